From an optimization exercise on the open Yosys and OpenROAD flow, aimed at small area; shortcuts taken in it are not production practice. RTL that was checked went through simulation tests only; none was proved equivalent to the original. Runs are listed by start time; runs that overlapped did not see each other's results, and the first one shown may already differ from the original design. The series may have gaps, and a smaller design here may also do less where the tests do not look. Function not checked in run 1: the RTL went through the layout flow alone. No activity file was given, so power comes from the tool's default toggle rates.

===== config.mk =====
export PLATFORM = sky130hd
export DESIGN_NAME = decode_regfile
export DESIGN_NICKNAME = decode_regfile
export VERILOG_FILES = /design/flow/design.v
export SDC_FILE = /design/flow/constraint.sdc
export NUM_CORES = 8
export LEC_CHECK = 0
export CAP_MARGIN = 20
export CORE_MARGIN = 2
export CORE_UTILIZATION = 30
export PLACE_DENSITY = 0.5
export SLEW_MARGIN = 20
export SYNTH_HIERARCHICAL = 1

===== design.v =====
module decode_regfile #(
  parameter int PEND_DEPTH = 4
) (
  input  logic        clk,
  input  logic        rst,
  input  logic [31:0] instr,
  input  logic        instr_valid,
  output logic        instr_ready,
  output logic        r_i_s_instr_types,
  output logic [2:0]  funct3,
  output logic [31:0] a_out,
  output logic [31:0] b_out,
  output logic        out_valid,
  input  logic [31:0] wb_data,
  input  logic        wb_valid,
  output logic        illegal_instr,
  output logic        wb_underflow,
  input  logic [4:0]  dbg_addr,
  output logic [31:0] dbg_data
);
  localparam logic [6:0] OP_R   = 7'b0110011;
  localparam logic [6:0] OP_I   = 7'b0010011;
  localparam logic [6:0] OP_S   = 7'b0100011;
  localparam logic [6:0] OP_LUI = 7'b0110111;
  logic [31:1][31:0] rf, rf_d;
  logic [31:1]       rv;
  logic              ph;
  logic [4:0]        pend_rd [4];
  logic [3:0]        pend_vld;
  logic [1:0]        head, tail;
  logic [4:0]  rs1, rs2, rd;
  logic        is_r, is_i, is_s, is_l, legal, use_rs1, use_rs2;
  logic        full, empty, hazard, fire, vld_p0, pop;
  logic        en_a, en_b, sel_imm, hold;
  logic [4:0]  wrow;
  logic [31:1] we, we_n, s1, s2, sd;
  logic        pa, pb, pd;
  logic [31:0] wcol, imm, a_d, b_d;
  assign rs1 = instr[19:15];
  assign rs2 = instr[24:20];
  assign rd  = instr[11:7];
  assign is_r    = instr[6:0] == OP_R;
  assign is_i    = instr[6:0] == OP_I;
  assign is_s    = instr[6:0] == OP_S;
  assign is_l    = instr[6:0] == OP_LUI;
  assign legal   = is_r | is_i | is_s | is_l;
  assign use_rs1 = is_r | is_i | is_s;
  assign use_rs2 = is_r | is_s;
  always_comb begin
    hazard = 1'b0;
    for (int i = 0; i < 4; i++) begin
      if (pend_vld[i] && pend_rd[i] != 5'd0 &&
          ((use_rs1 && pend_rd[i] == rs1) || (use_rs2 && pend_rd[i] == rs2)))
        hazard = 1'b1;
    end
  end
  assign full        = &pend_vld;
  assign empty       = ~|pend_vld;
  assign instr_ready = !full && !hazard;
  assign fire        = instr_valid && instr_ready;
  assign vld_p0      = fire && legal;
  assign pop         = wb_valid && !empty;
  assign wrow        = pend_rd[head];
  assign hold    = !vld_p0;
  assign en_a    = vld_p0 && !instr[2];
  assign en_b    = vld_p0 && !instr[2] && instr[5] && instr[4];
  assign sel_imm = vld_p0 && !(!instr[2] && instr[5] && instr[4]);
  always_comb begin
    for (int i = 1; i < 32; i++) begin
      we[i]   = pop && wrow == 5'(i);
      we_n[i] = !we[i];
      s1[i]   = en_a && rs1 == 5'(i) && rv[i];
      s2[i]   = en_b && rs2 == 5'(i) && rv[i];
      sd[i]   = dbg_addr == 5'(i) && rv[i];
    end
  end
  assign pa = ph && (|s1);
  assign pb = ph && (|s2);
  assign pd = ph && (|sd);
  always_comb begin
    if (instr[2])         imm = {instr[31:12], 12'd0};
    else if (!instr[4])   imm = {{20{instr[31]}}, instr[31:25], instr[11:7]};
    else                  imm = {{20{instr[31]}}, instr[31:20]};
  end
  assign wcol = wb_data ^ {32{ph}};
  for (genvar i = 1; i < 32; i++) begin : g_row
    for (genvar j = 0; j < 32; j++) begin : g_bit
      drf_o22ai u_w (.a1(rf[i][j]), .a2(we[i]), .b1(we_n[i]), .b2(wcol[j]), .y(rf_d[i][j]));
    end
  end
  for (genvar j = 0; j < 32; j++) begin : g_col
    logic [31:0] ia, ib, id;
    logic [31:0] da, db, dd;
    for (genvar i = 1; i < 32; i++) begin : g_in
      assign ia[i] = s1[i];
      assign ib[i] = s2[i];
      assign id[i] = sd[i];
      assign da[i] = rf[i][j];
      assign db[i] = rf[i][j];
      assign dd[i] = rf[i][j];
    end
    assign ia[0] = hold;
    assign da[0] = a_out[j];
    assign ib[0] = hold;
    assign db[0] = b_out[j];
    assign id[0] = 1'b0;
    assign dd[0] = 1'b0;
    drf_rd32 u_a (.s(ia), .d(da), .x(1'b0), .xs(1'b0), .p(pa), .y(a_d[j]));
    drf_rd32 u_b (.s(ib), .d(db), .x(imm[j]), .xs(sel_imm), .p(pb), .y(b_d[j]));
    drf_rd31 u_d (.s(id[31:1]), .d(dd[31:1]), .p(pd), .y(dbg_data[j]));
  end
  always_ff @(posedge clk or posedge rst) begin
    if (rst) begin
      head     <= '0;
      tail     <= '0;
      pend_vld <= '0;
    end else begin
      if (pop) begin
        pend_vld[head] <= 1'b0;
        head           <= head + 1'b1;
      end
      if (vld_p0) begin
        pend_vld[tail] <= 1'b1;
        tail           <= tail + 1'b1;
      end
    end
  end
  always_ff @(posedge clk) begin
    if (vld_p0) pend_rd[tail] <= instr[4] ? rd : 5'd0;
  end
  always_ff @(posedge clk or posedge rst) begin
    if (rst) begin
      rv <= '0;
      ph <= 1'b0;
    end else begin
      rv <= rv | we;
      ph <= !ph;
    end
  end
  always_ff @(posedge clk) begin
    rf <= rf_d;
  end
  always_ff @(posedge clk or posedge rst) begin
    if (rst) begin
      out_valid         <= 1'b0;
      illegal_instr     <= 1'b0;
      wb_underflow      <= 1'b0;
      funct3            <= '0;
      r_i_s_instr_types <= 1'b0;
      a_out             <= '0;
      b_out             <= '0;
    end else begin
      out_valid     <= vld_p0;
      illegal_instr <= fire && !legal;
      if (wb_valid && empty) wb_underflow <= 1'b1;
      if (fire) funct3 <= instr[14:12];
      if (vld_p0) r_i_s_instr_types <= instr[4] && !instr[2];
      a_out <= a_d;
      b_out <= b_d;
    end
  end
endmodule
module drf_o22ai (input logic a1, a2, b1, b2, output logic y);
  assign y = ~((a1 | a2) & (b1 | b2));
endmodule
module drf_a222oi (input logic a1, a2, b1, b2, c1, c2, output logic y);
  assign y = ~((a1 & a2) | (b1 & b2) | (c1 & c2));
endmodule
module drf_a22oi (input logic a1, a2, b1, b2, output logic y);
  assign y = ~((a1 & a2) | (b1 & b2));
endmodule
module drf_nand2 (input logic a, b, output logic y);
  assign y = ~(a & b);
endmodule
module drf_nand3 (input logic a, b, c, output logic y);
  assign y = ~(a & b & c);
endmodule
module drf_nand4 (input logic a, b, c, d, output logic y);
  assign y = ~(a & b & c & d);
endmodule
module drf_or3 (input logic a, b, c, output logic y);
  assign y = a | b | c;
endmodule
module drf_xor2 (input logic a, b, output logic y);
  assign y = a ^ b;
endmodule
module drf_rd32 (
  input  logic [31:0] s, d,
  input  logic        x, xs, p,
  output logic        y
);
  logic [10:0] t;
  logic [2:0]  u;
  logic        v;
  for (genvar k = 0; k < 10; k++) begin : g_l1
    drf_a222oi u_l1 (.a1(s[3*k]), .a2(d[3*k]), .b1(s[3*k+1]), .b2(d[3*k+1]),
                     .c1(s[3*k+2]), .c2(d[3*k+2]), .y(t[k]));
  end
  drf_a222oi u_l1x (.a1(s[30]), .a2(d[30]), .b1(s[31]), .b2(d[31]), .c1(xs), .c2(x), .y(t[10]));
  drf_nand4 u_l2a (.a(t[0]), .b(t[1]), .c(t[2]), .d(t[3]), .y(u[0]));
  drf_nand4 u_l2b (.a(t[4]), .b(t[5]), .c(t[6]), .d(t[7]), .y(u[1]));
  drf_nand3 u_l2c (.a(t[8]), .b(t[9]), .c(t[10]), .y(u[2]));
  drf_or3   u_l3  (.a(u[0]), .b(u[1]), .c(u[2]), .y(v));
  drf_xor2  u_l4  (.a(v), .b(p), .y(y));
endmodule
module drf_rd31 (
  input  logic [31:1] s, d,
  input  logic        p,
  output logic        y
);
  logic [10:0] t;
  logic [2:0]  u;
  logic        v;
  for (genvar k = 0; k < 10; k++) begin : g_l1
    drf_a222oi u_l1 (.a1(s[3*k+1]), .a2(d[3*k+1]), .b1(s[3*k+2]), .b2(d[3*k+2]),
                     .c1(s[3*k+3]), .c2(d[3*k+3]), .y(t[k]));
  end
  drf_nand2 u_l1x (.a(s[31]), .b(d[31]), .y(t[10]));
  drf_nand4 u_l2a (.a(t[0]), .b(t[1]), .c(t[2]), .d(t[3]), .y(u[0]));
  drf_nand4 u_l2b (.a(t[4]), .b(t[5]), .c(t[6]), .d(t[7]), .y(u[1]));
  drf_nand3 u_l2c (.a(t[8]), .b(t[9]), .c(t[10]), .y(u[2]));
  drf_or3   u_l3  (.a(u[0]), .b(u[1]), .c(u[2]), .y(v));
  drf_xor2  u_l4  (.a(v), .b(p), .y(y));
endmodule

===== constraint.sdc =====
create_clock -name core_clock -period 6.5 [get_ports {clk}]
set_input_delay 1.3000 -clock core_clock [delete_from_list [all_inputs] [get_ports {clk}]]
set_output_delay 1.3000 -clock core_clock [all_outputs]
set_load 0.01 [all_outputs]

===== run.sh =====
#!/bin/bash
# synth_recipe.tcl (not shown) runs the flow's synth.tcl, then flattens the netlist and writes it again
# the make line also repeats each setting of config.mk as NAME=value (left out here)
make -C /OpenROAD-flow-scripts/flow DESIGN_CONFIG=/design/flow/config.mk WORK_HOME=/design/flow/orfs CLKGATE_MAP_FILE= SYNTH_SCRIPT=/design/flow/synth_recipe.tcl finish

==> flow_summary.json, run 1 <==
{
  "p_leak_nw": 20.8,
  "crit_path_max_fanout": 17,
  "wl_per_cell_um": 42.2,
  "r2r_cells": 15,
  "cts.clk_slew.worst_paths_ns": 0.06,
  "status": "failed layout checks",
  "maxCapViolCount": 0,
  "ys_seq_area_frac": 0.490,
  "internal_power_w": 0.0137,
  "seqPwrFrac": 0.485,
  "cts_resized": 0,
  "crit_type": "in -> out",
  "comb_power_share": 0.128,
  "yosys-top-cells-count": "1024 x a222oi_1, 997 x o22ai_1, 992 x dfxtp_1",
  "fin_ws_ns": -0.0160,
  "finalInstanceArea_um2": 59400,
  "utilization": 0.379,
  "synth_ff_type": "dfxtp_1",
  "cts_tree": "done",
  "avgViaCountPerCell": 7.70,
  "fin_crit_sh": 1.00,
  "cts_setup_buffers": 0,
  "holdBufCountCts": 0,
  "drt_pre_antenna_iters": 15,
  "ys_ff_latch": 1123,
  "grt_pass1_wl_mm": 410,
  "so_faults": "negative setup slack",
  "period_minus_slack_ns": 6.52,
  "place_area_um2": 55000,
  "gp_congestion": 0.990,
  "async_reset_ff_frac": 0.0988,
  "grt_start_max_net_pins": 80,
  "synthToLayoutAreaGrowth_pct": 25.1,
  "critPathLaunch": "dbg_addr[1]",
  "root_buffer": "clkbuf_16",
  "grt.total_usage": 0.351,
  "grt_pass1_vias": 50100,
  "rows": 145,
  "ios": 177,
  "regToRegEndpoint": "b_out[2]",
  "htree_num_levels": 3,
  "slew_headroom": 0.225,
  "synth_area_leaders": "dfxtp_1 42%, a222oi_1 22%, o22ai_1 13%",
  "synth_edf_count": 20,
  "clkSinkCount": 1123,
  "clock.fmax_ghz": 0.153,
  "clk_latency_ns": 0.78,
  "worst_slew_pin_slew_ns": 1.16,
  "ff2ff_setup_slack_ns": 1.61,
  "fp.dieH_um": 402,
  "synth_cells": 4391,
  "fin_skew_ns": 0.0403,
  "finalSetupViolCount": 3,
  "synth.distinct_cells": 60,
  "critPathCapture": "dbg_data[9]",
  "grt_overflow": 0,
  "switching_share": 0.305,
  "setup.worst_path.end_class": "output port",
  "fin_setup_tns_ns": -0.0454,
  "worstHoldPathType": "reg -> reg",
  "fill_cells": 15500,
  "dieArea_um2": 161000,
  "synth_top_cell_by_area": "dfxtp_1",
  "hold_viol_final": 0,
  "drt_iter0_drc": 14500,
  "holdWs_ns": 0.460,
  "final_max_slew_viol_count": 0,
  "dp_hpwl_mm": 194,
  "dp_slack_ns": 0.138,
  "routed_wl_mm": 300,
  "ir_drop_uv": 238,
  "ant_nets": 0,
  "r2r-start": "pend_rd[3][3]",
  "drive_gt1_frac": 0.132,
  "initial_core_util": 0.303,
  "via_count": 54800,
  "numCtsBuffers": 121,
  "switching_power_w": 0.00601,
  "port-buffer-count": 176,
  "antenna_found_initial": 29,
  "drcViolationCount": 0,
  "fin_nets": 5019,
  "start_kind": "input port",
  "clkPwrFrac": 0.387,
  "die_x_um": 402,
  "power_density_nw_per_um2": 332,
  "grt_setup_unrepaired": "no",
  "yosysTopAreaCellShare": 0.418,
  "yosysMostFrequentCell": "a222oi_1",
  "avgSynthCellArea_um2": 10.8,
  "core_area_um2": 157000,
  "syn-cell-area_um2": 47500,
  "yosysWarnings": 7,
  "critical_path_required_ns": 5.20,
  "cts.path.max_buffers": 3,
  "cp.arrival_ns": 5.22
}
[power by group through the flow]
stage | Clock, W | Sequential, W | Combinational, W
2_1_floorplan | 0 | 0.00904 | 0.00144
6_report | 0.00763 | 0.00955 | 0.00252
3_5_place_dp | 0 | 0.00958 | 0.00244
5_1_grt | 0.00791 | 0.00965 | 0.00266
4_1_cts | 0.00765 | 0.00945 | 0.00244
3_3_place_gp | 0 | 0.00958 | 0.00239
[worst min path at each step]
stage,from,depth (start not counted),endpoint,slack [ns]
after floorplan,rf[160],1,rf[160],0.46
after global placement,wb_underflow,1,wb_underflow,0.45
after detailed placement,wb_underflow,1,wb_underflow,0.45
after CTS,wb_underflow,1,wb_underflow,0.47
after global routing,wb_underflow,1,wb_underflow,0.48
final,wb_underflow,1,wb_underflow,0.46
[layout by cell type (no fill, tap or decap), types with 43 or more instances in the layout]
cell / netlist / routed
nand3_1: 122 / 118
dfrtp_1: 111 / 110
nand2_1: 170 / 164
nand4_1: 193 / 193
or3_1: 97 / 97
o22ai_1: 997 / 997
conb_1: 1 / 64
buf_12: 0 / 43
buf_4: 33 / 226
xor2_1: 164 / 131
a222oi_1: 1024 / 1024
clkbuf_16: 0 / 125
clkdlybuf4s50_1: 0 / 175
dfxtp_1: 992 / 992
[Yosys stat by module, one instance, submodules excluded, a selection]
module / cell area (um^2) / flip-flops and latches
drf_nand3: 5.00 / 0
drf_nand2: 3.75 / 0
drf_or3: 6.26 / 0
drf_o22ai: 6.26 / 0
drf_a222oi: 10.0 / 0
decode_regfile: 27800 / 1123
drf_nand4: 6.26 / 0
drf_xor2: 8.76 / 0
[flip-flops by register name (all words and copies together) (netlist names)]
register / count
rv: 31
rf: 992
pend_rd: 20
a_out: 32
tail: 2
out_valid: 1
wb_underflow: 1
pend_vld: 4
b_out: 32
head: 2
r_i_s_instr_types: 1
illegal_instr: 1
ph: 1
funct3: 3
[area by class of cell]
class,count,area [um^2],share of cell area
inverter,44,175,0.00295
sequential,1123,23200,0.391
multi-input combinational,3200,24700,0.416
clock inverter,58,764,0.0129
timing repair buffer,446,4340,0.0731
antenna,13,32.5,0.000548
tap,2058,2570,0.0434
clock buffer,170,3580,0.0602
[critical path, cell delays in order]
cell	delay (ns)
clkdlybuf4s50_1	0.46
and2_0	0.34
and3_2	0.55
buf_4	0.35
a222oi_1	0.37
nand4_1	0.46
or3_1	0.51
xor2_1	0.15
buf_4	0.16
clkdlybuf4s50_1	0.53
[cell families after synthesis]
logic type	share of synthesized area
AOI/OAI and AO/OA	0.357
DFF	0.490
and+or+nand+nor	0.0989
xor gates and xnor gates	0.0314
buffers and inverters	0.0137
muxes	0.00664
adders and majority gates	0.00264
other	0.0000790
[routing by layer]
metal | part of all wire | GRT usage | wire length (um) | vias up
li1 | - | - | - | 21500
met1 | 0.37 | 0.452 | 111000 | 27100
met2 | 0.41 | 0.514 | 124000 | 4987
met3 | 0.16 | 0.140 | 47400 | 1196
met4 | 0.057 | 0.158 | 17100 | 26
met5 | 0.00059 | 0 | 177 | -
[stage by stage]
step | power, W | cells
final | 0.0197 | 7112
after global routing | 0.0202 | 7100
after CTS | 0.0195 | 7098
after detailed placement | 0.0120 | 6870
after global placement | 0.0120 | 6870
after floorplan | 0.0105 | 4454
==> run 2: changes to the inputs <==
--- a/design.v
+++ b/design.v
@@ -66,16 +66,37 @@
   assign en_b    = vld_p0 && !instr[2] && instr[5] && instr[4];
   assign sel_imm = vld_p0 && !(!instr[2] && instr[5] && instr[4]);
-  always_comb begin
-    for (int i = 1; i < 32; i++) begin
-      we[i]   = pop && wrow == 5'(i);
-      we_n[i] = !we[i];
-      s1[i]   = en_a && rs1 == 5'(i) && rv[i];
-      s2[i]   = en_b && rs2 == 5'(i) && rv[i];
-      sd[i]   = dbg_addr == 5'(i) && rv[i];
-    end
+  logic [7:0] h1, h2, hd, hw;
+  logic [3:0] l1, l2, ld, lw;
+  always_comb begin
+    for (int k = 0; k < 8; k++) begin
+      h1[k] = rs1[4:2] == 3'(k);
+      h2[k] = rs2[4:2] == 3'(k);
+      hd[k] = dbg_addr[4:2] == 3'(k);
+      hw[k] = wrow[4:2] == 3'(k);
+    end
+    for (int k = 0; k < 4; k++) begin
+      l1[k] = en_a && rs1[1:0] == 2'(k);
+      l2[k] = en_b && rs2[1:0] == 2'(k);
+      ld[k] = dbg_addr[1:0] == 2'(k);
+      lw[k] = pop && wrow[1:0] == 2'(k);
+    end
+  end
+  for (genvar i = 1; i < 32; i++) begin : g_sel
+    drf_and3  u_s1 (.a(h1[i/4]), .b(l1[i%4]), .c(rv[i]), .y(s1[i]));
+    drf_and3  u_s2 (.a(h2[i/4]), .b(l2[i%4]), .c(rv[i]), .y(s2[i]));
+    drf_and3  u_sd (.a(hd[i/4]), .b(ld[i%4]), .c(rv[i]), .y(sd[i]));
+    drf_nand2 u_wn (.a(hw[i/4]), .b(lw[i%4]), .y(we_n[i]));
+    drf_inv   u_we (.a(we_n[i]), .y(we[i]));
+  end
+  logic [31:0] rvx;
+  logic [7:0]  gd;
+  assign rvx = {rv, 1'b0};
+  always_comb begin
+    for (int k = 0; k < 8; k++)
+      gd[k] = |(ld & rvx[4*k +: 4]);
   end
   assign pa = ph && (|s1);
   assign pb = ph && (|s2);
-  assign pd = ph && (|sd);
+  assign pd = ph && (|(hd & gd));
   always_comb begin
     if (instr[2])         imm = {instr[31:12], 12'd0};
@@ -90,6 +111,6 @@
   end
   for (genvar j = 0; j < 32; j++) begin : g_col
-    logic [31:0] ia, ib, id;
-    logic [31:0] da, db, dd;
+    logic [31:0] ia, ib, da, db;
+    logic [31:1] id, dd;
     for (genvar i = 1; i < 32; i++) begin : g_in
       assign ia[i] = s1[i];
@@ -104,9 +125,7 @@
     assign ib[0] = hold;
     assign db[0] = b_out[j];
-    assign id[0] = 1'b0;
-    assign dd[0] = 1'b0;
-    drf_rd32 u_a (.s(ia), .d(da), .x(1'b0), .xs(1'b0), .p(pa), .y(a_d[j]));
+    drf_rd32a u_a (.s(ia), .d(da), .p(pa), .y(a_d[j]));
     drf_rd32 u_b (.s(ib), .d(db), .x(imm[j]), .xs(sel_imm), .p(pb), .y(b_d[j]));
-    drf_rd31 u_d (.s(id[31:1]), .d(dd[31:1]), .p(pd), .y(dbg_data[j]));
+    drf_rd31 u_d (.s(id), .d(dd), .p(pd), .y(dbg_data[j]));
   end
   always_ff @(posedge clk or posedge rst) begin
@@ -167,6 +186,9 @@
   assign y = ~((a1 & a2) | (b1 & b2) | (c1 & c2));
 endmodule
-module drf_a22oi (input logic a1, a2, b1, b2, output logic y);
-  assign y = ~((a1 & a2) | (b1 & b2));
+module drf_and3 (input logic a, b, c, output logic y);
+  assign y = a & b & c;
+endmodule
+module drf_inv (input logic a, output logic y);
+  assign y = ~a;
 endmodule
 module drf_nand2 (input logic a, b, output logic y);
@@ -204,4 +226,24 @@
   drf_xor2  u_l4  (.a(v), .b(p), .y(y));
 endmodule
+module drf_rd32a (
+  input  logic [31:0] s, d,
+  input  logic        p,
+  output logic        y
+);
+  logic [11:0] t;
+  logic [2:0]  u;
+  logic        v;
+  for (genvar k = 0; k < 10; k++) begin : g_l1
+    drf_a222oi u_l1 (.a1(s[3*k]), .a2(d[3*k]), .b1(s[3*k+1]), .b2(d[3*k+1]),
+                     .c1(s[3*k+2]), .c2(d[3*k+2]), .y(t[k]));
+  end
+  drf_nand2 u_l1x (.a(s[30]), .b(d[30]), .y(t[10]));
+  drf_nand2 u_l1y (.a(s[31]), .b(d[31]), .y(t[11]));
+  drf_nand4 u_l2a (.a(t[0]), .b(t[1]), .c(t[2]), .d(t[3]), .y(u[0]));
+  drf_nand4 u_l2b (.a(t[4]), .b(t[5]), .c(t[6]), .d(t[7]), .y(u[1]));
+  drf_nand4 u_l2c (.a(t[8]), .b(t[9]), .c(t[10]), .d(t[11]), .y(u[2]));
+  drf_or3   u_l3  (.a(u[0]), .b(u[1]), .c(u[2]), .y(v));
+  drf_xor2  u_l4  (.a(v), .b(p), .y(y));
+endmodule
 module drf_rd31 (
   input  logic [31:1] s, d,
==> flow/run.sh (new file) <==
#!/bin/bash
# The standard layout (standard.sh) in two calls:
#  1. the standard synthesis, unchanged;
#  2. the rest of the ORFS flow with three knobs changed: port buffers use the smallest
#     buffer cell; clock tree synthesis uses clkbuf_16 with up to 22 sinks per leaf buffer
#     (90 um cluster diameter) and inserts no dummy loads; and the resizer may not use the strongest (_4 and up, except
#     buf_4) logic and buffer cells, on top of the platform's own don't-use list.
# make's full output goes to synth.log and layout.log here; ORFS keeps each step's log
# under orfs/logs/.
set -euo pipefail
PLATFORM_DONT_USE="sky130_fd_sc_hd__probe_p_8 sky130_fd_sc_hd__probec_p_8 sky130_fd_sc_hd__lpflow_bleeder_1 sky130_fd_sc_hd__lpflow_clkbufkapwr_1 sky130_fd_sc_hd__lpflow_clkbufkapwr_16 sky130_fd_sc_hd__lpflow_clkbufkapwr_2 sky130_fd_sc_hd__lpflow_clkbufkapwr_4 sky130_fd_sc_hd__lpflow_clkbufkapwr_8 sky130_fd_sc_hd__lpflow_clkinvkapwr_1 sky130_fd_sc_hd__lpflow_clkinvkapwr_16 sky130_fd_sc_hd__lpflow_clkinvkapwr_2 sky130_fd_sc_hd__lpflow_clkinvkapwr_4 sky130_fd_sc_hd__lpflow_clkinvkapwr_8 sky130_fd_sc_hd__lpflow_decapkapwr_12 sky130_fd_sc_hd__lpflow_decapkapwr_3 sky130_fd_sc_hd__lpflow_decapkapwr_4 sky130_fd_sc_hd__lpflow_decapkapwr_6 sky130_fd_sc_hd__lpflow_decapkapwr_8 sky130_fd_sc_hd__lpflow_inputiso0n_1 sky130_fd_sc_hd__lpflow_inputiso0p_1 sky130_fd_sc_hd__lpflow_inputiso1n_1 sky130_fd_sc_hd__lpflow_inputiso1p_1 sky130_fd_sc_hd__lpflow_inputisolatch_1 sky130_fd_sc_hd__lpflow_isobufsrc_1 sky130_fd_sc_hd__lpflow_isobufsrc_16 sky130_fd_sc_hd__lpflow_isobufsrc_2 sky130_fd_sc_hd__lpflow_isobufsrc_4 sky130_fd_sc_hd__lpflow_isobufsrc_8 sky130_fd_sc_hd__lpflow_isobufsrckapwr_16 sky130_fd_sc_hd__lpflow_lsbuf_lh_hl_isowell_tap_1 sky130_fd_sc_hd__lpflow_lsbuf_lh_hl_isowell_tap_2 sky130_fd_sc_hd__lpflow_lsbuf_lh_hl_isowell_tap_4 sky130_fd_sc_hd__lpflow_lsbuf_lh_isowell_4 sky130_fd_sc_hd__lpflow_lsbuf_lh_isowell_tap_1 sky130_fd_sc_hd__lpflow_lsbuf_lh_isowell_tap_2 sky130_fd_sc_hd__lpflow_lsbuf_lh_isowell_tap_4"
EXTRA_DONT_USE="sky130_fd_sc_hd__a2111o_4 sky130_fd_sc_hd__a2111oi_4 sky130_fd_sc_hd__a211o_4 sky130_fd_sc_hd__a211oi_4 sky130_fd_sc_hd__a21bo_4 sky130_fd_sc_hd__a21boi_4 sky130_fd_sc_hd__a21o_4 sky130_fd_sc_hd__a21oi_4 sky130_fd_sc_hd__a221o_4 sky130_fd_sc_hd__a221oi_4 sky130_fd_sc_hd__a22o_4 sky130_fd_sc_hd__a22oi_4 sky130_fd_sc_hd__a2bb2o_4 sky130_fd_sc_hd__a2bb2oi_4 sky130_fd_sc_hd__a311o_4 sky130_fd_sc_hd__a311oi_4 sky130_fd_sc_hd__a31o_4 sky130_fd_sc_hd__a31oi_4 sky130_fd_sc_hd__a32o_4 sky130_fd_sc_hd__a32oi_4 sky130_fd_sc_hd__a41o_4 sky130_fd_sc_hd__a41oi_4 sky130_fd_sc_hd__and2_4 sky130_fd_sc_hd__and2b_4 sky130_fd_sc_hd__and3_4 sky130_fd_sc_hd__and3b_4 sky130_fd_sc_hd__and4_4 sky130_fd_sc_hd__and4b_4 sky130_fd_sc_hd__and4bb_4 sky130_fd_sc_hd__buf_12 sky130_fd_sc_hd__buf_16 sky130_fd_sc_hd__buf_6 sky130_fd_sc_hd__buf_8 sky130_fd_sc_hd__bufbuf_16 sky130_fd_sc_hd__bufbuf_8 sky130_fd_sc_hd__bufinv_16 sky130_fd_sc_hd__bufinv_8 sky130_fd_sc_hd__dfstp_4 sky130_fd_sc_hd__dlclkp_4 sky130_fd_sc_hd__dlrtn_4 sky130_fd_sc_hd__dlrtp_4 sky130_fd_sc_hd__dlxtn_4 sky130_fd_sc_hd__ebufn_4 sky130_fd_sc_hd__ebufn_8 sky130_fd_sc_hd__einvn_4 sky130_fd_sc_hd__einvn_8 sky130_fd_sc_hd__einvp_4 sky130_fd_sc_hd__einvp_8 sky130_fd_sc_hd__fa_4 sky130_fd_sc_hd__ha_4 sky130_fd_sc_hd__inv_12 sky130_fd_sc_hd__inv_16 sky130_fd_sc_hd__inv_4 sky130_fd_sc_hd__inv_6 sky130_fd_sc_hd__inv_8 sky130_fd_sc_hd__maj3_4 sky130_fd_sc_hd__mux2_4 sky130_fd_sc_hd__mux2_8 sky130_fd_sc_hd__mux2i_4 sky130_fd_sc_hd__mux4_4 sky130_fd_sc_hd__nand2_4 sky130_fd_sc_hd__nand2_8 sky130_fd_sc_hd__nand2b_4 sky130_fd_sc_hd__nand3_4 sky130_fd_sc_hd__nand3b_4 sky130_fd_sc_hd__nand4_4 sky130_fd_sc_hd__nand4b_4 sky130_fd_sc_hd__nand4bb_4 sky130_fd_sc_hd__nor2_4 sky130_fd_sc_hd__nor2_8 sky130_fd_sc_hd__nor2b_4 sky130_fd_sc_hd__nor3_4 sky130_fd_sc_hd__nor3b_4 sky130_fd_sc_hd__nor4_4 sky130_fd_sc_hd__nor4b_4 sky130_fd_sc_hd__nor4bb_4 sky130_fd_sc_hd__o2111a_4 sky130_fd_sc_hd__o2111ai_4 sky130_fd_sc_hd__o211a_4 sky130_fd_sc_hd__o211ai_4 sky130_fd_sc_hd__o21a_4 sky130_fd_sc_hd__o21ai_4 sky130_fd_sc_hd__o21ba_4 sky130_fd_sc_hd__o21bai_4 sky130_fd_sc_hd__o221a_4 sky130_fd_sc_hd__o221ai_4 sky130_fd_sc_hd__o22a_4 sky130_fd_sc_hd__o22ai_4 sky130_fd_sc_hd__o2bb2a_4 sky130_fd_sc_hd__o2bb2ai_4 sky130_fd_sc_hd__o311a_4 sky130_fd_sc_hd__o311ai_4 sky130_fd_sc_hd__o31a_4 sky130_fd_sc_hd__o31ai_4 sky130_fd_sc_hd__o32a_4 sky130_fd_sc_hd__o32ai_4 sky130_fd_sc_hd__o41a_4 sky130_fd_sc_hd__o41ai_4 sky130_fd_sc_hd__or2_4 sky130_fd_sc_hd__or2b_4 sky130_fd_sc_hd__or3_4 sky130_fd_sc_hd__or3b_4 sky130_fd_sc_hd__or4_4 sky130_fd_sc_hd__or4b_4 sky130_fd_sc_hd__or4bb_4 sky130_fd_sc_hd__sdfstp_4 sky130_fd_sc_hd__sdlclkp_4 sky130_fd_sc_hd__xnor2_4 sky130_fd_sc_hd__xnor3_4 sky130_fd_sc_hd__xor2_4 sky130_fd_sc_hd__xor3_4 "
bash standard.sh synth > synth.log 2>&1
bash standard.sh \
  'BUFFER_PORTS_ARGS=-buffer_cell sky130_fd_sc_hd__buf_1' \
  'CTS_ARGS=-sink_clustering_enable -repair_clock_nets -dont_use_dummy_load -sink_clustering_size 22 -sink_clustering_max_diameter 90 -buf_list sky130_fd_sc_hd__clkbuf_16' \
  "DONT_USE_CELLS=$PLATFORM_DONT_USE $EXTRA_DONT_USE" \
  finish > layout.log 2>&1
==> standard.sh (new file) <==
#!/bin/bash
# synth_recipe.tcl (not shown) runs the flow's synth.tcl, then flattens the netlist and writes it again
# the make line also repeats each setting of config.mk as NAME=value (left out here)
make -C /OpenROAD-flow-scripts/flow DESIGN_CONFIG=/design/flow/config.mk WORK_HOME=/design/flow/orfs CLKGATE_MAP_FILE= SYNTH_SCRIPT=/design/flow/synth_recipe.tcl "${@:-finish}"
--- a/config.mk
+++ b/config.mk
@@ -7,7 +7,9 @@
 export LEC_CHECK = 0
 export CAP_MARGIN = 20
+export CELL_PAD_IN_SITES_DETAIL_PLACEMENT = 1
+export CELL_PAD_IN_SITES_GLOBAL_PLACEMENT = 1
 export CORE_MARGIN = 2
-export CORE_UTILIZATION = 30
-export PLACE_DENSITY = 0.5
+export CORE_UTILIZATION = 45
+export PLACE_DENSITY = 0.55
 export SLEW_MARGIN = 20
 export SYNTH_HIERARCHICAL = 1
removed: run.sh
==> run 2 against run 1 <==
The layout still fails its checks (negative setup slack). Sequential power up about 40%. Sequential share of layout area increased by 4.9 points. Sequential cell count is the same. Worst setup slack worse by 0.073 ns.
==> flow_summary.json, run 2 <==
{
  "status": "failed layout checks",
  "so_faults": "negative setup slack",
  "critical_path_required_ns": 5.20,
  "fin_nets": 4933,
  "cp_slowest_stage_delay_ns": 0.95,
  "synth_ff_type": "dfxtp_1",
  "drive_gt1_frac": 0.104,
  "grt_setup_unrepaired": "no",
  "rows": 118,
  "drcViolationCount": 0,
  "fin_crit_sh": 1.01,
  "fin_setup_tns_ns": -0.260,
  "seqPwrFrac": 0.654,
  "holdBufCountCts": 0,
  "synth_top_cell_by_area": "dfxtp_1",
  "crit_type": "in -> out",
  "grt_start_max_net_pins": 55,
  "setup.worst_path.end_class": "output port",
  "final_common_cell": "o22ai_1",
  "worstHoldPathType": "reg -> reg",
  "synth.distinct_cells": 49,
  "fin_skew_ns": 0.0862,
  "die_x_um": 326,
  "synth_edf_count": 20,
  "yosys-top-cells-count": "993 x o22ai_1, 992 x a222oi_1, 992 x dfxtp_1",
  "grt_pass1_vias": 52500,
  "internal_power_w": 0.0128,
  "crit_top_cell": "buf_1",
  "numCtsBuffers": 58,
  "place_area_um2": 51200,
  "antenna_found_initial": 48,
  "cts_tree": "done",
  "slowest_stage": "and3_1",
  "placedCellCount": 6165,
  "r2r-start": "pend_rd[2][3]",
  "fin_ws_ns": -0.0892,
  "cts.clk_slew.worst_paths_ns": 0.07,
  "r2r_cells": 14,
  "ys_seq_area_frac": 0.498,
  "cts_resized": 0,
  "avgViaCountPerCell": 9.08,
  "drt_pre_antenna_iters": 17,
  "ant_nets": 0,
  "switching_share": 0.377,
  "worst_slew_pin_slew_ns": 1.33,
  "critPathCapture": "dbg_data[3]",
  "port-buffer-count": 176,
  "dp_slack_ns": 0.281,
  "ios": 177,
  "cp.arrival_ns": 5.29,
  "ys_ff_latch": 1123,
  "clkSinkCount": 1123,
  "utilization": 0.512,
  "wl_per_cell_um": 50.0,
  "avgSynthCellArea_um2": 10.9,
  "clkPwrFrac": 0.197,
  "critPathLaunch": "dbg_addr[1]",
  "yosysMostFrequentCell": "o22ai_1",
  "clk_latency_ns": 0.78,
  "largest_reg_flops": 992,
  "final_cell_mix": "993 x o22ai_1, 992 x a222oi_1, 992 x dfxtp_1",
  "final_cells": 6265,
  "cp_cell_sequence": "buf_1 -> nor2b_1 -> and3_1 -> buf_2 -> a222oi_1 -> nand4_1 -> or3_1 -> xor2_1 -> buf_1",
  "period_minus_slack_ns": 6.59,
  "maxCapViolCount": 0,
  "synthToLayoutAreaGrowth_pct": 13.1,
  "ff2ff_setup_slack_ns": 1.36,
  "core_area_um2": 103000,
  "fp.dieH_um": 326,
  "crit_path_max_fanout": 16,
  "initial_core_util": 0.452,
  "regToRegEndpoint": "a_out[23]",
  "synth_cells": 4267,
  "grt.total_usage": 0.562,
  "htree_num_levels": 2,
  "top_register": "rf",
  "start_kind": "input port",
  "hold_viol_final": 0,
  "grt_pass1_wl_mm": 426,
  "syn-cell-area_um2": 46700,
  "p_leak_nw": 19.7,
  "path_buf_inv": 3,
  "cts.path.max_buffers": 3,
  "gp_congestion": 1.06,
  "synth_area_leaders": "dfxtp_1 43%, a222oi_1 21%, o22ai_1 13%",
  "finalSetupViolCount": 5,
  "power_density_nw_per_um2": 390,
  "crit_cells": 9,
  "finalInstanceArea_um2": 52800,
  "grt_overflow": 0,
  "yosysTopAreaCellShare": 0.425,
  "routed_wl_mm": 313,
  "largestRegisters": "rf x992, a_out x32, b_out x32",
  "slew_headroom": 0.113,
  "cts_setup_buffers": 0,
  "path_delay_family": "simple AND/OR/NAND/NOR gates",
  "clock.fmax_ghz": 0.152,
  "async_reset_ff_frac": 0.0988,
  "yosysWarnings": 7,
  "root_buffer": "clkbuf_16",
  "drt_iter0_drc": 16600,
  "ir_drop_uv": 285,
  "comb_power_share": 0.150,
  "dieArea_um2": 106000,
  "final_max_slew_viol_count": 0,
  "dp_hpwl_mm": 210,
  "via_count": 56900,
  "switching_power_w": 0.00776
}
run 2: power groups by stage:
stage          registers (W)  logic, W  clock network, W
2_1_floorplan         0.0118   0.00218                 0
3_3_place_gp          0.0132   0.00276                 0
3_5_place_dp          0.0132   0.00294                 0
4_1_cts               0.0131   0.00294           0.00396
5_1_grt               0.0136   0.00328           0.00420
6_report              0.0134   0.00308           0.00405
run 2: routing by layer:
metal  up-vias  track usage  part of all wire
met5         -       0.0226            0.0015
met4        38        0.415              0.10
met3      1712        0.306              0.18
met2      6132        0.745              0.38
met1     28100        0.674              0.34
li1      20900            -                 -
run 2: cell families after synthesis:
group                    count (synthesis)  share of synthesized area
buffers and inverters                  110                     0.0121
adder cells (fa/ha/maj)                 12                    0.00322
AND/OR/NAND/NOR                        820                     0.0977
XOR/XNOR                               170                     0.0319
AO/OA/AOI/OAI                         2009                      0.349
flip-flops                            1123                      0.498
multiplexers                            23                    0.00831
run 2: layout make-up:
cell class | instances | area, um^2
diodes | 39 | 97.6
multi-input cells | 3034 | 23200
repair buffers | 582 | 2850
well taps | 1380 | 1730
fillers | 11300 | 50400
flip-flops and latches | 1123 | 23200
clock buffers | 58 | 1450
inverters | 49 | 189
run 2: worst min-delay path by stage:
stage | startpoint | end | slack (ns) | depth (start not counted)
detailed placement | wb_underflow | wb_underflow | 0.45 | 1
finish | wb_underflow | wb_underflow | 0.46 | 1
global placement | wb_underflow | wb_underflow | 0.44 | 1
global route | wb_underflow | wb_underflow | 0.49 | 1
floorplan | rf[160] | rf[160] | 0.46 | 1
CTS | wb_underflow | wb_underflow | 0.47 | 1
run 2: through the flow:
step	hold slack, ns	power (W)
finish	0.461	0.0206
floorplan	0.463	0.0140
CTS	0.465	0.0200
global placement	0.439	0.0159
detailed placement	0.450	0.0161
global route	0.489	0.0211
run 2: per-module statistics from Yosys, one instance, submodules excluded, excerpt:
module / copies in the design / cells inside
drf_nand2: 127 / 1
drf_or3: 96 / 1
drf_o22ai: 992 / 1
drf_a222oi: 992 / 1
drf_nand3: 64 / 1
drf_nand4: 224 / 1
drf_and3: 93 / 1
decode_regfile: 1 / 1552
drf_xor2: 96 / 1
drf_inv: 31 / 1
==> run 3: changes to the inputs <==
--- a/config.mk
+++ b/config.mk
@@ -12,4 +12,5 @@
 export CORE_UTILIZATION = 45
 export PLACE_DENSITY = 0.55
+export SETUP_SLACK_MARGIN = 0.8
 export SLEW_MARGIN = 20
 export SYNTH_HIERARCHICAL = 1
==> run 3 against run 2 <==
The run now finishes clean. Non-clock buffer count grew 17. Worst setup slack better by 0.73 ns. Via count is 1.1% lower. Register-to-register slack worse by 0.19 ns. Core utilization up 0.11 points. Maximum frequency increased by 12%. Combinational power about the same. Routed wire length fell by 3.5%. Critical endpoint is now dbg_data[21]. Largest power group unchanged. Highest routed layer unchanged.
==> flow_summary.json, run 3 <==
{
  "fin_nets": 4951,
  "total_power_w": 0.0203,
  "avgSynthCellArea_um2": 10.9,
  "port-buffer-count": 176,
  "finalSetupViolCount": 0,
  "synth.distinct_cells": 49,
  "grt.total_usage": 0.539,
  "critical_path_required_ns": 5.20,
  "cts.path.max_buffers": 3,
  "switching_power_w": 0.00750,
  "fin_setup_tns_ns": 0,
  "maxCapViolCount": 0,
  "p_leak_nw": 19.9,
  "final_cell_mix": "993 x o22ai_1, 992 x a222oi_1, 992 x dfxtp_1",
  "hold_viol_final": 0,
  "synth_cells": 4267,
  "ys_seq_area_frac": 0.498,
  "initial_core_util": 0.452,
  "antenna_found_initial": 50,
  "syn-cell-area_um2": 46700,
  "r2r-start": "head[0]",
  "synth_comb_area_leader": "compound AO/OA/AOI/OAI gates",
  "top_register": "rf",
  "drt_iter0_drc": 14900,
  "ys_ff_latch": 1123,
  "internal_power_w": 0.0128,
  "grt_pass1_wl_mm": 412,
  "worstHoldStart": "wb_underflow",
  "yosysMostFrequentCell": "o22ai_1",
  "synth_area_leaders": "dfxtp_1 43%, a222oi_1 21%, o22ai_1 13%",
  "synth_edf_count": 20,
  "largest_reg_flops": 992,
  "drcViolationCount": 0,
  "synth_compound_area_frac": 0.349,
  "dieArea_um2": 106000,
  "crit_type": "in -> out",
  "core_area_um2": 103000,
  "crit_path_max_fanout": 12,
  "yosysTopAreaCellShare": 0.425,
  "fp.dieH_um": 326,
  "setup.worst_path.end_class": "output port",
  "cts.clk_slew.worst_paths_ns": 0.09,
  "critPathLaunch": "dbg_addr[1]",
  "clock.fmax_ghz": 0.171,
  "largestRegisters": "rf x992, a_out x32, b_out x32",
  "synthXorXnorAreaFrac": 0.0319,
  "synth_top_cell_by_area": "dfxtp_1",
  "yosys.area_share.adder": 0.00322,
  "worst_slew_pin_slew_ns": 1.36,
  "start_kind": "input port",
  "htree_num_levels": 2,
  "via_count": 56300,
  "async_reset_ff_frac": 0.0988,
  "grt_start_max_net_pins": 59,
  "ios": 177,
  "fin_crit_sh": 0.902,
  "comb_power_share": 0.151,
  "root_buffer": "clkbuf_16",
  "final_common_cell": "o22ai_1",
  "status": "complete, no violations",
  "yosys-top-cells-count": "993 x o22ai_1, 992 x a222oi_1, 992 x dfxtp_1",
  "ir_drop_uv": 288,
  "worstHoldPathType": "reg -> reg",
  "fin_skew_ns": 0.0474,
  "synthToLayoutAreaGrowth_pct": 13.3,
  "yosysWarnings": 7,
  "final_max_slew_viol_count": 0,
  "rows": 118,
  "drt_pre_antenna_iters": 15,
  "gp_congestion": 1.07,
  "seqPwrFrac": 0.649,
  "power_density_nw_per_um2": 385,
  "avgViaCountPerCell": 8.98,
  "synth_ff_type": "dfxtp_1",
  "grt_setup_unrepaired": "no",
  "dp_hpwl_mm": 210,
  "clk_latency_ns": 0.74,
  "slew_headroom": 0.0944,
  "switching_share": 0.369,
  "routed_wl_mm": 302,
  "ant_nets": 0,
  "grt_pass1_vias": 51900,
  "period_minus_slack_ns": 5.86,
  "clkPwrFrac": 0.200,
  "utilization": 0.513,
  "synthMuxAreaShare": 0.00831,
  "wl_per_cell_um": 48.3,
  "die_x_um": 326,
  "cts_tree": "done",
  "drive_gt1_frac": 0.107,
  "clkSinkCount": 1123,
  "grt_overflow": 0,
  "cp.arrival_ns": 4.56,
  "yosys.area_share.simple": 0.0977,
  "numCtsBuffers": 59
}
[run 3: per-module statistics from Yosys, one instance, submodules excluded, a selection]
module          cell area, um^2  times used  cells inside
decode_regfile            26200           1          1552
drf_a222oi                 10.0         992             1
drf_nand4                  6.26         224             1
drf_o22ai                  6.26         992             1
drf_and3                   6.26          93             1
drf_nand2                  3.75         127             1
drf_or3                    6.26          96             1
[run 3: worst max-delay path, stage by stage]
cell and delay [ns]:
clkbuf_4 0.20, and2_2 0.28, and3_2 0.37, buf_4 0.24
a222oi_1 0.60, nand4_1 0.63, or3_1 0.56, xor2_1 0.20
clkbuf_2 0.17
[run 3: area by class of cell]
class,instances,area (um^2)
fill,11400,50300
timing repair buffer,599,3000
inverter,49,189
multi-input combinational,3034,23200
antenna,18,45.0
clock buffer,59,1480
tap,1380,1730
sequential,1123,23200
[run 3: cell families after synthesis]
group	count (synthesis)
AO/OA/AOI/OAI	2009
flip-flops	1123
AND/OR/NAND/NOR	820
XOR/XNOR	170
buffers and inverters	110
multiplexers	23
adder cells (fa/ha/maj)	12
[run 3: final timing paths]
path                                     end  slack (ns)  cells after the start
worst max-delay path            dbg_data[21]        0.64                      9
worst min-delay path            wb_underflow        0.46                      1
worst max register to register       rf[745]        1.17                      6
worst min register to register  wb_underflow        0.46                      1
max in group asynchronous                 ph        4.60                      3
min in group asynchronous            tail[1]        0.60                      2
[run 3: metrics by stage]
stage	cells	cell area, um^2	setup WS, ns	hold slack, ns
3_5_place_dp	6158	51100	0.326	0.446
6_report	6262	52900	0.638	0.465
3_3_place_gp	6153	51100	0.314	0.437
4_1_cts	6217	52700	0.679	0.466
2_1_floorplan	4267	46700	0.841	0.463
5_1_grt	6244	52900	0.782	0.515
[run 3: what timing repair did]
action / in CTS / in global routing
resized for setup: 11 / 21
endpoints found under the setup margin: 32 / 28
hold endpoints to repair: 0 / 0
hold buffers: 0 / 0
setup buffers: 0 / 23
pin swaps: 2 / 14
[run 3: routing by layer]
layer | vias up | wire (um) | GRT usage | part of all wire
met5 | - | 496 | 0.00399 | 0.0016
met2 | 5835 | 118000 | 0.752 | 0.39
met1 | 27800 | 105000 | 0.660 | 0.35
met3 | 1654 | 55100 | 0.282 | 0.18
li1 | 21000 | - | - | -
met4 | 54 | 23900 | 0.312 | 0.079
[run 3: power by group through the flow]
stage	clock, W	sequential, W	combinational, W
floorplan	0	0.0118	0.00218
finish	0.00407	0.0132	0.00308
global placement	0	0.0129	0.00276
global route	0.00425	0.0134	0.00327
CTS	0.00400	0.0129	0.00294
detailed placement	0	0.0130	0.00294
==> run 4: changes to the inputs <==
--- a/design.v
+++ b/design.v
@@ -82,10 +82,15 @@
     end
   end
+  logic [31:1] s1_n, s2_n, sd_n, wn0, we0;
   for (genvar i = 1; i < 32; i++) begin : g_sel
-    drf_and3  u_s1 (.a(h1[i/4]), .b(l1[i%4]), .c(rv[i]), .y(s1[i]));
-    drf_and3  u_s2 (.a(h2[i/4]), .b(l2[i%4]), .c(rv[i]), .y(s2[i]));
-    drf_and3  u_sd (.a(hd[i/4]), .b(ld[i%4]), .c(rv[i]), .y(sd[i]));
-    drf_nand2 u_wn (.a(hw[i/4]), .b(lw[i%4]), .y(we_n[i]));
-    drf_inv   u_we (.a(we_n[i]), .y(we[i]));
+    drf_nand3 u_s1n (.a(h1[i/4]), .b(l1[i%4]), .c(rv[i]), .y(s1_n[i]));
+    drf_inv   u_s1  (.a(s1_n[i]), .y(s1[i]));
+    drf_nand3 u_s2n (.a(h2[i/4]), .b(l2[i%4]), .c(rv[i]), .y(s2_n[i]));
+    drf_inv   u_s2  (.a(s2_n[i]), .y(s2[i]));
+    drf_nand3 u_sdn (.a(hd[i/4]), .b(ld[i%4]), .c(rv[i]), .y(sd_n[i]));
+    drf_inv   u_sd  (.a(sd_n[i]), .y(sd[i]));
+    drf_nand2 u_wn0 (.a(hw[i/4]), .b(lw[i%4]), .y(wn0[i]));
+    drf_inv   u_we  (.a(wn0[i]), .y(we[i]));
+    drf_inv   u_wn  (.a(we[i]), .y(we_n[i]));
   end
   logic [31:0] rvx;
@@ -104,5 +109,9 @@
     else                  imm = {{20{instr[31]}}, instr[31:20]};
   end
-  assign wcol = wb_data ^ {32{ph}};
+  logic [31:0] wcol_n;
+  for (genvar j = 0; j < 32; j++) begin : g_wcol
+    drf_xnor2 u_x (.a(wb_data[j]), .b(ph), .y(wcol_n[j]));
+    drf_inv   u_i (.a(wcol_n[j]), .y(wcol[j]));
+  end
   for (genvar i = 1; i < 32; i++) begin : g_row
     for (genvar j = 0; j < 32; j++) begin : g_bit
@@ -186,7 +195,4 @@
   assign y = ~((a1 & a2) | (b1 & b2) | (c1 & c2));
 endmodule
-module drf_and3 (input logic a, b, c, output logic y);
-  assign y = a & b & c;
-endmodule
 module drf_inv (input logic a, output logic y);
   assign y = ~a;
@@ -203,4 +209,7 @@
 module drf_or3 (input logic a, b, c, output logic y);
   assign y = a | b | c;
+endmodule
+module drf_xnor2 (input logic a, b, output logic y);
+  assign y = ~(a ^ b);
 endmodule
 module drf_xor2 (input logic a, b, output logic y);
==> run 4 against run 3 <==
Critical path depth up 1. Highest routed layer unchanged. Area after synthesis up 0.95%. Worst setup slack better by 0.069 ns. Total power down 0.84%. Still clean on timing, DRC and antenna. Clock-buffer cell count unchanged. Register-to-register slack better by 0.21 ns. Synthesized cell count up 3.5%. Sequential share of layout area up 0.48 points. Combinational power down 3%. Clock power about the same.
==> flow_summary.json, run 4 <==
{
  "status": "complete, no violations",
  "yosysTopAreaCellShare": 0.421,
  "drt_iter0_drc": 15600,
  "period_minus_slack_ns": 5.79,
  "fin_setup_tns_ns": 0,
  "drive_gt1_frac": 0.0726,
  "drt_pre_antenna_iters": 17,
  "fp.dieH_um": 328,
  "final_cells": 6299,
  "fill_cells": 11500,
  "grt_overflow": 0,
  "setup.worst_path.end_class": "output port",
  "root_buffer": "clkbuf_16",
  "clk_latency_ns": 0.75,
  "ant_nets": 0,
  "ys_ff_latch": 1123,
  "ys_seq_area_frac": 0.493,
  "fin_crit_sh": 0.891,
  "rows": 118,
  "yosysWarnings": 7,
  "ios": 177,
  "p_leak_nw": 19.8,
  "cts_tree": "done",
  "cts.path.max_buffers": 3,
  "final_max_slew_viol_count": 0,
  "crit_type": "in -> out",
  "grt_pass1_vias": 51900,
  "finalInstanceArea_um2": 52300,
  "cts.clk_slew.worst_paths_ns": 0.06,
  "top_register": "rf",
  "fin_skew_ns": 0.0626,
  "worst_slew_pin_slew_ns": 1.36,
  "dp_hpwl_mm": 192,
  "critical_path_required_ns": 5.20,
  "start_kind": "input port",
  "dp_slack_ns": 0.652,
  "maxCapViolCount": 0,
  "core_area_um2": 104000,
  "initial_core_util": 0.455,
  "synthToLayoutAreaGrowth_pct": 11.0,
  "grt_start_max_net_pins": 48,
  "place_area_um2": 50600,
  "final_common_cell": "o22ai_1",
  "port-buffer-count": 176,
  "avgViaCountPerCell": 8.80,
  "grt.total_usage": 0.521,
  "met2_length_mm": 115,
  "wl_met1_mm": 99.2,
  "syn-cell-area_um2": 47100,
  "via_count": 55500,
  "synth_cells": 4417,
  "slowest_stage": "inv_1",
  "dr.max_layer_used": "met5",
  "synth_top_cell_by_area": "dfxtp_1",
  "clkSinkCount": 1123,
  "gp_congestion": 1.04,
  "hold_viol_final": 0,
  "routed_wl_mm": 292,
  "finalSetupViolCount": 0,
  "grt_pass1_wl_mm": 403,
  "dieArea_um2": 107000,
  "synth_area_leaders": "dfxtp_1 42%, a222oi_1 21%, o22ai_1 13%",
  "fin_ws_ns": 0.707,
  "yosys-top-cells-count": "993 x o22ai_1, 992 x a222oi_1, 992 x dfxtp_1",
  "htree_num_levels": 2,
  "wl_met3_mm": 47.9,
  "largest_reg_flops": 992,
  "crit_top_cell": "buf_1",
  "clock.fmax_ghz": 0.173,
  "fin_nets": 4966,
  "avgSynthCellArea_um2": 10.7,
  "crit_path_max_fanout": 13,
  "antenna_found_initial": 35,
  "ir_drop_uv": 313,
  "power_density_nw_per_um2": 386,
  "grt_setup_unrepaired": "no",
  "synth_edf_count": 20,
  "yosysMostFrequentCell": "o22ai_1",
  "holdWs_ns": 0.469,
  "wl_per_cell_um": 46.3,
  "holdBufCountCts": 0,
  "synth_ff_type": "dfxtp_1",
  "cp.arrival_ns": 4.49,
  "worstHoldPathType": "reg -> reg",
  "synth.distinct_cells": 49,
  "final_cell_mix": "993 x o22ai_1, 992 x a222oi_1, 992 x dfxtp_1",
  "slew_headroom": 0.0955,
  "largestRegisters": "rf x992, a_out x32, b_out x32",
  "async_reset_ff_frac": 0.0988,
  "die_x_um": 328,
  "numCtsBuffers": 59,
  "placedCellCount": 6187,
  "cp_cell_sequence": "buf_1 -> nor2b_2 -> nand3_1 -> inv_1 -> buf_2 -> a222oi_1 -> nand4_1 -> or3_1 -> xor2_1 -> buf_1",
  "cp_slowest_stage_delay_ns": 0.76,
  "drcViolationCount": 0
}
## run 4: per-layer routing
metal | global-route usage | vias to the layer above
met4 | 0.396 | 34
met3 | 0.224 | 1510
met1 | 0.633 | 27300
li1 | - | 21100
met5 | 0.0444 | -
met2 | 0.721 | 5580
## run 4: what timing repair did
| action | 4_1_cts | 5_1_grt |
|---|---|---|
| pin swaps | 0 | 3 |
| setup buffers | 0 | 9 |
| gates resized for setup | 2 | 14 |
| endpoints found under the setup margin | 22 | 31 |
## run 4: stage by stage
stage	utilization	total power [W]
after global placement	0.488	0.0157
after CTS	0.503	0.0198
after global routing	0.504	0.0208
final	0.505	0.0202
after detailed placement	0.488	0.0159
after floorplan	-	0.0140
## run 4: final timing paths
path / start / endpoint / slack [ns] / depth (start not counted)
min in group asynchronous: rst / a_out[20] / 0.55 / 2
min: wb_underflow / wb_underflow / 0.47 / 1
max: dbg_addr[0] / dbg_data[0] / 0.71 / 10
min reg2reg: wb_underflow / wb_underflow / 0.47 / 1
max reg2reg: pend_rd[2][4] / b_out[21] / 1.38 / 14
max in group asynchronous: rst / ph / 4.65 / 3
## run 4: final cells by class
| class | count | area, um^2 | area share |
|---|---|---|---|
| Multi-Input combinational cell | 3032 | 22800 | 0.436 |
| Antenna cell | 40 | 100 | 0.00191 |
| Clock buffer | 59 | 1480 | 0.0282 |
| Sequential cell | 1123 | 23200 | 0.444 |
| Inverter | 205 | 782 | 0.0149 |
| Tap cell | 1380 | 1730 | 0.0330 |
| Timing Repair Buffer | 460 | 2200 | 0.0420 |
## run 4: cells by family (layout without fill, tap and decap cells)
family,after synthesis,count (layout),synth area share
compound gates,2009,2009,0.346
xor+xnor,170,170,0.0316
fa+ha+maj,12,12,0.00319
buf+inv,262,724,0.0241
flops,1123,1123,0.493
mux,23,23,0.00823
other cells,0,40,0
simple gates,818,818,0.0940
## run 4: power by group
part	internal, W	switching (W)	total [W]
Combinational	0.00154	0.00146	0.00300
Clock	0.00161	0.00243	0.00404
Sequential	0.00968	0.00345	0.0131
Total	0.0128	0.00734	0.0202
## run 4: Yosys stat by module (local to each module, per instance), a selection
module / cells inside / cell area [um^2] / times used / flip-flops and latches
decode_regfile: 1514 / 25900 / 1 / 1123
drf_a222oi: 1 / 10.0 / 992 / 0
drf_xnor2: 1 / 8.76 / 32 / 0
drf_xor2: 1 / 8.76 / 96 / 0
drf_or3: 1 / 6.26 / 96 / 0
drf_o22ai: 1 / 6.26 / 992 / 0
drf_nand4: 1 / 6.26 / 224 / 0
drf_nand3: 1 / 5.00 / 157 / 0
drf_nand2: 1 / 3.75 / 127 / 0
## run 4: critical path: cells and delay by family
kind                      cells  cell delay [ns]
xor gates and xnor gates      1             0.19
buffers and inverters         4             1.65
AOI/OAI and AO/OA             1             0.17
and+or+nand+nor               4             1.19
==> run 5: changes to the inputs <==
--- a/flow/run.sh
+++ b/flow/run.sh
@@ -3,6 +3,6 @@
 #  1. the standard synthesis, unchanged;
 #  2. the rest of the ORFS flow with three knobs changed: port buffers use the smallest
-#     buffer cell; clock tree synthesis uses clkbuf_16 with up to 22 sinks per leaf buffer
-#     (90 um cluster diameter) and inserts no dummy loads; and the resizer may not use the strongest (_4 and up, except
+#     buffer cell; clock tree synthesis uses clkbuf_16 with up to 24 sinks per leaf buffer
+#     (110 um cluster diameter) and inserts no dummy loads; and the resizer may not use the strongest (_4 and up, except
 #     buf_4) logic and buffer cells, on top of the platform's own don't-use list.
 # make's full output goes to synth.log and layout.log here; ORFS keeps each step's log
@@ -14,5 +14,5 @@
 bash standard.sh \
   'BUFFER_PORTS_ARGS=-buffer_cell sky130_fd_sc_hd__buf_1' \
-  'CTS_ARGS=-sink_clustering_enable -repair_clock_nets -dont_use_dummy_load -sink_clustering_size 22 -sink_clustering_max_diameter 90 -buf_list sky130_fd_sc_hd__clkbuf_16' \
+  'CTS_ARGS=-sink_clustering_enable -repair_clock_nets -dont_use_dummy_load -sink_clustering_size 24 -sink_clustering_max_diameter 110 -buf_list sky130_fd_sc_hd__clkbuf_16' \
   "DONT_USE_CELLS=$PLATFORM_DONT_USE $EXTRA_DONT_USE" \
   finish > layout.log 2>&1
==> run 5 against run 4 <==
First-iteration DRC count is 1.0% lower. Hold slack gained 0.011 ns. Via count decreased by 0.18%. Clock skew decreased by 0.023 ns. Total power down 1.3%. Critical path depth is 1 higher. Highest routed layer unchanged.
==> flow_summary.json, run 5 <==
{
  "hold_viol_final": 0,
  "fin_nets": 4955,
  "synth_top_cell_by_area": "dfxtp_1",
  "yosysMostFrequentCell": "o22ai_1",
  "synth_edf_count": 20,
  "cts.clk_slew.worst_paths_ns": 0.10,
  "avgSynthCellArea_um2": 10.7,
  "crit_top_cell": "buf_1",
  "synthToLayoutAreaGrowth_pct": 10.5,
  "cp.arrival_ns": 4.54,
  "final_common_cell": "o22ai_1",
  "final_max_slew_viol_count": 0,
  "root_buffer": "clkbuf_16",
  "drt_pre_antenna_iters": 15,
  "cts_tree": "done",
  "numCtsBuffers": 52,
  "initial_core_util": 0.455,
  "finalSetupViolCount": 0,
  "fin_skew_ns": 0.0399,
  "total_power_w": 0.0199,
  "gp_congestion": 1.04,
  "grt_start_max_net_pins": 48,
  "ant_nets": 0,
  "drive_gt1_frac": 0.0694,
  "syn-cell-area_um2": 47100,
  "grt_pass1_wl_mm": 403,
  "dp_hpwl_mm": 192,
  "synth_ff_type": "dfxtp_1",
  "avgViaCountPerCell": 8.82,
  "clkSinkCount": 1123,
  "worstHoldPathType": "reg -> reg",
  "ios": 177,
  "cts.path.max_buffers": 3,
  "maxCapViolCount": 0,
  "slew_headroom": 0.0932,
  "fin_crit_sh": 0.898,
  "p_leak_nw": 19.7,
  "ys_ff_latch": 1123,
  "largest_reg_flops": 992,
  "core_area_um2": 104000,
  "clock.fmax_ghz": 0.171,
  "port-buffer-count": 176,
  "fin_setup_tns_ns": 0,
  "yosysWarnings": 7,
  "htree_num_levels": 2,
  "antenna_found_initial": 36,
  "fp.dieH_um": 328,
  "rows": 118,
  "power_density_nw_per_um2": 382,
  "drt_iter0_drc": 15500,
  "grt_pass1_vias": 51900,
  "ir_drop_uv": 297,
  "routed_wl_mm": 291,
  "largestRegisters": "rf x992, a_out x32, b_out x32",
  "synth_cells": 4417,
  "crit_type": "in -> out",
  "via_count": 55400,
  "async_reset_ff_frac": 0.0988,
  "yosysTopAreaCellShare": 0.421,
  "dieArea_um2": 107000,
  "slowest_stage": "inv_1",
  "wl_per_cell_um": 46.3,
  "period_minus_slack_ns": 5.84,
  "synth.distinct_cells": 49,
  "status": "complete, no violations",
  "ys_seq_area_frac": 0.493,
  "grt.total_usage": 0.520,
  "utilization": 0.503,
  "die_x_um": 328,
  "crit_path_max_fanout": 13,
  "grt_overflow": 0,
  "synth_area_leaders": "dfxtp_1 42%, a222oi_1 21%, o22ai_1 13%",
  "fill_cells": 11500,
  "drcViolationCount": 0,
  "setup.worst_path.end_class": "output port",
  "start_kind": "input port",
  "final_cell_mix": "993 x o22ai_1, 992 x a222oi_1, 992 x dfxtp_1",
  "worst_slew_pin_slew_ns": 1.36,
  "holdWs_ns": 0.480,
  "cp_cell_sequence": "buf_1 -> nand2_1 -> nor2_1 -> nand3_1 -> inv_1 -> buf_2 -> a222oi_1 -> nand4_1 -> or3_1 -> xor2_1 -> buf_1",
  "top_register": "rf",
  "yosys-top-cells-count": "993 x o22ai_1, 992 x a222oi_1, 992 x dfxtp_1",
  "critical_path_required_ns": 5.20,
  "grt_setup_unrepaired": "yes",
  "cp_slowest_stage_delay_ns": 0.69,
  "clk_latency_ns": 0.73
}
[run 5: cell counts after synthesis]
Identical to the previous run, type by type.
[run 5: final timing paths]
kind	startpoint	end	slack (ns)	cells after the start
worst max register to register	pend_rd[2][3]	a_out[10]	1.29	15
worst max-delay path	dbg_addr[3]	dbg_data[16]	0.66	11
max in group asynchronous	rst	ph	4.64	3
worst min register to register	wb_underflow	wb_underflow	0.48	1
min in group asynchronous	rst	b_out[15]	0.57	2
worst min-delay path	wb_underflow	wb_underflow	0.48	1
[run 5: cell type report]
class | count | area (um^2) | share of cell area
clock buffer | 52 | 1300 | 0.0250
tap | 1380 | 1730 | 0.0331
sequential | 1123 | 23200 | 0.446
inverter | 205 | 778 | 0.0149
timing repair buffer | 456 | 2170 | 0.0417
multi-input combinational | 3032 | 22800 | 0.438
antenna | 28 | 70.1 | 0.00135
[run 5: layer usage]
layer / GRT usage / routed length (um) / vias up
li1: - / - / 21000
met1: 0.630 / 98700 / 27200
met2: 0.714 / 113000 / 5539
met3: 0.226 / 48400 / 1554
met4: 0.409 / 29900 / 25
met5: 0.0328 / 252 / -
[run 5: cell families (layout without fill, tap and decap cells)]
logic type	Yosys count	after routing	share of synthesized area
DFF	1123	1123	0.493
other	0	28	0
AOI/OAI and AO/OA	2009	2009	0.346
adders and majority gates	12	12	0.00319
and+or+nand+nor	818	818	0.0940
xor gates and xnor gates	170	170	0.0316
muxes	23	23	0.00823
buffers and inverters	262	713	0.0241
[run 5: worst max-delay path: cells and delay by family]
kind                      cells  cell delay, ns
and+or+nand+nor               5            1.15
xor gates and xnor gates      1            0.18
AOI/OAI and AO/OA             1            0.20
buffers and inverters         4            1.69
[run 5: where the power goes]
part           total (W)  switching [W]  leakage, nW  internal [W]
registers         0.0131        0.00345         10.7       0.00968
logic            0.00299        0.00145         8.40       0.00154
clock network    0.00380        0.00236        0.641       0.00143
total             0.0199        0.00726         19.7        0.0127
[run 5: what timing repair did]
action                                  in CTS  in global routing
endpoints found under the setup margin      15                 32
hold endpoints to repair                     0                  0
setup buffers                                0                  5
hold buffers                                 0                  0
pin swaps                                    0                  2
resized for setup                            1                 13
[run 5: modules after synthesis (local to each module, per instance), a selection]
module          flip-flops and latches  cells inside  area, um^2
decode_regfile                    1123          1514       25900
drf_a222oi                           0             1        10.0
drf_inv                              0             1        3.75
drf_nand2                            0             1        3.75
drf_nand3                            0             1        5.00
drf_nand4                            0             1        6.26
drf_o22ai                            0             1        6.26
drf_or3                              0             1        6.26
drf_xnor2                            0             1        8.76
drf_xor2                             0             1        8.76
[run 5: per-stage QoR]
| step | instances | instance area, um^2 | setup slack, ns |
|---|---|---|---|
| 5_1_grt | 6266 | 52100 | 0.598 |
| 3_5_place_dp | 6187 | 50600 | 0.652 |
| 4_1_cts | 6239 | 51900 | 0.821 |
| 3_3_place_gp | 6182 | 50600 | 0.672 |
| 6_report | 6276 | 52100 | 0.664 |
| 2_1_floorplan | 4417 | 47200 | 0.792 |
==> run 6: changes to the inputs <==
--- a/flow/run.sh
+++ b/flow/run.sh
@@ -3,5 +3,5 @@
 #  1. the standard synthesis, unchanged;
 #  2. the rest of the ORFS flow with three knobs changed: port buffers use the smallest
-#     buffer cell; clock tree synthesis uses clkbuf_16 with up to 24 sinks per leaf buffer
+#     buffer cell; clock tree synthesis uses clkbuf_16 with up to 25 sinks per leaf buffer
 #     (110 um cluster diameter) and inserts no dummy loads; and the resizer may not use the strongest (_4 and up, except
 #     buf_4) logic and buffer cells, on top of the platform's own don't-use list.
@@ -14,5 +14,5 @@
 bash standard.sh \
   'BUFFER_PORTS_ARGS=-buffer_cell sky130_fd_sc_hd__buf_1' \
-  'CTS_ARGS=-sink_clustering_enable -repair_clock_nets -dont_use_dummy_load -sink_clustering_size 24 -sink_clustering_max_diameter 110 -buf_list sky130_fd_sc_hd__clkbuf_16' \
+  'CTS_ARGS=-sink_clustering_enable -repair_clock_nets -dont_use_dummy_load -sink_clustering_size 25 -sink_clustering_max_diameter 110 -buf_list sky130_fd_sc_hd__clkbuf_16' \
   "DONT_USE_CELLS=$PLATFORM_DONT_USE $EXTRA_DONT_USE" \
   finish > layout.log 2>&1
--- a/config.mk
+++ b/config.mk
@@ -12,5 +12,5 @@
 export CORE_UTILIZATION = 45
 export PLACE_DENSITY = 0.55
-export SETUP_SLACK_MARGIN = 0.8
+export SETUP_SLACK_MARGIN = 0.6
 export SLEW_MARGIN = 20
 export SYNTH_HIERARCHICAL = 1
==> run 6 against run 5 <==
Via count is essentially flat. Maximum frequency is 3.0% lower. Synthesized cell count unchanged. Largest power group unchanged. Non-clock buffer count grew 75. Sequential share of layout area decreased by 0.32 points. Clock skew is 0.0082 ns higher. Die area unchanged. Worst setup slack worse by 0.18 ns. Combinational power barely moved. Sequential cell count unchanged. Register-to-register slack gained 0.14 ns.
==> flow_summary.json, run 6 <==
{
  "status": "complete, no violations",
  "drt_pre_antenna_iters": 20,
  "root_buffer": "clkbuf_16",
  "clkSinkCount": 1123,
  "wl_per_cell_um": 45.5,
  "synth_area_leaders": "dfxtp_1 42%, a222oi_1 21%, o22ai_1 13%",
  "antenna_found_initial": 19,
  "htree_num_levels": 2,
  "crit_path_max_fanout": 8,
  "slowest_stage": "or3_1",
  "setup.worst_path.end_class": "output port",
  "wl_met3_mm": 45.9,
  "grt_pass1_wl_mm": 398,
  "path_buf_inv": 6,
  "cts.clk_slew.worst_paths_ns": 0.11,
  "largest_reg_flops": 992,
  "hold_viol_final": 0,
  "clock.fmax_ghz": 0.166,
  "worstHoldPathType": "reg -> reg",
  "synth.distinct_cells": 49,
  "fin_crit_sh": 0.925,
  "period_minus_slack_ns": 6.01,
  "die_x_um": 328,
  "top_register": "rf",
  "fin_nets": 5029,
  "drcViolationCount": 0,
  "internal_power_w": 0.0126,
  "grt_overflow": 0,
  "avgSynthCellArea_um2": 10.7,
  "slew_headroom": 0.137,
  "power_density_nw_per_um2": 378,
  "core_area_um2": 104000,
  "cp_slowest_stage_delay_ns": 0.54,
  "switching_share": 0.364,
  "cts_tree": "done",
  "ir_drop_uv": 304,
  "ys_ff_latch": 1123,
  "comb_power_share": 0.149,
  "yosysWarnings": 7,
  "fin_skew_ns": 0.0481,
  "ys_seq_area_frac": 0.493,
  "switching_power_w": 0.00721,
  "fp.dieH_um": 328,
  "initial_core_util": 0.455,
  "start_kind": "input port",
  "wl_met1_mm": 101,
  "avgViaCountPerCell": 8.73,
  "p_leak_nw": 20.0,
  "total_power_w": 0.0198,
  "finalSetupViolCount": 0,
  "fin_setup_tns_ns": 0,
  "final_common_cell": "o22ai_1",
  "yosys-top-cells-count": "993 x o22ai_1, 992 x a222oi_1, 992 x dfxtp_1",
  "crit_top_cell": "buf_1",
  "grt_pass1_vias": 51700,
  "grt.total_usage": 0.513,
  "worst_slew_pin_slew_ns": 1.29,
  "final_cell_mix": "993 x o22ai_1, 992 x a222oi_1, 992 x dfxtp_1",
  "port-buffer-count": 176,
  "maxCapViolCount": 0,
  "cp.arrival_ns": 4.71,
  "dieArea_um2": 107000,
  "ios": 177,
  "finalInstanceArea_um2": 52500,
  "cp_cell_sequence": "buf_1 -> nor3b_1 -> buf_1 -> nand3_1 -> clkinvlp_4 -> buf_1 -> buf_4 -> a222oi_1 -> nand4_1 -> or3_1 -> xor2_1 -> buf_1",
  "dp_hpwl_mm": 198,
  "synth_edf_count": 20,
  "final_max_slew_viol_count": 0,
  "cts.path.max_buffers": 3,
  "clk_latency_ns": 0.73,
  "routed_wl_mm": 288,
  "crit_type": "in -> out",
  "largestRegisters": "rf x992, a_out x32, b_out x32",
  "synthToLayoutAreaGrowth_pct": 11.3,
  "grt_start_max_net_pins": 60,
  "syn-cell-area_um2": 47100,
  "via_count": 55300,
  "rows": 118,
  "path_delay_family": "simple AND/OR/NAND/NOR gates",
  "drt_iter0_drc": 16100,
  "synth_ff_type": "dfxtp_1",
  "met2_length_mm": 113,
  "seqPwrFrac": 0.660,
  "numCtsBuffers": 51,
  "synth_top_cell_by_area": "dfxtp_1",
  "dr.max_layer_used": "met5",
  "gp_congestion": 1.05,
  "yosysMostFrequentCell": "o22ai_1",
  "clkPwrFrac": 0.191,
  "drive_gt1_frac": 0.0811,
  "critical_path_required_ns": 5.20,
  "synth_cells": 4417,
  "ant_nets": 0,
  "async_reset_ff_frac": 0.0988,
  "grt_setup_unrepaired": "no",
  "yosysTopAreaCellShare": 0.421,
  "place_area_um2": 51100
}
==> run 6: final cells by class <==
cell class	instances	area, um^2
Timing Repair Buffer	531	2620
Inverter	205	782
Multi-Input combinational cell	3032	22800
Antenna cell	11	27.5
Sequential cell	1123	23200
Fill cell	11600	51200
Clock buffer	51	1280
Tap cell	1380	1730
==> run 6: path summary, 6_finish.rpt <==
path,slack [ns],startpoint,depth (start not counted),end
worst max-delay path,0.49,dbg_addr[3],12,dbg_data[13]
worst min-delay path,0.48,wb_underflow,1,wb_underflow
worst max register to register,1.43,pend_rd[2][4],16,b_out[19]
worst min register to register,0.48,wb_underflow,1,wb_underflow
max in group asynchronous,4.64,rst,3,a_out[23]
min in group asynchronous,0.71,rst,2,funct3[0]
==> run 6: modules after synthesis (local to each module, per instance), a selection <==
module | times used | cells | area [um^2]
decode_regfile | 1 | 1514 | 25900
drf_inv | 187 | 1 | 3.75
drf_nand3 | 157 | 1 | 5.00
drf_nand4 | 224 | 1 | 6.26
drf_o22ai | 992 | 1 | 6.26
drf_or3 | 96 | 1 | 6.26
drf_xnor2 | 32 | 1 | 8.76
drf_xor2 | 96 | 1 | 8.76
==> run 6: power groups by stage <==
| stage | registers, W | clock network (W) | logic, W |
|---|---|---|---|
| 2_1_floorplan | 0.0118 | 0 | 0.00219 |
| 3_3_place_gp | 0.0129 | 0 | 0.00270 |
| 3_5_place_dp | 0.0130 | 0 | 0.00288 |
| 4_1_cts | 0.0129 | 0.00375 | 0.00287 |
| 5_1_grt | 0.0133 | 0.00397 | 0.00319 |
| 6_report | 0.0131 | 0.00379 | 0.00296 |
==> run 6: timing repair <==
item                       4_1_cts  5_1_grt
setup buffers                    7        0
pin swaps                        0        1
hold buffers                     0        0
gates resized for setup          5        7
setup endpoints to repair        9       22
==> run 6: metrics by stage <==
stage	setup slack [ns]	instances	util	hold WS, ns
after CTS	0.550	6320	0.505	0.498
after global routing	0.600	6328	0.506	0.515
after global placement	0.304	6260	0.493	0.440
after floorplan	0.792	4417	-	0.463
final	0.486	6333	0.506	0.484
after detailed placement	0.357	6262	0.493	0.474
==> run 6: per-layer routing <==
metal | vias up | GRT usage
li1 | 21100 | -
met1 | 27200 | 0.665
met2 | 5700 | 0.709
met3 | 1247 | 0.154
met4 | 18 | 0.399
met5 | - | 0.00710
==> run 6: logic make-up (layout without fill, tap and decap cells) <==
| group | Yosys count | after routing | synth area share |
|---|---|---|---|
| AOI/OAI and AO/OA | 2009 | 2009 | 0.346 |
| DFF | 1123 | 1123 | 0.493 |
| and+or+nand+nor | 818 | 818 | 0.0940 |
| buffers and inverters | 262 | 787 | 0.0241 |
| xor gates and xnor gates | 170 | 170 | 0.0316 |
| muxes | 23 | 23 | 0.00823 |
| adders and majority gates | 12 | 12 | 0.00319 |
| other | 0 | 11 | 0 |
==> run 7: changes to the inputs <==
--- a/flow/run.sh
+++ b/flow/run.sh
@@ -3,5 +3,5 @@
 #  1. the standard synthesis, unchanged;
 #  2. the rest of the ORFS flow with three knobs changed: port buffers use the smallest
-#     buffer cell; clock tree synthesis uses clkbuf_16 with up to 25 sinks per leaf buffer
+#     buffer cell; clock tree synthesis uses clkbuf_16 with up to 24 sinks per leaf buffer
 #     (110 um cluster diameter) and inserts no dummy loads; and the resizer may not use the strongest (_4 and up, except
 #     buf_4) logic and buffer cells, on top of the platform's own don't-use list.
@@ -14,5 +14,5 @@
 bash standard.sh \
   'BUFFER_PORTS_ARGS=-buffer_cell sky130_fd_sc_hd__buf_1' \
-  'CTS_ARGS=-sink_clustering_enable -repair_clock_nets -dont_use_dummy_load -sink_clustering_size 25 -sink_clustering_max_diameter 110 -buf_list sky130_fd_sc_hd__clkbuf_16' \
+  'CTS_ARGS=-sink_clustering_enable -repair_clock_nets -dont_use_dummy_load -sink_clustering_size 24 -sink_clustering_max_diameter 110 -buf_list sky130_fd_sc_hd__clkbuf_16' \
   "DONT_USE_CELLS=$PLATFORM_DONT_USE $EXTRA_DONT_USE" \
   finish > layout.log 2>&1
--- a/config.mk
+++ b/config.mk
@@ -11,6 +11,7 @@
 export CORE_MARGIN = 2
 export CORE_UTILIZATION = 45
+export GPL_ROUTABILITY_DRIVEN = 0
 export PLACE_DENSITY = 0.55
-export SETUP_SLACK_MARGIN = 0.6
+export SETUP_SLACK_MARGIN = 0.8
 export SLEW_MARGIN = 20
 export SYNTH_HIERARCHICAL = 1
==> run 7 against run 6 <==
Register-to-register slack worse by 0.18 ns. Maximum frequency up 4.3%. Core utilization down 0.36 points. Design area down 0.72%. Critical endpoint is now dbg_data[28]. Highest routed layer unchanged.
==> flow_summary.json, run 7 <==
{
  "status": "complete, no violations",
  "synth_ff_type": "dfxtp_1",
  "rows": 118,
  "fin_nets": 4948,
  "root_buffer": "clkbuf_16",
  "comb_power_share": 0.148,
  "routed_wl_mm": 285,
  "p_leak_nw": 19.6,
  "drt_iter0_drc": 14300,
  "grt_pass1_vias": 51900,
  "cts_tree": "done",
  "final_max_slew_viol_count": 0,
  "yosysMostFrequentCell": "o22ai_1",
  "seqPwrFrac": 0.660,
  "synth_area_leaders": "dfxtp_1 42%, a222oi_1 21%, o22ai_1 13%",
  "final_common_cell": "o22ai_1",
  "ir_drop_uv": 310,
  "initial_core_util": 0.455,
  "largest_reg_flops": 992,
  "htree_num_levels": 2,
  "grt_start_max_net_pins": 48,
  "power_density_nw_per_um2": 380,
  "synth_edf_count": 20,
  "via_count": 54900,
  "finalSetupViolCount": 0,
  "critical_path_required_ns": 5.20,
  "synth.distinct_cells": 49,
  "fin_crit_sh": 0.887,
  "grt.total_usage": 0.509,
  "top_register": "rf",
  "final_cell_mix": "993 x o22ai_1, 992 x a222oi_1, 992 x dfxtp_1",
  "fin_skew_ns": 0.0662,
  "internal_power_w": 0.0127,
  "die_x_um": 328,
  "cts.clk_slew.worst_paths_ns": 0.11,
  "yosysWarnings": 7,
  "cts.path.max_buffers": 3,
  "ant_nets": 0,
  "drcViolationCount": 0,
  "crit_path_max_fanout": 17,
  "worstHoldPathType": "reg -> reg",
  "core_area_um2": 104000,
  "ys_ff_latch": 1123,
  "yosysTopAreaCellShare": 0.421,
  "largestRegisters": "rf x992, a_out x32, b_out x32",
  "cp.arrival_ns": 4.47,
  "port-buffer-count": 176,
  "dieArea_um2": 107000,
  "syn-cell-area_um2": 47100,
  "grt_overflow": 0,
  "crit_type": "in -> out",
  "period_minus_slack_ns": 5.77,
  "ys_seq_area_frac": 0.493,
  "drt_pre_antenna_iters": 15,
  "hold_viol_final": 0,
  "ios": 177,
  "drive_gt1_frac": 0.0677,
  "synthToLayoutAreaGrowth_pct": 10.5,
  "wl_per_cell_um": 45.4,
  "fp.dieH_um": 328,
  "avgViaCountPerCell": 8.76,
  "grt_setup_unrepaired": "yes",
  "switching_power_w": 0.00715,
  "clkSinkCount": 1123,
  "fin_setup_tns_ns": 0,
  "grt_pass1_wl_mm": 396,
  "switching_share": 0.361,
  "clk_latency_ns": 0.75,
  "yosys-top-cells-count": "993 x o22ai_1, 992 x a222oi_1, 992 x dfxtp_1",
  "clkPwrFrac": 0.192,
  "async_reset_ff_frac": 0.0988,
  "synth_cells": 4417,
  "slew_headroom": 0.0889,
  "total_power_w": 0.0198,
  "start_kind": "input port",
  "synth_top_cell_by_area": "dfxtp_1",
  "numCtsBuffers": 52,
  "maxCapViolCount": 0,
  "setup.worst_path.end_class": "output port",
  "dp_hpwl_mm": 186,
  "worst_slew_pin_slew_ns": 1.37,
  "antenna_found_initial": 27,
  "avgSynthCellArea_um2": 10.7,
  "clock.fmax_ghz": 0.173,
  "holdBufCountCts": 0
}
run 7: cell types whose count changed in the layout (fill, tap and decap cells not counted), moves of 2 or more:
cell       delta
buf_1        -14
buf_2        -35
buf_4        -35
clkbuf_16     +2
diode_2      +17
inv_1         +7
inv_2         -7
nand3_1       -2
nand3_2       +2
run 7: stage by stage:
| step | std cells | utilization | worst slack (ns) | hold WS, ns | cell area (um^2) |
|---|---|---|---|---|---|
| after floorplan | 4417 | - | 0.792 | 0.463 | 47200 |
| after global placement | 6170 | 0.487 | 0.678 | 0.445 | 50500 |
| after detailed placement | 6171 | 0.488 | 0.549 | 0.448 | 50500 |
| after CTS | 6223 | 0.500 | 0.826 | 0.470 | 51800 |
| after global routing | 6259 | 0.502 | 0.756 | 0.486 | 52100 |
| final | 6269 | 0.503 | 0.733 | 0.467 | 52100 |
run 7: final timing paths:
check,from,to,slack [ns],depth (start not counted)
setup / recovery,dbg_addr[0],dbg_data[28],0.73,10
setup reg to reg,pend_rd[2][4],a_out[0],1.25,15
max in group asynchronous,rst,a_out[7],4.81,3
hold / removal,wb_underflow,wb_underflow,0.47,1
hold reg to reg,wb_underflow,wb_underflow,0.47,1
min in group asynchronous,rst,a_out[15],0.61,2
run 7: per-layer routing:
metal | up-vias | wire length [um] | GRT usage
li1 | 21000 | - | -
met1 | 27000 | 98000 | 0.632
met2 | 5501 | 112000 | 0.701
met3 | 1406 | 46500 | 0.203
met4 | 22 | 28300 | 0.395
met5 | - | 148 | 0.00444
run 7: cell families (layout without fill, tap and decap cells):
logic type	count (synthesis)	count (layout)	synth area share
adder cells (fa/ha/maj)	12	12	0.00319
multiplexers	23	23	0.00823
AND/OR/NAND/NOR	818	818	0.0940
flip-flops	1123	1123	0.493
AO/OA/AOI/OAI	2009	2009	0.346
buffers and inverters	262	706	0.0241
other	0	28	0
XOR/XNOR	170	170	0.0316
run 7: Yosys stat by module (local to each module, per instance), excerpt:
| module | cell area [um^2] | flops+latches | times used |
|---|---|---|---|
| drf_nand4 | 6.26 | 0 | 224 |
| drf_o22ai | 6.26 | 0 | 992 |
| drf_nand2 | 3.75 | 0 | 127 |
| drf_a222oi | 10.0 | 0 | 992 |
| drf_xnor2 | 8.76 | 0 | 32 |
| drf_nand3 | 5.00 | 0 | 157 |
| drf_or3 | 6.26 | 0 | 96 |
| drf_xor2 | 8.76 | 0 | 96 |
| drf_inv | 3.75 | 0 | 187 |
| decode_regfile | 25900 | 1123 | 1 |
run 7: layout make-up:
class / count / area, um^2
inverters: 205 / 782
repair buffers: 448 / 2160
well taps: 1380 / 1730
diodes: 28 / 70.1
multi-input cells: 3032 / 22800
flip-flops and latches: 1123 / 23200
clock buffers: 52 / 1300
fillers: 11600 / 51600
repair inverters: 1 / 5.00
run 7: what timing repair did:
item                                    4_1_cts  5_1_grt
endpoints found under the setup margin        3       21
pin swaps                                     0        5
gates cloned                                  0        1
setup buffers                                 0       15
gates resized for setup                       1       11
run 7: power by group through the flow:
stage / combinational [W] / sequential (W) / clock (W)
floorplan: 0.00219 / 0.0118 / 0
global placement: 0.00269 / 0.0129 / 0
detailed placement: 0.00286 / 0.0130 / 0
CTS: 0.00285 / 0.0128 / 0.00377
global route: 0.00317 / 0.0133 / 0.00401
finish: 0.00294 / 0.0131 / 0.00380
run 7: worst max-delay path: stages:
cell,delay [ns]
buf_1,0.21
and2_1,0.58
nand3_1,0.17
inv_1,0.43
buf_2,0.66
a222oi_1,0.22
nand4_1,0.23
or3_1,0.21
xor2_1,0.24
buf_1,0.19

==> what the ideal ports hide <==
No port has a modelled driver above. Below, the same layouts with a new extraction and two added sets of constraints.
Step 1: set_driving_cell puts a clkbuf_16 on clk and a buf_2 on each other input, an assumption about the parent block.
Step 2 times the ports against the registers' clock, not the clock port: input delays grow and output delays shrink by t, the midpoint of the rising clock arrivals with the driver on.
Slacks: ideal / step 1 / step 2; pairs: ideal / step 1.
run | shift t [ns] | setup WS [ns] | pins driven straight from the clock port
run 1 | 0.843 | -0.016 / -0.156 / -0.156 | 1
run 2 | 0.816 | -0.089 / -0.222 / -0.222 | 1
run 3 | 0.795 | 0.638 / 0.532 / 0.249 | 1
run 4 | 0.803 | 0.707 / 0.583 / 0.297 | 1
run 5 | 0.797 | 0.664 / 0.545 / 0.184 | 1
run 6 | 0.782 | 0.486 / 0.344 / 0.200 | 1
run 7 | 0.794 | 0.733 / 0.631 / 0.130 | 1
For run 7, which loses most, drivers alone change the setup slack by -0.102 ns; drivers and shift together by -0.603 ns.
